This design comes from an exercise in tuning for small area, a short achievable clock period and few clock cycles on the open sky130 flow, not from production work. RTL that was checked went through simulation tests only; none was proved equivalent to the original. Order is by start time. A run may have started before the one above it ended, and the first run may already hold edits. The series may have gaps, and a smaller design here may also do less where the tests do not look. The RTL of run 3 was laid out without a check of its function. Power and IR drop assume default switching activity.

==> flow/design.v <==
module alu_multicycle #(
    parameter int WIDTH   = 32,
    parameter int SHAMT_W = 5
) (
    input  logic               clk,
    input  logic               reset,
    input  logic               start,
    input  logic [3:0]         opCode,
    input  logic [WIDTH-1:0]   in1,
    input  logic [WIDTH-1:0]   in2,
    input  logic [SHAMT_W-1:0] shiftAmt,
    output logic               ready,
    output logic               valid,
    output logic [WIDTH-1:0]   result,
    output logic [WIDTH-1:0]   hi,
    output logic [WIDTH-1:0]   lo,
    output logic               overflow,
    output logic               zero,
    output logic               divByZero
);
    localparam logic [3:0] OP_AND   = 4'b0000;
    localparam logic [3:0] OP_OR    = 4'b0001;
    localparam logic [3:0] OP_ADD   = 4'b0010;
    localparam logic [3:0] OP_SRA   = 4'b0011;
    localparam logic [3:0] OP_SLL   = 4'b0100;
    localparam logic [3:0] OP_SRL   = 4'b0101;
    localparam logic [3:0] OP_SUB   = 4'b0110;
    localparam logic [3:0] OP_SLT   = 4'b0111;
    localparam logic [3:0] OP_SLTU  = 4'b1000;
    localparam logic [3:0] OP_MULT  = 4'b1001;
    localparam logic [3:0] OP_MULTU = 4'b1010;
    localparam logic [3:0] OP_DIV   = 4'b1011;
    localparam logic [3:0] OP_NOR   = 4'b1100;
    localparam logic [3:0] OP_DIVU  = 4'b1101;
    typedef enum logic [1:0] {IDLE, MUL, DIV} state_t;
    state_t state_q, state_d;
    logic [2*WIDTH-1:0] prod_q;       
    logic [WIDTH-1:0]   opa_q;        
    logic [WIDTH-1:0]   opb_q;        
    logic               neg_q;        
    logic               rneg_q;       
    logic               dbz_q;
    logic               dovf_q;
    logic [SHAMT_W-1:0] cnt_q;
    logic [WIDTH-1:0]   result_q, hi_q, lo_q;
    logic               valid_q, ovf_q, zero_q, divbyzero_q;
    logic accept, is_mul, is_div, op_signed, last;
    logic [WIDTH-1:0] mag_a, mag_b;
    assign ready     = (state_q == IDLE);
    assign accept    = start && ready;
    assign is_mul    = (opCode == OP_MULT) || (opCode == OP_MULTU);
    assign is_div    = (opCode == OP_DIV) || (opCode == OP_DIVU);
    assign op_signed = (opCode == OP_MULT) || (opCode == OP_DIV);
    assign mag_a     = (op_signed && in1[WIDTH-1]) ? -in1 : in1;
    assign mag_b     = (op_signed && in2[WIDTH-1]) ? -in2 : in2;
    assign last      = (cnt_q == SHAMT_W'(WIDTH-1));
    logic [WIDTH-1:0] alu_res, alu_sum, alu_dif;
    logic             alu_ovf, alu_def;
    always_comb begin
        alu_res = '0;
        alu_ovf = 1'b0;
        alu_def = 1'b1;
        alu_sum = in1 + in2;
        alu_dif = in1 - in2;
        case (opCode)
            OP_AND:  alu_res = in1 & in2;
            OP_OR:   alu_res = in1 | in2;
            OP_NOR:  alu_res = ~(in1 | in2);
            OP_ADD: begin
                alu_res = alu_sum;
                alu_ovf = (in1[WIDTH-1] == in2[WIDTH-1]) &&
                          (alu_sum[WIDTH-1] != in1[WIDTH-1]);
            end
            OP_SUB: begin
                alu_res = alu_dif;
                alu_ovf = (in1[WIDTH-1] != in2[WIDTH-1]) &&
                          (alu_dif[WIDTH-1] != in1[WIDTH-1]);
            end
            OP_SLL:  alu_res = in1 << shiftAmt;
            OP_SRL:  alu_res = in1 >> shiftAmt;
            OP_SRA:  alu_res = $unsigned($signed(in1) >>> shiftAmt);
            OP_SLT:  alu_res = {{(WIDTH-1){1'b0}}, ($signed(in1) < $signed(in2))};
            OP_SLTU: alu_res = {{(WIDTH-1){1'b0}}, (in1 < in2)};
            default: alu_def = 1'b0;
        endcase
    end
    logic [WIDTH:0]     mul_sum;
    logic [2*WIDTH-1:0] mul_next, mul_final;
    assign mul_sum   = {1'b0, prod_q[2*WIDTH-1:WIDTH]} + (prod_q[0] ? {1'b0, opb_q} : '0);
    assign mul_next  = {mul_sum, prod_q[WIDTH-1:1]};
    assign mul_final = neg_q ? -mul_next : mul_next;
    logic [WIDTH:0]   div_shift, div_diff;
    logic [WIDTH-1:0] div_rem, div_quo, rem_fin, quo_fin;
    assign div_shift = {prod_q[2*WIDTH-1:WIDTH], prod_q[WIDTH-1]};
    assign div_diff  = div_shift - {1'b0, opb_q};
    assign div_rem   = div_diff[WIDTH] ? div_shift[WIDTH-1:0] : div_diff[WIDTH-1:0];
    assign div_quo   = {prod_q[WIDTH-2:0], ~div_diff[WIDTH]};
    assign rem_fin   = rneg_q ? -div_rem : div_rem;
    assign quo_fin   = neg_q ? -div_quo : div_quo;
    always_ff @(posedge clk or posedge reset) begin
        if (reset) state_q <= IDLE;
        else       state_q <= state_d;
    end
    always_comb begin
        state_d = state_q;
        case (state_q)
            IDLE: begin
                if (accept && is_mul)      state_d = MUL;
                else if (accept && is_div) state_d = DIV;
            end
            MUL, DIV: if (last) state_d = IDLE;
            default: state_d = IDLE;
        endcase
    end
    always_ff @(posedge clk or posedge reset) begin
        if (reset) begin
            prod_q      <= '0;
            opa_q       <= '0;
            opb_q       <= '0;
            neg_q       <= 1'b0;
            rneg_q      <= 1'b0;
            dbz_q       <= 1'b0;
            dovf_q      <= 1'b0;
            cnt_q       <= '0;
            result_q    <= '0;
            hi_q        <= '0;
            lo_q        <= '0;
            valid_q     <= 1'b0;
            ovf_q       <= 1'b0;
            zero_q      <= 1'b0;
            divbyzero_q <= 1'b0;
        end else begin
            valid_q <= 1'b0;
            case (state_q)
                IDLE: if (accept) begin
                    cnt_q <= '0;
                    neg_q <= op_signed && (in1[WIDTH-1] ^ in2[WIDTH-1]);
                    if (is_mul) begin
                        opb_q  <= mag_a;
                        prod_q <= {{WIDTH{1'b0}}, mag_b};
                    end else if (is_div) begin
                        opa_q  <= in1;
                        opb_q  <= mag_b;
                        prod_q <= {{WIDTH{1'b0}}, mag_a};
                        rneg_q <= op_signed && in1[WIDTH-1];
                        dbz_q  <= (in2 == '0);
                        dovf_q <= op_signed && (in1 == {1'b1, {(WIDTH-1){1'b0}}}) &&
                                  (in2 == '1);
                    end else begin
                        result_q <= alu_res;
                        zero_q   <= alu_def && (alu_res == '0);
                        ovf_q    <= alu_ovf;
                        valid_q  <= 1'b1;
                    end
                end
                MUL: begin
                    cnt_q  <= cnt_q + 1'b1;
                    prod_q <= mul_next;
                    if (last) begin
                        hi_q     <= mul_final[2*WIDTH-1:WIDTH];
                        lo_q     <= mul_final[WIDTH-1:0];
                        result_q <= mul_final[WIDTH-1:0];
                        zero_q   <= (mul_final[WIDTH-1:0] == '0);
                        ovf_q    <= 1'b0;
                        valid_q  <= 1'b1;
                    end
                end
                DIV: begin
                    cnt_q  <= cnt_q + 1'b1;
                    prod_q <= {div_rem, div_quo};
                    if (last) begin
                        if (dbz_q) begin
                            hi_q     <= opa_q;
                            lo_q     <= '1;
                            result_q <= '1;
                            zero_q   <= 1'b0;
                        end else begin
                            hi_q     <= rem_fin;
                            lo_q     <= quo_fin;
                            result_q <= quo_fin;
                            zero_q   <= (quo_fin == '0);
                        end
                        ovf_q       <= dovf_q;
                        divbyzero_q <= dbz_q;
                        valid_q     <= 1'b1;
                    end
                end
                default: ;
            endcase
        end
    end
    assign valid     = valid_q;
    assign result    = result_q;
    assign hi        = hi_q;
    assign lo        = lo_q;
    assign overflow  = ovf_q;
    assign zero      = zero_q;
    assign divByZero = divbyzero_q;
endmodule
==> flow/run.sh <==
#!/bin/bash
# synth_recipe.tcl (not shown) runs the flow's synth.tcl, then flattens the netlist and writes it again
# the make line also repeats each setting of config.mk as NAME=value (left out here)
make -C /OpenROAD-flow-scripts/flow DESIGN_CONFIG=/design/flow/config.mk WORK_HOME=/design/flow/orfs CLKGATE_MAP_FILE= SYNTH_SCRIPT=/design/flow/synth_recipe.tcl finish
==> flow/config.mk <==
export PLATFORM = sky130hd
export DESIGN_NAME = alu_multicycle
export DESIGN_NICKNAME = alu_multicycle
export VERILOG_FILES = /design/flow/design.v
export SDC_FILE = /design/flow/constraint.sdc
export NUM_CORES = 4
export LEC_CHECK = 0
export CAP_MARGIN = 20
export CORE_MARGIN = 2
export CORE_UTILIZATION = 40
export SLEW_MARGIN = 20
==> flow/constraint.sdc <==
create_clock -name core_clock -period 8.0 [get_ports {clk}]
set_input_delay 1.6000 -clock core_clock [delete_from_list [all_inputs] [get_ports {clk}]]
set_output_delay 1.6000 -clock core_clock [all_outputs]
set_load 0.01 [all_outputs]
==> results of run 1 <==
kinds of logic after synthesis:
group / after synthesis / share of synthesized area, %
XOR/XNOR: 242 / 7.014
buffers and inverters: 504 / 6.728
AND/OR/NAND/NOR: 1438 / 22.22
adder cells (fa/ha/maj): 178 / 7.469
multiplexers: 132 / 6.902
AO/OA/AOI/OAI: 1387 / 29.88
flip-flops: 239 / 19.79
layer usage:
metal  track usage (%)  routed length (um)  share of wire [%]
met5                 0                  52              0.034
met2             59.21               66650                 44
met3             6.769               14460                9.5
met1             49.04               60560                 40
met4             20.68                9771                6.5
layout make-up:
type	count	area share (%)
Antenna cell	2	0.01490
Clock buffer	34	2.339
Clock inverter	14	0.4954
Inverter	174	1.955
Multi-Input combinational cell	3377	66.40
Sequential cell	239	17.81
Tap cell	969	3.609
Timing Repair Buffer	272	7.382
metrics by stage:
step / area (um^2) / hold WS [ns]
2_1_floorplan: 30220 / 0.4434
3_3_place_gp: 32630 / 0.4505
3_5_place_dp: 32630 / 0.4591
4_1_cts: 33580 / 0.4726
5_1_grt: 33590 / 0.4912
6_report: 33590 / 0.4669
cells in the mapped netlist, drive strengths merged (56+ instances only):
cell / instances / area (um^2)
inv: 172 / 645.6
nor2: 387 / 1455
o22ai: 63 / 394.1
dfrtp: 239 / 5981
a21oi: 261 / 1306
mux2i: 61 / 610.6
xnor2: 189 / 1655
clkbuf: 274 / 1111
ha: 174 / 2177
a22oi: 60 / 450.4
mux4: 60 / 1351
nor3: 97 / 495.5
buf: 56 / 269.0
o21ai: 430 / 2152
o31ai: 56 / 425.4
nand3: 78 / 395.4
nand2: 543 / 2038
worst max-delay path, delay by kind of cell, from the launching register on:
family          cells  cell delay [ns]
buf+inv             3             0.37
simple gates       10             2.70
compound gates      7             1.76
fa+ha+maj           3             0.97
flops               1             0.43
state kept, by name (all words and copies together) (netlist names), 2 cells and up:
| signal | cells |
|---|---|
| cnt_q | 5 |
| hi_q | 32 |
| lo_q | 32 |
| opa_q | 32 |
| opb_q | 32 |
| prod_q | 64 |
| result_q | 32 |
| state_q | 2 |
worst max-delay path by stage:
stage                          start      to  slack, ns  cells after the start
final                     prod_q[31]  zero_q       1.68                     23
after detailed placement      in1[9]  zero_q       1.34                     15
after CTS                 prod_q[31]  zero_q       1.85                     24
after global placement        in1[9]  zero_q       1.41                     15
after global routing      prod_q[31]  zero_q       1.42                     24
after floorplan           prod_q[31]  zero_q       2.46                     28
power by group through the flow:
stage	clock network (W)	registers [W]	logic [W]
after floorplan	0	0.00170	0.00300
after global placement	0	0.00196	0.00444
after detailed placement	0	0.00197	0.00442
after CTS	0.00138	0.00195	0.00444
after global routing	0.00143	0.00199	0.00488
final	0.00137	0.00197	0.00458
==> flow_metrics.tcl, run 1 <==
set metrics [dict create \
    synthArstFlopShare_pct 100.0 \
    ant_nets 0 \
    relSlewSlack_pct 21.28 \
    core_mm2 0.07457 \
    crit_required_ns 8.53 \
    ys_types 108 \
    clock.fmax_ghz 0.1582 \
    clock_latency_ns 0.60 \
    grt_start_max_net_pins 88 \
    fp.dieH_um 278.9 \
    fp.dieW_um 278.9 \
    place_ws_ns 1.338 \
    r2r_slack_ns 1.68 \
    multi_input_area_mm2 0.02231 \
    comb_power_share_pct 57.9 \
    start_util_pct 40.52 \
    final_layout_size_suffix_gt1_share_pct 7.275 \
    drtIter0Drc 4171 \
    report.power.total_w 0.007917 \
    drcViolationCount 0 \
    avgSynthCellArea_um2 7.335 \
    synth_ff_type "dfrtp_1" \
    netlist_instances 4120 \
    peakVddDrop_uv 172.6 \
    max_stage_delay_ns 0.78 \
    root_buffer "clkbuf_16" \
    rows 100 \
    rr_endpoint "zero_q" \
    vias_per_cell 6.669 \
    placed_cells 5031 \
    fin_skew_ns 0.01478 \
    routed-via-count 33880 \
    synth_fp_nets 4374 \
    p_per_area_mw_per_mm2 235.7 \
    gr-total-overflow 0 \
    power_switching_w 0.004078 \
    crit_path_end_kind "flop" \
    outcome "finished clean" \
    rsz0062_at_grt "false" \
    cts_buffers 30 \
    tritoncts "built" \
    period_share_pct 79.00 \
    ys_seq_elements 239 \
    synth-edff-count 0 \
    grt_usage_pct 37.70 \
    grt_pass1_wl_mm 218.5 \
    nNetsFinal 4348 \
    yosysSeqAreaShare_pct 19.79 \
    start_kind "flop" \
    clk_pin_slew_ns 0.06 \
    cp.arrival_ns 6.85 \
    layout_common_cells "nand2_1 (541), o21ai_0 (420), nor2_1 (382)" \
    clock_path_buffers 3 \
    yosys_warnings 1 \
    reg2reg_depth 23 \
    holdPathEnd "lo_q[4]" \
    cap_violations 0 \
    cts_resized 0 \
    leakage_nw 13.71 \
    clock_power_share_pct 17.3 \
    min-delay-start "lo_q[4]" \
    swShare_pct 51.52 \
    p_int_w 0.003838 \
    htreeDepth 1 \
    slew_violations 0 \
    drt-total-wl_mm 151.5 \
    final_util_pct 45.05 \
    grt_antenna_before_repair 8 \
    instances_no_fill 5081 \
    crit_type "flop to flop" \
    final.setup.tns_ns 0 \
    final_common_cell "nand2_1" \
    min_path_type "flop to flop" \
    syn_area_mm2 0.03022 \
    fp.dieArea_mm2 0.07776 \
    path_cells "inv_1, ha_1, inv_1, fa_1, a211oi_1, nor3_1, o21ai_1, a31oi_1, nor3_1, nor2_4, inv_2, ha_1, a21oi_1, o32ai_1, nand3_1, nor2_1, nand3b_1, or4b_1, nor4_1, nand4_1, nor4_1, o2111ai_1, o211ai_1" \
    slowest_stage "nor3_1" \
    period_minus_slack_ns 6.320 \
    dr.pass1.iters 6 \
    io_pins 177 \
    dp_hpwl_mm 120.4 \
    worstPathMaxFanout 6 \
    finalSetupViolCount 0 \
    min_path_cells 2 \
    avgRoutedWirePerCell_um 29.81 \
    seq_power_share_pct 24.9 \
    clock_sinks 239 \
    seq_area_mm2 0.005982 \
    port_buffers 176 \
    n_fill_cell 7777 \
    gp_congestion 1.096 \
    grt_pass1_vias 31370 \
    postCtsSetupBuffers 0 \
    setup_ws_ns 1.680 \
    hold_viol 0 \
    rr_startpoint "prod_q[31]" \
    area_growth_pct 11.17 \
    tightest_slew_ns 1.151 \
    hold_buffers 0 \
]
Testbench counts, summed over its fixed seeds: cycles 40,264.
==> run 2, diff against run 1 <==
==> flow/design.v (replaced) <==
module alu_multicycle #(
    parameter int WIDTH   = 32,
    parameter int SHAMT_W = 5
) (
    input  logic               clk,
    input  logic               reset,
    input  logic               start,
    input  logic [3:0]         opCode,
    input  logic [WIDTH-1:0]   in1,
    input  logic [WIDTH-1:0]   in2,
    input  logic [SHAMT_W-1:0] shiftAmt,
    output logic               ready,
    output logic               valid,
    output logic [WIDTH-1:0]   result,
    output logic [WIDTH-1:0]   hi,
    output logic [WIDTH-1:0]   lo,
    output logic               overflow,
    output logic               zero,
    output logic               divByZero
);
    localparam logic [3:0] OP_AND   = 4'b0000;
    localparam logic [3:0] OP_OR    = 4'b0001;
    localparam logic [3:0] OP_ADD   = 4'b0010;
    localparam logic [3:0] OP_SRA   = 4'b0011;
    localparam logic [3:0] OP_SLL   = 4'b0100;
    localparam logic [3:0] OP_SRL   = 4'b0101;
    localparam logic [3:0] OP_SUB   = 4'b0110;
    localparam logic [3:0] OP_SLT   = 4'b0111;
    localparam logic [3:0] OP_SLTU  = 4'b1000;
    localparam logic [3:0] OP_MULT  = 4'b1001;
    localparam logic [3:0] OP_MULTU = 4'b1010;
    localparam logic [3:0] OP_DIV   = 4'b1011;
    localparam logic [3:0] OP_NOR   = 4'b1100;
    localparam logic [3:0] OP_DIVU  = 4'b1101;
    typedef enum logic [2:0] {RUN, MP, MS, DP1, DP2, DS, DF} state_t;
    state_t st_q, st_d;
    logic [31:0] a_q, b_q;        
    logic [3:0]  op_q;
    logic [4:0]  sh_q;
    logic        alu_q;           
    logic [31:0] h_q, l_q;        
    logic [31:0] r_q;             
    logic        valid_q, sel_lo_q, undef_q, ovf_q, dbz_q;
    logic        qneg_q, rneg_q, dbzp_q;
    logic [4:0]  cnt_q;
    logic [2:0]  dg_q;            
    logic last, accept;
    assign last   = (cnt_q == 5'd0);
    assign ready  = (st_q == RUN) || (st_q == DF) || ((st_q == MS) && last);
    assign accept = start && ready;
    logic sgn_op;                 
    assign sgn_op = (op_q == OP_MULT) || (op_q == OP_DIV);
    function automatic logic [5:0] clz32(input logic [31:0] x);
        logic [15:0] z1; logic [15:0] c1;       
        logic [7:0]  z2; logic [15:0] c2;       
        logic [3:0]  z3; logic [11:0] c3;       
        logic [1:0]  z4; logic [7:0]  c4;       
        logic [4:0]  c5;
        integer i;
        for (i = 0; i < 16; i++) begin
            z1[i] = ~x[2*i+1] & ~x[2*i];
            c1[i] = ~x[2*i+1];
        end
        for (i = 0; i < 8; i++) begin
            z2[i] = z1[2*i+1] & z1[2*i];
            c2[2*i +: 2] = z1[2*i+1] ? {1'b1, c1[2*i]} : {1'b0, c1[2*i+1]};
        end
        for (i = 0; i < 4; i++) begin
            z3[i] = z2[2*i+1] & z2[2*i];
            c3[3*i +: 3] = z2[2*i+1] ? {1'b1, c2[2*(2*i) +: 2]} : {1'b0, c2[2*(2*i+1) +: 2]};
        end
        for (i = 0; i < 2; i++) begin
            z4[i] = z3[2*i+1] & z3[2*i];
            c4[4*i +: 4] = z3[2*i+1] ? {1'b1, c3[3*(2*i) +: 3]} : {1'b0, c3[3*(2*i+1) +: 3]};
        end
        c5 = z4[1] ? {1'b1, c4[3:0]} : {1'b0, c4[7:4]};
        clz32 = (z4[1] && z4[0]) ? 6'd32 : {1'b0, c5};
    endfunction
    function automatic logic [2:0] bdig(input logic [31:0] x, input logic s, input logic [4:0] i);
        logic [35:0] e;
        e = {s, s, s, x, 1'b0};
        bdig = e[2*i +: 3];
    endfunction
    function automatic logic [31:0] rev32(input logic [31:0] x);
        integer i;
        for (i = 0; i < 32; i++) rev32[i] = x[31-i];
    endfunction
    function automatic logic [31:0] cneg(input logic [31:0] x, input logic n);
        cneg = (x ^ {32{n}}) + {31'd0, n};
    endfunction
    logic        is_sub, is_sll, cout, add_ovf;
    logic [31:0] bx, sum, sh_out, alu_res;
    logic [33:0] sum34;
    logic [31:0] sh_src, sh_in;
    logic [4:0]  sh_amt;
    logic        sh_fill, sh_left;
    logic [31:0] sh_y;
    logic [5:0]  dza, dzb;
    logic [4:0]  dsh;
    assign is_sub  = (op_q == OP_SUB) || (op_q == OP_SLT) || (op_q == OP_SLTU);
    assign bx      = b_q ^ {32{is_sub}};
    assign sum34   = {1'b0, a_q, 1'b1} + {1'b0, bx, is_sub};
    assign sum     = sum34[32:1];
    assign cout    = sum34[33];
    assign add_ovf = (a_q[31] == bx[31]) && (sum[31] != a_q[31]);
    assign dza     = clz32(a_q);
    assign dzb     = clz32(b_q);
    assign dsh     = (dzb[5] || (dzb <= dza)) ? 5'd0 : 5'(dzb - dza);
    assign sh_left = (st_q == DP2) || (op_q == OP_SLL);
    assign sh_src  = (st_q == DP2) ? b_q : a_q;
    assign sh_amt  = (st_q == DP2) ? dsh : sh_q;
    assign sh_fill = (st_q != DP2) && (op_q == OP_SRA) && a_q[31];
    assign sh_in   = sh_left ? rev32(sh_src) : sh_src;
    assign sh_y    = 32'($signed({sh_fill, sh_in}) >>> sh_amt);
    assign sh_out  = sh_left ? rev32(sh_y) : sh_y;
    always_comb begin
        case (op_q)
            OP_AND:  alu_res = a_q & b_q;
            OP_OR:   alu_res = a_q | b_q;
            OP_NOR:  alu_res = ~(a_q | b_q);
            OP_ADD, OP_SUB: alu_res = sum;
            OP_SRA, OP_SLL, OP_SRL: alu_res = sh_out;
            OP_SLT:  alu_res = {31'd0, sum[31] ^ add_ovf};
            OP_SLTU: alu_res = {31'd0, ~cout};
            default: alu_res = '0;
        endcase
    end
    logic [5:0]  mla, mlb;
    logic [4:0]  ja, jb;          
    logic        swp, sa, sb;
    logic [2:0]  dg_first, dg_next;
    assign sa  = sgn_op && a_q[31];
    assign sb  = sgn_op && b_q[31];
    assign mla = clz32(a_q ^ {32{sa}});
    assign mlb = clz32(b_q ^ {32{sb}});
    assign ja  = 5'((6'd32 - mla) >> 1);
    assign jb  = 5'((6'd32 - mlb) >> 1);
    assign swp = (ja < jb);
    assign dg_first = swp ? bdig(a_q, sa, ja) : bdig(b_q, sb, jb);
    assign dg_next  = bdig(b_q, sb, cnt_q - 5'd1);
    logic        bneg, bone, btwo;
    logic [34:0] pmag, ppx;
    logic [36:0] low;
    logic [27:0] upp;
    logic [63:0] p_new;
    assign bneg = dg_q[2] && !(dg_q[1] && dg_q[0]);
    assign bone = dg_q[1] ^ dg_q[0];
    assign btwo = (dg_q[2] && !dg_q[1] && !dg_q[0]) || (!dg_q[2] && dg_q[1] && dg_q[0]);
    assign pmag = bone ? {{3{sa}}, a_q} : btwo ? {{2{sa}}, a_q, 1'b0} : 35'd0;
    assign ppx  = pmag ^ {35{bneg}};
    assign low  = {1'b0, h_q[1:0], l_q, 1'b0, bneg} + {1'b0, ppx[34], ppx};
    assign upp  = h_q[29:2] + {{27{ppx[34] & ~low[36]}}, ppx[34] ^ low[36]};
    assign p_new = {upp, low[35:0]};
    logic [32:0] dt;
    logic        dge;
    logic [31:0] n1, n2;
    logic        n1n, n2n;
    assign dt  = {1'b0, h_q} - {1'b0, b_q};
    assign dge = ~dt[32];
    assign n1n = (st_q == DF) ? rneg_q : sa;
    assign n2n = (st_q == DF) ? qneg_q : sb;
    assign n1  = cneg((st_q == DF) ? h_q : a_q, n1n);
    assign n2  = cneg((st_q == DF) ? l_q : b_q, n2n);
    state_t acc_st;
    always_comb begin
        if (opCode == OP_MULT || opCode == OP_MULTU)     acc_st = MP;
        else if (opCode == OP_DIV || opCode == OP_DIVU)  acc_st = DP1;
        else                                             acc_st = RUN;
    end
    always_comb begin
        st_d = st_q;
        case (st_q)
            RUN:     st_d = accept ? acc_st : RUN;
            MP:      st_d = MS;
            MS:      if (last) st_d = accept ? acc_st : RUN;
            DP1:     st_d = DP2;
            DP2:     st_d = DS;
            DS:      if (last) st_d = DF;
            DF:      st_d = accept ? acc_st : RUN;
            default: st_d = RUN;
        endcase
    end
    always_ff @(posedge clk or posedge reset) begin
        if (reset) begin
            st_q    <= RUN;
            valid_q <= 1'b0;
            alu_q   <= 1'b0;
            h_q     <= '0;
            l_q     <= '0;
            dbz_q   <= 1'b0;
        end else begin
            st_q    <= st_d;
            valid_q <= ((st_q == RUN) && alu_q) || ((st_q == MS) && last) || (st_q == DF);
            alu_q   <= accept && (acc_st == RUN);
            case (st_q)
                MP: begin
                    h_q <= '0;
                    l_q <= '0;
                end
                MS: {h_q, l_q} <= p_new;
                DP1: dbz_q <= (b_q == '0);
                DP2: begin
                    h_q <= a_q;
                    l_q <= '0;
                end
                DS: begin
                    if (dge) h_q <= dt[31:0];
                    l_q <= {l_q[30:0], dge};
                end
                DF: begin
                    h_q <= n1;
                    l_q <= dbzp_q ? '1 : n2;
                end
                default: ;
            endcase
        end
    end
    always_ff @(posedge clk) begin
        if (ready) begin
            a_q  <= in1;
            b_q  <= in2;
            op_q <= opCode;
            sh_q <= shiftAmt;
        end else begin
            case (st_q)
                MP: if (swp) begin
                    a_q <= b_q;
                    b_q <= a_q;
                end
                DP1: begin
                    a_q <= n1;
                    b_q <= n2;
                end
                DP2: b_q <= sh_out;
                DS:  b_q <= {1'b0, b_q[31:1]};
                default: ;
            endcase
        end
        case (st_q)
            MP: begin
                cnt_q <= swp ? ja : jb;
                dg_q  <= dg_first;
            end
            MS: begin
                cnt_q <= cnt_q - 5'd1;
                dg_q  <= dg_next;
            end
            DP1: begin
                rneg_q <= sa;
                qneg_q <= sgn_op && (a_q[31] ^ b_q[31]) && (b_q != '0);
                dbzp_q <= (b_q == '0);
                ovf_q  <= sgn_op && (a_q == 32'h8000_0000) && (b_q == 32'hFFFF_FFFF);
            end
            DP2: cnt_q <= dsh;
            DS:  cnt_q <= cnt_q - 5'd1;
            default: ;
        endcase
        if ((st_q == RUN) && alu_q) begin
            r_q      <= alu_res;
            ovf_q    <= ((op_q == OP_ADD) || (op_q == OP_SUB)) && add_ovf;
            undef_q  <= (op_q == 4'hE) || (op_q == 4'hF);
            sel_lo_q <= 1'b0;
        end else if (((st_q == MS) && last) || (st_q == DF)) begin
            sel_lo_q <= 1'b1;
            undef_q  <= 1'b0;
            if (st_q == MS) ovf_q <= 1'b0;
        end
    end
    assign valid     = valid_q;
    assign result    = sel_lo_q ? l_q : r_q;
    assign zero      = sel_lo_q ? (l_q == '0) : ((r_q == '0) && !undef_q);
    assign hi        = h_q;
    assign lo        = l_q;
    assign overflow  = ovf_q;
    assign divByZero = dbz_q;
endmodule
==> run 2 against run 1 <==
Net effect:
- still clean on timing, DRC and antenna
- non-clock buffer count rose by 93
- hold slack improved by 0.023 ns
- final cell count is 4.4% lower
- clock skew increased by 0.010 ns
- register-to-register slack lost 1.3 ns
- die area fell by 4.4%
- utilization is 0.68 points higher
- first-iteration DRC count up 32%
- sequential share of layout area decreased by 1.6 points
- worst setup slack worse by 1.3 ns
- cell area is 2.7% lower
==> flow_metrics.tcl, run 2 <==
set metrics [dict create \
    crit_path_end_kind "flop" \
    layout_common_cells "nand2_1 (364), a21oi_1 (359), nor2_1 (334)" \
    worstPathMaxFanout 24 \
    period_share_pct 95.26 \
    clock_latency_ns 0.53 \
    synth_fp_nets 4041 \
    ys_seq_elements 189 \
    gp_congestion 1.099 \
    rows 98 \
    synth-edff-count 117 \
    cap_violations 0 \
    root_buffer "clkbuf_16" \
    finalSetupViolCount 0 \
    rr_startpoint "a_q[13]" \
    vias_per_cell 7.049 \
    dp_hpwl_mm 121.3 \
    fp.dieW_um 272.7 \
    clock_path_buffers 2 \
    start_util_pct 40.39 \
    syn_area_mm2 0.02888 \
    netlist_instances 3814 \
    holdPathEnd "sel_lo_q" \
    yosys_warnings 1 \
    slew_violations 0 \
    outcome "finished clean" \
    ant_nets 0 \
    synthMostInstantiatedCell "nand2_1" \
    min_path_cells 2 \
    avgSynthCellArea_um2 7.571 \
    n_fill_cell 7249 \
    io_pins 177 \
    hold_viol 0 \
    rsz0062_at_grt "false" \
    dr.pass1.iters 10 \
    cp.arrival_ns 7.86 \
    fp.dieArea_mm2 0.07435 \
    grt_antenna_before_repair 13 \
    synth_common_cells "nand2_1 (364), a21oi_1 (359), nor2_1 (337)" \
    final.setup.tns_ns 0 \
    hold_buffers 0 \
    area_growth_pct 13.20 \
    cts_buffers 17 \
    crit_type "flop to flop" \
    min-delay-start "sel_lo_q" \
    ys_top_cells_by_area "edfxtp_1 (12%), ha_1 (6.4%), a21oi_1 (6.2%)" \
    grt_pass1_wl_mm 225.3 \
    r2r_slack_ns 0.38 \
    drt-total-wl_mm 161.8 \
    drcViolationCount 0 \
    synthArstFlopShare_pct 37.04 \
    htreeDepth 4 \
    grt_pass1_vias 30600 \
    fp.dieH_um 272.7 \
    yosysSeqAreaShare_pct 18.37 \
    tightest_slew_ns 1.187 \
    relSlewSlack_pct 20.06 \
    core_mm2 0.07149 \
    crit_required_ns 8.23 \
    min_path_type "flop to flop" \
    clock_sinks 189 \
    final_layout_size_suffix_gt1_share_pct 10.34 \
    ys_types 108 \
    tritoncts "built" \
    avgRoutedWirePerCell_um 33.32 \
    final_common_cell "nand2_1" \
    nNetsFinal 4112 \
    clk_pin_slew_ns 0.08 \
    routed-via-count 34240 \
    grt_usage_pct 41.89 \
    drtIter0Drc 5516 \
    grt_start_max_net_pins 78 \
    port_buffers 176 \
    reg2reg_depth 18 \
    rr_endpoint "r_q[21]" \
    clock.fmax_ghz 0.1312 \
    yosys.area.top_type "edfxtp_1" \
    period_minus_slack_ns 7.621 \
    gr-total-overflow 0 \
    synth_top_area_share_pct 12.17 \
    fin_skew_ns 0.02494 \
    start_kind "flop" \
    synth_ff_type "edfxtp_1" \
]
-- run 2: changes by cell type after synthesis, moves of 63 or more --
| cell | before | now |
|---|---|---|
| mux2i_1 | 61 | 136 |
| inv_1 | 170 | 107 |
| dfrtp_1 | 239 | 70 |
| a21oi_1 | 261 | 359 |
| o21ai_0 | 420 | 267 |
| nand2_1 | 543 | 364 |
| edfxtp_1 | 0 | 117 |
-- run 2: worst max-delay path, stage by stage, from the launching register on --
cell and delay, ns:
edfxtp_1 0.77, buf_4 0.31, nor4_1 0.90, nand3_1 0.39
or3_1 0.54, o21ai_0 0.18, inv_1 0.11, fa_1 0.42
nand2b_1 0.19, a21oi_1 0.24, o21ai_0 0.20, a211oi_2 0.63
nor2_4 0.29, mux2_2 0.40, o221ai_1 0.44, o211ai_1 0.14
o31ai_1 0.26, mux2i_1 0.33, o221ai_1 0.58
-- run 2: cell type report --
class / count / area [um^2] / share of cell area, %
inverters: 114 / 429.2 / 1.313
flip-flops and latches: 189 / 5309 / 16.24
diodes: 9 / 22.52 / 0.06890
clock inverters: 15 / 158.9 / 0.4861
repair buffers: 365 / 3184 / 9.742
well taps: 950 / 1189 / 3.636
clock buffers: 17 / 425.4 / 1.301
multi-input cells: 3198 / 21970 / 67.21
-- run 2: kinds of logic (layout without fill, tap and decap cells) --
family	Yosys count	after routing	synth area share, %
xor+xnor	289	289	8.766
simple gates	1176	1177	19.42
buf+inv	428	511	5.971
compound gates	1340	1340	30.54
other cells	0	9	0
mux	241	241	10.30
fa+ha+maj	151	151	6.621
flops	189	189	18.37
-- run 2: per-stage QoR --
| stage | hold WS, ns | util [%] | cells | cell area, um^2 | setup slack [ns] |
|---|---|---|---|---|---|
| 2_1_floorplan | 0.5040 | - | 3814 | 28880 | 0.03149 |
| 3_3_place_gp | 0.4589 | 44.81 | 4813 | 32030 | -0.1837 |
| 3_5_place_dp | 0.4724 | 44.81 | 4813 | 32040 | -0.2577 |
| 4_1_cts | 0.4826 | 45.64 | 4845 | 32630 | 0.07686 |
| 5_1_grt | 0.5080 | 45.69 | 4848 | 32670 | 0.06546 |
| 6_report | 0.4899 | 45.73 | 4857 | 32690 | 0.3791 |
-- run 2: worst max-delay path by stage --
stage | start | end | slack [ns] | depth (start not counted)
2_1_floorplan | b_q[15] | b_q[0] | 0.03 | 21
3_3_place_gp | dg_q[1] | h_q[25] | -0.18 | 32
3_5_place_dp | dg_q[1] | h_q[25] | -0.26 | 32
4_1_cts | dg_q[1] | h_q[25] | 0.08 | 32
5_1_grt | dg_q[1] | h_q[30] | 0.07 | 33
6_report | a_q[13] | r_q[21] | 0.38 | 18
-- run 2: what timing repair did --
| item | 4_1_cts | 5_1_grt |
|---|---|---|
| gates resized for setup | 1 | 4 |
| setup buffers | 0 | 2 |
| cloned | 0 | 1 |
| endpoints found under the setup margin | 10 | 17 |
| pin swaps | 0 | 0 |
-- run 2: metal layers --
metal	vias up	GRT usage [%]	wire (um)
met5	-	2.953	413
met4	22	26.58	12390
met3	699	16.13	23700
met2	2800	58.68	64530
met1	16210	53.23	60790
li1	14510	-	-
Testbench counts for the RTL of run 2, summed over its fixed seeds: cycles 13,621.
Power of run 2 is left out: the tool's default activity adds up to more than one toggle a clock period on the data nets, which glitch-free logic cannot reach.
==> run 3, diff against run 2 <==
==> flow/design.v (replaced) <==
module alu_multicycle #(
    parameter int WIDTH   = 32,
    parameter int SHAMT_W = 5
) (
    input  logic               clk,
    input  logic               reset,
    input  logic               start,
    input  logic [3:0]         opCode,
    input  logic [WIDTH-1:0]   in1,
    input  logic [WIDTH-1:0]   in2,
    input  logic [SHAMT_W-1:0] shiftAmt,
    output logic               ready,
    output logic               valid,
    output logic [WIDTH-1:0]   result,
    output logic [WIDTH-1:0]   hi,
    output logic [WIDTH-1:0]   lo,
    output logic               overflow,
    output logic               zero,
    output logic               divByZero
);
    localparam logic [3:0] OP_AND   = 4'b0000;
    localparam logic [3:0] OP_OR    = 4'b0001;
    localparam logic [3:0] OP_ADD   = 4'b0010;
    localparam logic [3:0] OP_SRA   = 4'b0011;
    localparam logic [3:0] OP_SLL   = 4'b0100;
    localparam logic [3:0] OP_SRL   = 4'b0101;
    localparam logic [3:0] OP_SUB   = 4'b0110;
    localparam logic [3:0] OP_SLT   = 4'b0111;
    localparam logic [3:0] OP_SLTU  = 4'b1000;
    localparam logic [3:0] OP_MULT  = 4'b1001;
    localparam logic [3:0] OP_MULTU = 4'b1010;
    localparam logic [3:0] OP_DIV   = 4'b1011;
    localparam logic [3:0] OP_NOR   = 4'b1100;
    localparam logic [3:0] OP_DIVU  = 4'b1101;
    typedef enum logic [2:0] {RUN, MP, MS, DP, DS, DR, DQ} state_t;
    state_t st_q, st_d;
    logic [31:0] a_q, b_q;        
    logic        bneg_q;          
    logic [3:0]  op_q;
    logic [4:0]  sh_q;
    logic        alu_q;           
    logic [31:0] h_q, l_q;        
    logic [31:0] r_q;             
    logic        valid_q, sel_lo_q, undef_q, ovf_q, dbz_q;
    logic        qneg_q, rneg_q, dbzp_q;
    logic [4:0]  cnt_q;
    logic [2:0]  dg_q;            
    logic last, fin, accept;
    assign last   = (cnt_q == 5'd0);
    assign fin    = ((st_q == MS) && last) ||
                    ((st_q == DS) && last && !rneg_q && !qneg_q) ||
                    ((st_q == DR) && !qneg_q) || (st_q == DQ);
    assign ready  = (st_q == RUN) || fin;
    assign accept = start && ready;
    logic sgn_op, an, bn;         
    assign sgn_op = (op_q == OP_MULT) || (op_q == OP_DIV);
    assign an     = sgn_op && a_q[31];
    assign bn     = sgn_op && b_q[31];
    function automatic logic [5:0] clz32(input logic [31:0] x);
        logic [15:0] z1; logic [15:0] c1;
        logic [7:0]  z2; logic [15:0] c2;
        logic [3:0]  z3; logic [11:0] c3;
        logic [1:0]  z4; logic [7:0]  c4;
        logic [4:0]  c5;
        integer i;
        for (i = 0; i < 16; i++) begin
            z1[i] = ~x[2*i+1] & ~x[2*i];
            c1[i] = ~x[2*i+1];
        end
        for (i = 0; i < 8; i++) begin
            z2[i] = z1[2*i+1] & z1[2*i];
            c2[2*i +: 2] = z1[2*i+1] ? {1'b1, c1[2*i]} : {1'b0, c1[2*i+1]};
        end
        for (i = 0; i < 4; i++) begin
            z3[i] = z2[2*i+1] & z2[2*i];
            c3[3*i +: 3] = z2[2*i+1] ? {1'b1, c2[2*(2*i) +: 2]} : {1'b0, c2[2*(2*i+1) +: 2]};
        end
        for (i = 0; i < 2; i++) begin
            z4[i] = z3[2*i+1] & z3[2*i];
            c4[4*i +: 4] = z3[2*i+1] ? {1'b1, c3[3*(2*i) +: 3]} : {1'b0, c3[3*(2*i+1) +: 3]};
        end
        c5 = z4[1] ? {1'b1, c4[3:0]} : {1'b0, c4[7:4]};
        clz32 = (z4[1] && z4[0]) ? 6'd32 : {1'b0, c5};
    endfunction
    function automatic logic [2:0] bdig(input logic [31:0] x, input logic s, input logic [4:0] i);
        logic [35:0] e;
        e = {s, s, s, x, 1'b0};
        bdig = e[2*i +: 3];
    endfunction
    function automatic logic [31:0] rev32(input logic [31:0] x);
        integer i;
        for (i = 0; i < 32; i++) rev32[i] = x[31-i];
    endfunction
    logic [5:0] la, lb;           
    assign la = clz32(a_q ^ {32{an}});
    assign lb = clz32(b_q ^ {32{bn}});
    logic [5:0]  za;
    logic [4:0]  dsh;
    logic [31:0] sh_src, sh_in, sh_y, sh_out;
    logic [4:0]  sh_amt;
    logic        sh_fill, sh_left;
    assign za      = la - {5'd0, an};            
    logic [6:0]  dd;
    assign dd      = {1'b0, lb} - {1'b0, za};
    assign dsh     = (dd[6] || (lb[5] && !bn)) ? 5'd0 : dd[5] ? 5'd31 : dd[4:0];
    assign sh_left = (st_q == DP) || (op_q == OP_SLL);
    assign sh_src  = (st_q == DP) ? b_q : a_q;
    assign sh_amt  = (st_q == DP) ? dsh : sh_q;
    assign sh_fill = (st_q != DP) && (op_q == OP_SRA) && a_q[31];
    assign sh_in   = sh_left ? rev32(sh_src) : sh_src;
    assign sh_y    = 32'($signed({sh_fill, sh_in}) >>> sh_amt);
    assign sh_out  = sh_left ? rev32(sh_y) : sh_y;
    logic        is_sub;
    logic        xinv, yinv, one, two, mext;
    logic [35:0] xsrc, xop, yop;
    logic [34:0] pmag;
    logic [37:0] s38;
    logic [35:0] s;
    logic        c36, cin;
    logic        bneg, bone, btwo;
    assign is_sub = (op_q == OP_SUB) || (op_q == OP_SLT) || (op_q == OP_SLTU);
    assign bneg   = dg_q[2] && !(dg_q[1] && dg_q[0]);
    assign bone   = dg_q[1] ^ dg_q[0];
    assign btwo   = (dg_q[2] && !dg_q[1] && !dg_q[0]) || (!dg_q[2] && dg_q[1] && dg_q[0]);
    always_comb begin
        xinv = 1'b0;
        yinv = 1'b0;
        one  = 1'b0;
        two  = 1'b0;
        mext = 1'b0;
        xsrc = {4'd0, a_q};
        case (st_q)
            MS: begin
                xsrc = {h_q[1:0], l_q, 2'b00};
                one  = bone;
                two  = btwo;
                yinv = bneg;
                mext = bn;
            end
            DP: xinv = an;
            DS: begin
                xsrc = {4'd0, h_q};
                one  = 1'b1;
                mext = bneg_q;
                yinv = !bneg_q;
            end
            DR: begin
                xsrc = {4'd0, h_q};
                xinv = 1'b1;
            end
            DQ: begin
                xsrc = {h_q[1:0], l_q, 2'b11};
                xinv = 1'b1;
            end
            default: begin
                one  = 1'b1;
                yinv = is_sub;
            end
        endcase
    end
    assign pmag = one ? {{3{mext}}, b_q} : two ? {{2{mext}}, b_q, 1'b0} : 35'd0;
    assign xop  = xsrc ^ ((st_q == DQ) ? {2'b00, {32{1'b1}}, 2'b00} : {4'b0000, {32{xinv}}});
    assign yop  = {pmag[34], pmag} ^ {36{yinv}};
    assign cin  = yinv || xinv;
    assign s38  = {1'b0, xop, 1'b1} + {1'b0, yop, cin};
    assign s    = s38[36:1];
    assign c36  = s38[37];
    logic        add_ovf, c32;
    logic [31:0] alu_res;
    assign add_ovf = (a_q[31] == yop[31]) && (s[31] != a_q[31]);
    assign c32     = s[32] ^ yop[32];
    always_comb begin
        case (op_q)
            OP_AND:  alu_res = a_q & b_q;
            OP_OR:   alu_res = a_q | b_q;
            OP_NOR:  alu_res = ~(a_q | b_q);
            OP_ADD, OP_SUB: alu_res = s[31:0];
            OP_SRA, OP_SLL, OP_SRL: alu_res = sh_out;
            OP_SLT:  alu_res = {31'd0, s[31] ^ add_ovf};
            OP_SLTU: alu_res = {31'd0, ~c32};
            default: alu_res = '0;
        endcase
    end
    logic [4:0]  ja, jb;          
    logic        swp;
    logic [2:0]  dg_first, dg_next;
    logic [27:0] upp;
    logic        uinc, udec;
    logic [27:0] all1, all0;      
    assign ja  = 5'((6'd32 - la) >> 1);
    assign jb  = 5'((6'd32 - lb) >> 1);
    assign swp = (jb < ja);       
    assign dg_first = swp ? bdig(b_q, bn, jb) : bdig(a_q, an, ja);
    assign dg_next  = bdig(a_q, an, cnt_q - 5'd1);
    assign uinc = c36 && !yop[35];
    assign udec = !c36 && yop[35];
    always_comb begin
        all1[0] = 1'b1;
        all0[0] = 1'b1;
        for (int i = 1; i < 28; i++) begin
            all1[i] = all1[i-1] && h_q[i+1];
            all0[i] = all0[i-1] && !h_q[i+1];
        end
        for (int i = 0; i < 28; i++)
            upp[i] = h_q[i+2] ^ ((uinc && all1[i]) || (udec && all0[i]));
    end
    logic dge;
    assign dge = !s[35];
    state_t acc_st;
    always_comb begin
        if (opCode == OP_MULT || opCode == OP_MULTU)     acc_st = MP;
        else if (opCode == OP_DIV || opCode == OP_DIVU)  acc_st = DP;
        else                                             acc_st = RUN;
    end
    always_comb begin
        st_d = st_q;
        if (fin || (st_q == RUN)) st_d = accept ? acc_st : RUN;
        else case (st_q)
            MP:      st_d = MS;
            DP:      st_d = DS;
            DS:      if (last) st_d = rneg_q ? DR : DQ;
            DR:      st_d = DQ;
            default: st_d = st_q;
        endcase
    end
    always_ff @(posedge clk or posedge reset) begin
        if (reset) begin
            st_q    <= RUN;
            valid_q <= 1'b0;
            alu_q   <= 1'b0;
            h_q     <= '0;
            l_q     <= '0;
            dbz_q   <= 1'b0;
        end else begin
            st_q    <= st_d;
            valid_q <= ((st_q == RUN) && alu_q) || fin;
            alu_q   <= accept && (acc_st == RUN);
            case (st_q)
                MP: begin
                    h_q <= '0;
                    l_q <= '0;
                end
                MS: {h_q, l_q} <= {upp, s};
                DP: begin
                    h_q   <= s[31:0];
                    l_q   <= '0;
                    dbz_q <= (b_q == '0);
                end
                DS: begin
                    if (dge) h_q <= s[31:0];
                    l_q <= (last && dbzp_q) ? '1 : {l_q[30:0], dge};
                end
                DR: h_q <= s[31:0];
                DQ: l_q <= s[33:2];
                default: ;
            endcase
        end
    end
    always_ff @(posedge clk) begin
        if (ready) begin
            a_q  <= in1;
            b_q  <= in2;
            op_q <= opCode;
            sh_q <= shiftAmt;
        end else begin
            case (st_q)
                MP: if (swp) begin
                    a_q <= b_q;
                    b_q <= a_q;
                end
                DP: b_q <= sh_out;
                DS: b_q <= {bneg_q, b_q[31:1]};
                default: ;
            endcase
        end
        case (st_q)
            MP: begin
                cnt_q <= swp ? jb : ja;
                dg_q  <= dg_first;
            end
            MS: begin
                cnt_q <= cnt_q - 5'd1;
                dg_q  <= dg_next;
            end
            DP: begin
                cnt_q  <= dsh;
                bneg_q <= bn;
                rneg_q <= an;
                qneg_q <= (an ^ bn) && (b_q != '0);
                dbzp_q <= (b_q == '0);
                ovf_q  <= sgn_op && (a_q == 32'h8000_0000) && (b_q == 32'hFFFF_FFFF);
            end
            DS:  cnt_q <= cnt_q - 5'd1;
            DR:  rneg_q <= 1'b0;
            default: ;
        endcase
        if ((st_q == RUN) && alu_q) begin
            r_q      <= alu_res;
            ovf_q    <= ((op_q == OP_ADD) || (op_q == OP_SUB)) && add_ovf;
            undef_q  <= (op_q == 4'hE) || (op_q == 4'hF);
            sel_lo_q <= 1'b0;
        end else if (fin) begin
            sel_lo_q <= 1'b1;
            undef_q  <= 1'b0;
            if (st_q == MS) ovf_q <= 1'b0;
        end
    end
    assign valid     = valid_q;
    assign result    = sel_lo_q ? l_q : r_q;
    assign zero      = sel_lo_q ? (l_q == '0) : ((r_q == '0) && !undef_q);
    assign hi        = h_q;
    assign lo        = l_q;
    assign overflow  = ovf_q;
    assign divByZero = dbz_q;
endmodule
--- a/flow/config.mk
+++ b/flow/config.mk
@@ -10,2 +10,3 @@
 export CORE_UTILIZATION = 40
+export SETUP_SLACK_MARGIN = 4.0
 export SLEW_MARGIN = 20
==> run 3 against run 2 <==
Net effect:
- area after synthesis fell by 24%
- clock-buffer cell count up 2
- die area shrank 24%
- utilization rose by 14 points
- wire length fell by 21%
- first-iteration DRC count fell by 27%
- global-route usage grew 1.1 points
- hold slack worse by 0.0014 ns
- via count down 20%
==> flow_metrics.tcl, run 3 <==
set metrics [dict create \
    outcome "finished clean" \
    min_path_type "flop to flop" \
    avgSynthCellArea_um2 7.970 \
    synth-edff-count 118 \
    gr-total-overflow 0 \
    tritoncts "built" \
    fp.dieArea_mm2 0.05684 \
    slew_violations 0 \
    min-delay-start "dbz_q" \
    relSlewSlack_pct 22.20 \
    holdPathEnd "dbz_q" \
    dr.pass1.iters 8 \
    clock_latency_ns 0.52 \
    startpoint "dg_q[1]" \
    yosysSeqAreaShare_pct 24.27 \
    crit_required_ns 8.41 \
    ys_top_cells_by_area "edfxtp_1 (16%), dfrtp_1 (8.0%), mux2i_1 (6.6%)" \
    fp.dieW_um 238.4 \
    final_common_cell "buf_4" \
    fp.dieH_um 238.4 \
    synth_fp_nets 2890 \
    rr_endpoint "h_q[31]" \
    slowest_stage "or4b_4" \
    instances_no_fill 3901 \
    vias_per_cell 6.982 \
    ys_types 107 \
    clk_pin_slew_ns 0.08 \
    grt_pass1_wl_mm 177.3 \
    drt-total-wl_mm 127.3 \
    leakage_nw 12.59 \
    htreeDepth 4 \
    ys_seq_elements 190 \
    gp_congestion 1.071 \
    period_share_pct 90.64 \
    worstPathMaxFanout 9 \
    clock_sinks 190 \
    rsz0062_at_grt "true" \
    finalSetupViolCount 0 \
    core_mm2 0.05403 \
    netlist_instances 2758 \
    dp_hpwl_mm 89.74 \
    grt_antenna_before_repair 7 \
    crit_type "flop to flop" \
    synth_common_cells "nand2_1 (326), clkbuf_1 (225), a21oi_1 (212)" \
    syn_area_mm2 0.02198 \
    grt_pass1_vias 25150 \
    synth_top_area_share_pct 16.12 \
    final_layout_size_suffix_gt1_share_pct 34.67 \
    r2r_slack_ns 0.75 \
    rows 85 \
    io_pins 177 \
    routed-via-count 27240 \
    start_kind "flop" \
    layout_common_cells "buf_4 (375), nand2_1 (317), a21oi_1 (180)" \
    yosys.area.top_type "edfxtp_1" \
    synthMostInstantiatedCell "nand2_1" \
    rr_startpoint "dg_q[1]" \
    drtIter0Drc 4028 \
    reg2reg_depth 30 \
    p_per_area_mw_per_mm2 466.0 \
    grt_usage_pct 43.03 \
    start_util_pct 40.69 \
    synth_ff_type "edfxtp_1" \
    ant_nets 0 \
    cap_violations 0 \
    nNetsFinal 3321 \
    area_growth_pct 45.75 \
    fin_skew_ns 0.01997 \
    tightest_slew_ns 1.167 \
    root_buffer "clkbuf_16" \
    min_path_cells 2 \
    hold_buffers 0 \
    clock_path_buffers 2 \
    crit_path_end_kind "flop" \
    final.setup.tns_ns 0 \
    cp.arrival_ns 7.66 \
    period_minus_slack_ns 7.251 \
    max_stage_delay_ns 0.49 \
    peakVddDrop_uv 389.0 \
    placed_cells 3567 \
    cts_buffers 17 \
    synthArstFlopShare_pct 36.84 \
    grt_start_max_net_pins 80 \
    clock.fmax_ghz 0.1379 \
    port_buffers 176 \
    hold_viol 0 \
    avgRoutedWirePerCell_um 32.64 \
    drcViolationCount 0 \
    yosys_warnings 1 \
]
[run 3: worst max path at each step]
stage | end | slack (ns) | cells after the start
final | h_q[31] | 0.75 | 30
after global routing | h_q[31] | 0.52 | 30
after CTS | h_q[31] | 0.98 | 31
after detailed placement | h_q[31] | 0.30 | 30
after global placement | h_q[31] | 0.31 | 29
after floorplan | h_q[31] | 1.26 | 31
[run 3: timing repair]
| item | 4_1_cts | 5_1_grt |
|---|---|---|
| setup endpoints to repair | 203 | 202 |
| pin swaps | 139 | 86 |
| setup buffers | 183 | 109 |
| cloned | 5 | 2 |
| endpoints found under the hold margin | 0 | 0 |
| resized for setup | 421 | 240 |
[run 3: per-stage QoR]
stage	instance area, um^2	hold slack [ns]	setup slack [ns]	util, %	power [W]
after floorplan	22810	0.4986	1.263	-	0.006980
after global placement	25850	0.4713	0.3123	47.84	0.01055
after detailed placement	25850	0.4803	0.3017	47.85	0.01058
after CTS	30000	0.4971	0.9769	55.53	0.01351
after global routing	32030	0.5312	0.5212	59.29	0.01533
final	32040	0.4885	0.7488	59.30	0.01493
[run 3: power by group]
group,total [W],internal [W],switching [W]
sequential,0.00197,0.00140,0.000570
combinational,0.0120,0.00531,0.00669
clock,0.000960,0.000484,0.000476
total,0.0149,0.00720,0.00773
[run 3: critical path, delay by kind of cell, from the launching register on]
| family | cells | cell delay [ns] |
|---|---|---|
| multiplexers | 1 | 0.28 |
| buffers and inverters | 4 | 0.58 |
| flip-flops | 1 | 0.45 |
| AND/OR/NAND/NOR | 12 | 2.73 |
| adder cells (fa/ha/maj) | 2 | 0.58 |
| AO/OA/AOI/OAI | 9 | 2.01 |
| XOR/XNOR | 2 | 0.47 |
[run 3: final cells by class]
type                    instances  area [um^2]
diodes                          3        7.507
multi-input cells            2250        18700
fillers                      4683        21990
well taps                     696        870.8
flip-flops and latches        190         5340
repair buffers                679         6301
clock buffers                  19        452.9
inverters                      51        216.5
clock inverters                13        150.1
[run 3: kinds of logic (layout without fill, tap and decap cells)]
| kind of cell | Yosys count | count (layout) | synth area share (%) |
|---|---|---|---|
| buf+inv | 321 | 762 | 5.743 |
| simple gates | 879 | 879 | 19.23 |
| mux | 240 | 240 | 12.76 |
| fa+ha+maj | 57 | 57 | 3.301 |
| compound gates | 924 | 927 | 28.76 |
| flops | 190 | 190 | 24.27 |
| other cells | 0 | 3 | 0 |
| xor+xnor | 147 | 147 | 5.926 |
[run 3: metal layers]
metal	wire (um)	vias up	share of wire, %	GRT usage [%]
li1	-	11300	-	-
met1	47070	13310	37	53.89
met2	53720	2068	42	63.60
met3	15960	558	13	13.60
met4	10520	8	8.3	28.16
met5	56	-	0.044	0
==> run 4, diff against run 3 <==
==> flow/design.v (replaced) <==
module alu_multicycle #(
    parameter int WIDTH   = 32,
    parameter int SHAMT_W = 5
) (
    input  logic               clk,
    input  logic               reset,
    input  logic               start,
    input  logic [3:0]         opCode,
    input  logic [WIDTH-1:0]   in1,
    input  logic [WIDTH-1:0]   in2,
    input  logic [SHAMT_W-1:0] shiftAmt,
    output logic               ready,
    output logic               valid,
    output logic [WIDTH-1:0]   result,
    output logic [WIDTH-1:0]   hi,
    output logic [WIDTH-1:0]   lo,
    output logic               overflow,
    output logic               zero,
    output logic               divByZero
);
    localparam logic [3:0] OP_AND   = 4'b0000;
    localparam logic [3:0] OP_OR    = 4'b0001;
    localparam logic [3:0] OP_ADD   = 4'b0010;
    localparam logic [3:0] OP_SRA   = 4'b0011;
    localparam logic [3:0] OP_SLL   = 4'b0100;
    localparam logic [3:0] OP_SRL   = 4'b0101;
    localparam logic [3:0] OP_SUB   = 4'b0110;
    localparam logic [3:0] OP_SLT   = 4'b0111;
    localparam logic [3:0] OP_SLTU  = 4'b1000;
    localparam logic [3:0] OP_MULT  = 4'b1001;
    localparam logic [3:0] OP_MULTU = 4'b1010;
    localparam logic [3:0] OP_DIV   = 4'b1011;
    localparam logic [3:0] OP_NOR   = 4'b1100;
    localparam logic [3:0] OP_DIVU  = 4'b1101;
    localparam int RUN = 0, MP = 1, MS = 2, DP = 3, DS = 4, DR = 5, DQ = 6;
    logic [6:0] st_q, st_d;
    logic [31:0] a_q, b_q;        
    logic [5:0]  la_q, lb_q;      
    logic        bneg_q;          
    logic [3:0]  op_q;
    logic [4:0]  sh_q;
    logic        sgn_q;           
    logic        alu_q;           
    logic [31:0] h_q, l_q;        
    logic [31:0] r_q;             
    logic        valid_q, sel_lo_q, undef_q, ovf_q, dbz_q;
    logic        qneg_q, rneg_q, dbzp_q;
    logic [4:0]  cnt_q;
    logic        xa_q, xh_q, xl_q, xinv_q;        
    logic        yone_q, ytwo_q, yinv_q, mext_q;  
    logic        zone_q, ztwo_q, zinv_q;          
    logic last, fin, accept;
    assign last   = (cnt_q == 5'd0);
    assign fin    = (st_q[MS] && last) ||
                    (st_q[DS] && last && !rneg_q && !qneg_q) ||
                    (st_q[DR] && !qneg_q) || st_q[DQ];
    assign ready  = st_q[RUN] || fin;
    assign accept = start && ready;
    logic an, bn;                 
    assign an = sgn_q && a_q[31];
    assign bn = sgn_q && b_q[31];
    function automatic logic [5:0] clz32(input logic [31:0] x);
        logic [15:0] z1; logic [15:0] c1;
        logic [7:0]  z2; logic [15:0] c2;
        logic [3:0]  z3; logic [11:0] c3;
        logic [1:0]  z4; logic [7:0]  c4;
        logic [4:0]  c5;
        integer i;
        for (i = 0; i < 16; i++) begin
            z1[i] = ~x[2*i+1] & ~x[2*i];
            c1[i] = ~x[2*i+1];
        end
        for (i = 0; i < 8; i++) begin
            z2[i] = z1[2*i+1] & z1[2*i];
            c2[2*i +: 2] = z1[2*i+1] ? {1'b1, c1[2*i]} : {1'b0, c1[2*i+1]};
        end
        for (i = 0; i < 4; i++) begin
            z3[i] = z2[2*i+1] & z2[2*i];
            c3[3*i +: 3] = z2[2*i+1] ? {1'b1, c2[2*(2*i) +: 2]} : {1'b0, c2[2*(2*i+1) +: 2]};
        end
        for (i = 0; i < 2; i++) begin
            z4[i] = z3[2*i+1] & z3[2*i];
            c4[4*i +: 4] = z3[2*i+1] ? {1'b1, c3[3*(2*i) +: 3]} : {1'b0, c3[3*(2*i+1) +: 3]};
        end
        c5 = z4[1] ? {1'b1, c4[3:0]} : {1'b0, c4[7:4]};
        clz32 = (z4[1] && z4[0]) ? 6'd32 : {1'b0, c5};
    endfunction
    function automatic logic [4:0] pdig(input logic [31:0] x, input logic s, input logic [3:0] i);
        logic [39:0] e;
        e = {{7{s}}, x, 1'b0};
        pdig = e[4*i +: 5];
    endfunction
    function automatic logic [31:0] rev32(input logic [31:0] x);
        integer i;
        for (i = 0; i < 32; i++) rev32[i] = x[31-i];
    endfunction
    logic [5:0]  za;
    logic [6:0]  dd;
    logic [4:0]  dsh;
    logic [31:0] sh_src, sh_in, sh_y, sh_out;
    logic [4:0]  sh_amt;
    logic        sh_fill, sh_left;
    assign za      = la_q - {5'd0, an};          
    assign dd      = {1'b0, lb_q} - {1'b0, za};
    assign dsh     = (dd[6] || (lb_q[5] && !bn)) ? 5'd0 : dd[5] ? 5'd31 : dd[4:0];
    assign sh_left = st_q[DP] || (op_q == OP_SLL);
    assign sh_src  = st_q[DP] ? b_q : a_q;
    assign sh_amt  = st_q[DP] ? dsh : sh_q;
    assign sh_fill = !st_q[DP] && (op_q == OP_SRA) && a_q[31];
    assign sh_in   = sh_left ? rev32(sh_src) : sh_src;
    assign sh_y    = 32'($signed({sh_fill, sh_in}) >>> sh_amt);
    assign sh_out  = sh_left ? rev32(sh_y) : sh_y;
    logic [39:0] xsrc, xop, yop, zop, csa_s, csa_c, s;
    logic [34:0] pmag, zmag;
    logic        cin;
    always_comb begin
        xsrc = '0;
        if (xa_q) xsrc = {8'd0, a_q};
        if (xh_q) xsrc = {8'd0, h_q};
        if (xl_q) xsrc = {2'b00, st_q[MS] ? h_q[1:0] : 2'b00, l_q,
                          st_q[DQ], st_q[DQ] || zinv_q, st_q[DQ], st_q[DQ]};
    end
    assign xop  = xsrc ^ (xl_q ? {4'd0, {32{xinv_q}}, 4'd0} : {8'd0, {32{xinv_q}}});
    assign pmag = yone_q ? {{3{mext_q}}, b_q} : ytwo_q ? {{2{mext_q}}, b_q, 1'b0} : 35'd0;
    assign zmag = zone_q ? {{3{mext_q}}, b_q} : ztwo_q ? {{2{mext_q}}, b_q, 1'b0} : 35'd0;
    assign yop  = {{5{pmag[34]}}, pmag} ^ {40{yinv_q}};
    assign zop  = {{3{zmag[34] ^ zinv_q}}, zmag ^ {35{zinv_q}}, 2'b00};
    assign cin  = yinv_q || xinv_q;
    assign csa_s = xop ^ yop ^ zop;
    assign csa_c = (xop & yop) | (xop & zop) | (yop & zop);
    assign s     = csa_s + {csa_c[38:0], cin};
    logic        add_ovf, c32;
    logic [31:0] alu_res;
    assign add_ovf = (a_q[31] == yop[31]) && (s[31] != a_q[31]);
    assign c32     = s[32] ^ yop[32];
    always_comb begin
        case (op_q)
            OP_AND:  alu_res = a_q & b_q;
            OP_OR:   alu_res = a_q | b_q;
            OP_NOR:  alu_res = ~(a_q | b_q);
            OP_ADD, OP_SUB: alu_res = s[31:0];
            OP_SRA, OP_SLL, OP_SRL: alu_res = sh_out;
            OP_SLT:  alu_res = {31'd0, s[31] ^ add_ovf};
            OP_SLTU: alu_res = {31'd0, ~c32};
            default: alu_res = '0;
        endcase
    end
    logic [3:0]  ja, jb;          
    logic        swp;
    logic [4:0]  dg_first, dg_next, dg;
    logic [25:0] upp;
    logic        uinc, udec;
    logic [25:0] all1, all0;      
    assign ja  = 4'((6'd32 - la_q) >> 2);
    assign jb  = 4'((6'd32 - lb_q) >> 2);
    assign swp = (jb < ja);       
    assign dg_first = swp ? pdig(b_q, bn, jb) : pdig(a_q, an, ja);
    assign dg_next  = pdig(a_q, an, 4'(cnt_q - 5'd1));
    assign dg       = st_q[MP] ? dg_first : dg_next;
    assign uinc = !s[39] && s[38];
    assign udec = s[39];
    logic [25:0] p1 [0:5];
    logic [25:0] p0 [0:5];
    always_comb begin
        for (int i = 0; i < 26; i++) begin
            p1[0][i] = (i == 0) ? 1'b1 : h_q[i+1];
            p0[0][i] = (i == 0) ? 1'b1 : !h_q[i+1];
        end
        for (int k = 0; k < 5; k++)
            for (int i = 0; i < 26; i++) begin
                p1[k+1][i] = (i >= (1 << k)) ? (p1[k][i] && p1[k][i - (1 << k)]) : p1[k][i];
                p0[k+1][i] = (i >= (1 << k)) ? (p0[k][i] && p0[k][i - (1 << k)]) : p0[k][i];
            end
        all1 = p1[5];
        all0 = p0[5];
        for (int i = 0; i < 26; i++)
            upp[i] = h_q[i+2] ^ ((uinc && all1[i]) || (udec && all0[i]));
    end
    logic dge;
    assign dge = !s[39];
    logic acc_mul, acc_div, acc_alu, acc_sgn;
    assign acc_mul = (opCode == OP_MULT) || (opCode == OP_MULTU);
    assign acc_div = (opCode == OP_DIV) || (opCode == OP_DIVU);
    assign acc_alu = !acc_mul && !acc_div;
    assign acc_sgn = (opCode == OP_MULT) || (opCode == OP_DIV);
    always_comb begin
        st_d = '0;
        if (st_q[RUN] || fin) begin
            if (accept && acc_mul)      st_d[MP]  = 1'b1;
            else if (accept && acc_div) st_d[DP]  = 1'b1;
            else                        st_d[RUN] = 1'b1;
        end else begin
            if (st_q[MP])                              st_d[MS] = 1'b1;
            if (st_q[MS])                              st_d[MS] = 1'b1;
            if (st_q[DP])                              st_d[DS] = 1'b1;
            if (st_q[DS] && !last)                     st_d[DS] = 1'b1;
            if (st_q[DS] && last && rneg_q)            st_d[DR] = 1'b1;
            if (st_q[DS] && last && !rneg_q)           st_d[DQ] = 1'b1;
            if (st_q[DR])                              st_d[DQ] = 1'b1;
        end
    end
    logic nz_neg, nz_one, nz_two, ny_neg, ny_one, ny_two;
    assign ny_neg = dg[2] && !(dg[1] && dg[0]);
    assign ny_one = dg[1] ^ dg[0];
    assign ny_two = (dg[2] && !dg[1] && !dg[0]) || (!dg[2] && dg[1] && dg[0]);
    assign nz_neg = dg[4] && !(dg[3] && dg[2]);
    assign nz_one = dg[3] ^ dg[2];
    assign nz_two = (dg[4] && !dg[3] && !dg[2]) || (!dg[4] && dg[3] && dg[2]);
    always_ff @(posedge clk or posedge reset) begin
        if (reset) begin
            st_q    <= 7'd1 << RUN;
            valid_q <= 1'b0;
            alu_q   <= 1'b0;
            h_q     <= '0;
            l_q     <= '0;
            dbz_q   <= 1'b0;
        end else begin
            st_q    <= st_d;
            valid_q <= (st_q[RUN] && alu_q) || fin;
            alu_q   <= accept && acc_alu;
            if (st_q[MP]) begin
                h_q <= '0;
                l_q <= '0;
            end
            if (st_q[MS]) {h_q, l_q} <= {upp, s[37:0]};
            if (st_q[DP]) begin
                h_q   <= s[31:0];
                l_q   <= '0;
                dbz_q <= (b_q == '0);
            end
            if (st_q[DS]) begin
                if (dge) h_q <= s[31:0];
                l_q <= (last && dbzp_q) ? '1 : {l_q[30:0], dge};
            end
            if (st_q[DR]) h_q <= s[31:0];
            if (st_q[DQ]) l_q <= s[35:4];
        end
    end
    always_ff @(posedge clk) begin
        if (ready) begin
            a_q   <= in1;
            b_q   <= in2;
            op_q  <= opCode;
            sh_q  <= shiftAmt;
            sgn_q <= acc_sgn;
            la_q  <= clz32(in1 ^ {32{acc_sgn && in1[31]}});
            lb_q  <= clz32(in2 ^ {32{acc_sgn && in2[31]}});
        end else begin
            if (st_q[MP] && swp) begin
                a_q <= b_q;
                b_q <= a_q;
            end
            if (st_q[DP]) b_q <= sh_out;
            if (st_q[DS]) b_q <= {bneg_q, b_q[31:1]};
        end
        if (st_q[MP]) cnt_q <= {1'b0, swp ? jb : ja};
        if (st_q[MS] || st_q[DS]) cnt_q <= cnt_q - 5'd1;
        if (st_q[DP]) begin
            cnt_q  <= dsh;
            bneg_q <= bn;
            rneg_q <= an;
            qneg_q <= (an ^ bn) && (b_q != '0);
            dbzp_q <= (b_q == '0);
            ovf_q  <= sgn_q && (a_q == 32'h8000_0000) && (b_q == 32'hFFFF_FFFF);
        end
        if (st_q[DR]) rneg_q <= 1'b0;
        xa_q   <= (st_d[RUN] && accept) || st_d[DP];
        xh_q   <= st_d[DS] || st_d[DR];
        xl_q   <= st_d[MS] || st_d[DQ];
        xinv_q <= (st_d[DP] && acc_sgn && in1[31]) || st_d[DR] || st_d[DQ];
        yone_q <= (st_d[RUN] && accept) || st_d[DS] || (st_d[MS] && ny_one);
        ytwo_q <= st_d[MS] && ny_two;
        yinv_q <= (st_d[RUN] && accept && ((opCode == OP_SUB) || (opCode == OP_SLT) ||
                                           (opCode == OP_SLTU))) ||
                  (st_d[DS] && !(st_q[DP] ? bn : bneg_q)) || (st_d[MS] && ny_neg);
        mext_q <= st_d[MS] ? ((st_q[MP] && swp) ? an : bn) :
                  st_d[DS] ? (st_q[DP] ? bn : bneg_q) : 1'b0;
        zone_q <= st_d[MS] && nz_one;
        ztwo_q <= st_d[MS] && nz_two;
        zinv_q <= st_d[MS] && nz_neg;
        if (st_q[RUN] && alu_q) begin
            r_q      <= alu_res;
            ovf_q    <= ((op_q == OP_ADD) || (op_q == OP_SUB)) && add_ovf;
            undef_q  <= (op_q == 4'hE) || (op_q == 4'hF);
            sel_lo_q <= 1'b0;
        end else if (fin) begin
            sel_lo_q <= 1'b1;
            undef_q  <= 1'b0;
            if (st_q[MS]) ovf_q <= 1'b0;
        end
    end
    assign valid     = valid_q;
    assign result    = sel_lo_q ? l_q : r_q;
    assign zero      = sel_lo_q ? (l_q == '0) : ((r_q == '0) && !undef_q);
    assign hi        = h_q;
    assign lo        = l_q;
    assign overflow  = ovf_q;
    assign divByZero = dbz_q;
endmodule
--- a/flow/config.mk
+++ b/flow/config.mk
@@ -10,3 +10,3 @@
 export CORE_UTILIZATION = 40
-export SETUP_SLACK_MARGIN = 4.0
+export SETUP_SLACK_MARGIN = 3.0
 export SLEW_MARGIN = 20
==> run 4 against run 3 <==
Net effect:
- die area up 9.9%
- critical path depth shrank 12
- hold slack better by 0.016 ns
- utilization shrank 9.9 points
- global-route usage decreased by 2.1 points
- wire length rose by 5.2%
- fmax is 45% higher
- highest routed layer unchanged
- sequential share of layout area rose by 3.4 points
- largest power group unchanged
==> flow_metrics.tcl, run 4 <==
set metrics [dict create \
    final_area_mm2 0.02970 \
    avgRoutedWirePerCell_um 32.07 \
    finalSetupViolCount 0 \
    grt_antenna_before_repair 5 \
    period_share_pct 62.42 \
    crit_path_end_kind "flop" \
    slowest_stage "o2111a_1" \
    final_layout_size_suffix_gt1_share_pct 15.42 \
    crit_type "flop to flop" \
    avgSynthCellArea_um2 7.532 \
    synth_ff_type "edfxtp_1" \
    critPathMostFrequentCell "ha_2" \
    holdWs_ns 0.5041 \
    report.power.total_w 0.008400 \
    min_path_type "flop to flop" \
    dr.pass1.iters 7 \
    grt_pass1_vias 25770 \
    seq_power_share_pct 24.7 \
    path_cells "nand2_2, inv_4, ha_2, ha_2, nor3b_2, xnor2_1, ha_2, nor2b_2, a221o_1, a211oi_4, a21o_1, o2111a_1, nand2_1, a211o_1, o221ai_1, a211oi_2, buf_4, o221ai_2" \
    fp.dieW_um 250 \
    hold_viol 0 \
    cts_buffers 28 \
    htreeDepth 1 \
    start_util_pct 40.26 \
    gr-total-overflow 0 \
    cp.arrival_ns 5.34 \
    setup_ws_ns 3.007 \
    final.setup.tns_ns 0 \
    port_buffers 176 \
    outcome "finished clean" \
    root_buffer "clkbuf_16" \
    worst-path-buf-inv 2 \
    clk_pin_slew_ns 0.06 \
    p_int_w 0.004050 \
    routed-via-count 27810 \
    leakage_nw 11.50 \
    yosys.area.top_type "edfxtp_1" \
    crit_required_ns 8.35 \
    io_pins 177 \
    ys_top_cells_by_area "edfxtp_1 (16%), nand2_1 (8.2%), dfrtp_1 (7.5%)" \
    ant_nets 0 \
    tritoncts "built" \
    grt_usage_pct 40.93 \
    max_stage_delay_ns 0.49 \
    area_growth_pct 22.70 \
    slew_violations 0 \
    grt_start_max_net_pins 88 \
    clock_path_buffers 3 \
    gp_congestion 1.033 \
    relSlewSlack_pct 26.97 \
    p_per_area_mw_per_mm2 282.8 \
    synth-edff-count 126 \
    layout_common_cells "nand2_1 (520), o21ai_0 (272), nor2_1 (229)" \
    fp.dieArea_mm2 0.06250 \
    swShare_pct 51.79 \
    drtIter0Drc 3466 \
    yosys_warnings 3 \
    crit_family "compound AO/OA/AOI/OAI gates" \
    grt_pass1_wl_mm 186.8 \
    worstPathMaxFanout 9 \
    drcViolationCount 0 \
    rows 90 \
    clock_power_share_pct 15.4 \
    fp.dieH_um 250 \
    period_minus_slack_ns 4.993 \
    synth_top_area_share_pct 15.63 \
    placed_area_mm2 0.02684 \
    clock.fmax_ghz 0.2003 \
    vias_per_cell 6.655 \
    power_switching_w 0.004350 \
    cap_violations 0 \
    clock_latency_ns 0.61 \
    synth_fp_nets 3386 \
    synthArstFlopShare_pct 34.42 \
    netlist_instances 3214 \
    rsz0062_at_grt "true" \
    ys_seq_elements 215 \
    yosysSeqAreaShare_pct 24.53 \
    drt-total-wl_mm 134.0 \
    fin_skew_ns 0.02896 \
    place_ws_ns 1.741 \
    final_common_cell "nand2_1" \
    clock_sinks 215 \
    comb_power_share_pct 59.8 \
    synthMostInstantiatedCell "nand2_1" \
    syn_area_mm2 0.02421 \
    nNetsFinal 3541 \
    dp_hpwl_mm 96.24 \
    synth_common_cells "nand2_1 (526), o21ai_0 (303), nor2_1 (241)" \
    core_mm2 0.06013 \
    tightest_slew_ns 1.092 \
    ys_types 99 \
    peakVddDrop_uv 167.0 \
    start_kind "flop" \
]
-- run 4: final cells by class --
type / count / area [um^2]
antenna: 5 / 12.51
inverter: 131 / 496.7
clock inverter: 14 / 116.4
sequential: 215 / 5974
tap: 782 / 978.4
multi-input combinational: 2595 / 17590
timing repair buffer: 398 / 3741
clock buffer: 38 / 790.8
fill: 5906 / 30430
-- run 4: final timing paths --
path / start / endpoint / slack [ns] / cells after the start
min in group asynchronous: reset / valid_q / 1.35 / 2
worst max-delay path: sgn_q / b_q[30] / 3.01 / 18
worst min-delay path: st_q[5] / rneg_q / 0.50 / 1
worst min register to register: st_q[5] / rneg_q / 0.50 / 1
max in group asynchronous: reset / st_q[6] / 5.47 / 3
worst max register to register: sgn_q / b_q[30] / 3.01 / 18
-- run 4: layer usage --
| layer | track usage (%) | up-vias | wire (um) |
|---|---|---|---|
| met5 | 0 | - | 69 |
| met4 | 27.01 | 6 | 10430 |
| met3 | 8.751 | 505 | 14750 |
| met2 | 63.61 | 1888 | 58700 |
| met1 | 51.27 | 13410 | 50060 |
| li1 | - | 11990 | - |
-- run 4: through the flow --
stage | util [%] | instances
2_1_floorplan | - | 3214
3_3_place_gp | 44.60 | 4017
3_5_place_dp | 44.63 | 4017
4_1_cts | 47.66 | 4110
5_1_grt | 49.37 | 4173
6_report | 49.39 | 4178
-- run 4: kinds of logic after synthesis --
family / count (synthesis) / share of synthesized area, %
AO/OA/AOI/OAI: 991 / 26.23
XOR/XNOR: 177 / 6.404
adder cells (fa/ha/maj): 97 / 6.213
buffers and inverters: 405 / 6.482
flip-flops: 215 / 24.53
multiplexers: 155 / 8.048
AND/OR/NAND/NOR: 1174 / 22.10
-- run 4: timing repair --
item | CTS | global route
endpoints found under the setup margin | 120 | 101
resized for setup | 110 | 137
gates cloned | 2 | 4
setup buffers | 39 | 59
hold buffers | 0 | 0
pin swaps | 12 | 51
-- run 4: power groups by stage --
stage               clock (W)  sequential, W  combinational (W)
floorplan                   0        0.00172            0.00243
global placement            0        0.00213            0.00428
detailed placement          0        0.00213            0.00431
CTS                   0.00131        0.00206            0.00461
global route          0.00134        0.00207            0.00520
finish                0.00130        0.00208            0.00503
Testbench counts for the RTL of run 4, summed over its fixed seeds: cycles 10,138.
==> run 5, diff against run 4 <==
--- a/flow/design.v
+++ b/flow/design.v
@@ -51,7 +51,5 @@
     logic        zone_q, ztwo_q, zinv_q;          
-    logic last, fin, accept;
-    assign last   = (cnt_q == 5'd0);
-    assign fin    = (st_q[MS] && last) ||
-                    (st_q[DS] && last && !rneg_q && !qneg_q) ||
-                    (st_q[DR] && !qneg_q) || st_q[DQ];
+    logic last, fin, accept, last_q, fin_q, last_d, fin_d;
+    assign last   = last_q;
+    assign fin    = fin_q;
     assign ready  = st_q[RUN] || fin;
@@ -201,2 +199,12 @@
     end
+    always_comb begin
+        last_d = 1'b0;
+        if (st_q[MP])               last_d = ((swp ? jb : ja) == 4'd0);
+        if (st_q[DP])               last_d = (dsh == 5'd0);
+        if (st_q[MS] || st_q[DS])   last_d = (cnt_q == 5'd1);
+        fin_d = (st_d[MS] && last_d) ||
+                (st_d[DS] && last_d && !(st_q[DP] ? an : rneg_q) &&
+                 !(st_q[DP] ? ((an ^ bn) && (b_q != '0)) : qneg_q)) ||
+                (st_d[DR] && !qneg_q) || st_d[DQ];
+    end
     logic nz_neg, nz_one, nz_two, ny_neg, ny_one, ny_two;
@@ -211,2 +219,3 @@
             st_q    <= 7'd1 << RUN;
+            fin_q   <= 1'b0;
             valid_q <= 1'b0;
@@ -218,2 +227,3 @@
             st_q    <= st_d;
+            fin_q   <= fin_d;
             valid_q <= (st_q[RUN] && alu_q) || fin;
@@ -239,2 +249,7 @@
     always_ff @(posedge clk) begin
+        op_q <= opCode;
+        sh_q <= shiftAmt;
+        la_q <= clz32(in1 ^ {32{acc_sgn && in1[31]}});
+        lb_q <= clz32(in2 ^ {32{acc_sgn && in2[31]}});
+        r_q  <= alu_res;
         if (ready) begin
@@ -242,7 +257,3 @@
             b_q   <= in2;
-            op_q  <= opCode;
-            sh_q  <= shiftAmt;
             sgn_q <= acc_sgn;
-            la_q  <= clz32(in1 ^ {32{acc_sgn && in1[31]}});
-            lb_q  <= clz32(in2 ^ {32{acc_sgn && in2[31]}});
         end else begin
@@ -255,2 +266,3 @@
         end
+        last_q <= last_d;
         if (st_q[MP]) cnt_q <= {1'b0, swp ? jb : ja};
@@ -281,3 +293,2 @@
         if (st_q[RUN] && alu_q) begin
-            r_q      <= alu_res;
             ovf_q    <= ((op_q == OP_ADD) || (op_q == OP_SUB)) && add_ovf;
--- a/flow/config.mk
+++ b/flow/config.mk
@@ -9,4 +9,4 @@
 export CORE_MARGIN = 2
-export CORE_UTILIZATION = 40
-export SETUP_SLACK_MARGIN = 3.0
+export CORE_UTILIZATION = 70
+export SETUP_SLACK_MARGIN = 3.25
 export SLEW_MARGIN = 20
==> run 5 against run 4 <==
Net effect:
- the flow now stops in global routing
- area after synthesis is 1.6% lower
- synthesized cell count decreased by 1.4%
==> flow_metrics.tcl, run 5 <==
set metrics [dict create \
    outcome "did not finish" \
    stop_stage "global routing" \
    error "[ERROR GRT-0116] Global routing finished with congestion. Check the congestion regions in the DRC Viewer." \
    synth_common_cells "nand2_1 (503), o21ai_0 (294), nor2_1 (234)" \
    synth_ff_type "dfrtp_1" \
    io_pins 177 \
    start_util_pct 71.00 \
    grt_usage_pct 71.32 \
    grt_start_max_net_pins 76 \
    gp_congestion 1.204 \
    gr-total-overflow 3 \
    synth_fp_nets 3341 \
    ys_types 96 \
    fp.dieH_um 188.4 \
    synth_top_area_share_pct 9.081 \
    fp.dieW_um 188.4 \
    ys_seq_elements 217 \
    synth-edff-count 72 \
    clock_sinks 217 \
    yosys_warnings 3 \
    netlist_instances 3168 \
    rows 67 \
    ys_top_cells_by_area "edfxtp_1 (9.1%), nand2_1 (7.9%), dfrtp_1 (7.8%)" \
    yosysSeqAreaShare_pct 22.85 \
    root_buffer "clkbuf_16" \
    avgSynthCellArea_um2 7.515 \
    port_buffers 176 \
    syn_area_mm2 0.02381 \
    synthArstFlopShare_pct 34.56 \
    htreeDepth 1 \
    yosys.area.top_type "edfxtp_1" \
    cts_buffers 25 \
    dp_hpwl_mm 76.84 \
    grt_pass1_vias 29930 \
    grt_pass1_wl_mm 190.2 \
    synthMostInstantiatedCell "nand2_1" \
    clock_path_buffers 3 \
]
[run 5: changes by cell type after synthesis, sizes merged, moves of 14 or more]
| cell | before | now |
|---|---|---|
| a221oi | 44 | 58 |
| a31oi | 41 | 20 |
| dfxtp | 15 | 70 |
| edfxtp | 126 | 72 |
| inv | 130 | 97 |
| mux2i | 81 | 99 |
| nand2 | 526 | 503 |
| nand3 | 80 | 59 |
| o21ai | 326 | 302 |
[run 5: metrics by stage]
step           std cells  hold slack, ns  area, um^2  util (%)  worst slack, ns
2_1_floorplan       3168          0.4271       23820         -            3.251
3_3_place_gp        3600          0.4530       25700     76.63            2.121
3_5_place_dp        3600          0.4671       25700     76.65            2.032
4_1_cts             3735          0.4754       27910     83.23            3.193
[run 5: kinds of logic after synthesis]
| group | share of synthesized area (%) |
|---|---|
| AOI/OAI and AO/OA | 25.45 |
| xor gates and xnor gates | 6.732 |
| adders and majority gates | 6.369 |
| buffers and inverters | 6.143 |
| DFF | 22.85 |
| muxes | 9.365 |
| and+or+nand+nor | 23.09 |
[run 5: worst max-delay path by stage]
stage / to / cells past startpoint / from
after floorplan: h_q[28] / 22 / xh_q
after global placement: r_q[3] / 17 / a_q[31]
after detailed placement: b_q[26] / 17 / a_q[31]
after CTS: b_q[26] / 15 / sgn_q
[run 5: repair_timing]
action,in CTS
cloned,2
setup endpoints to repair,122
endpoints found under the hold margin,0
pin swaps,32
resized for setup,132
setup buffers,88
hold buffers,0
[run 5: metal layers]
metal | GRT usage [%] | GRT overflow
met1 | 73.92 | 0
met3 | 55.91 | 1
met5 | 21.15 | 0
met4 | 63.97 | 1
met2 | 88.62 | 1
Testbench counts for the RTL of run 5, summed over its fixed seeds: cycles 10,138.
==> run 6, diff against run 5 <==
--- a/flow/design.v
+++ b/flow/design.v
@@ -147,3 +147,3 @@
     logic        swp;
-    logic [4:0]  dg_first, dg_next, dg;
+    logic [4:0]  dg;
     logic [25:0] upp;
@@ -154,5 +154,9 @@
     assign swp = (jb < ja);       
-    assign dg_first = swp ? pdig(b_q, bn, jb) : pdig(a_q, an, ja);
-    assign dg_next  = pdig(a_q, an, 4'(cnt_q - 5'd1));
-    assign dg       = st_q[MP] ? dg_first : dg_next;
+    logic [31:0] mpl;
+    logic        mpl_s;
+    logic [3:0]  dg_i;
+    assign mpl   = (st_q[MP] && swp) ? b_q : a_q;
+    assign mpl_s = (st_q[MP] && swp) ? bn : an;
+    assign dg_i  = st_q[MP] ? (swp ? jb : ja) : 4'(cnt_q - 5'd1);
+    assign dg    = pdig(mpl, mpl_s, dg_i);
     assign uinc = !s[39] && s[38];
@@ -259,5 +263,5 @@
         end else begin
-            if (st_q[MP] && swp) begin
-                a_q <= b_q;
-                b_q <= a_q;
+            if (st_q[MP]) begin
+                a_q <= mpl;
+                if (swp) b_q <= a_q;
             end
@@ -304,3 +308,3 @@
     assign result    = sel_lo_q ? l_q : r_q;
-    assign zero      = sel_lo_q ? (l_q == '0) : ((r_q == '0) && !undef_q);
+    assign zero      = (result == '0) && !(undef_q && !sel_lo_q);
     assign hi        = h_q;
--- a/flow/config.mk
+++ b/flow/config.mk
@@ -9,4 +9,4 @@
 export CORE_MARGIN = 2
-export CORE_UTILIZATION = 70
-export SETUP_SLACK_MARGIN = 3.25
+export CORE_UTILIZATION = 40
+export SETUP_SLACK_MARGIN = 3.0
 export SLEW_MARGIN = 20
==> run 6 against run 5 <==
Net effect:
- the run now finishes clean
- area after synthesis increased by 2.6%
- synthesized cell count is 4.3% higher
==> flow_metrics.tcl, run 6 <==
set metrics [dict create \
    period_share_pct 61.36 \
    cap_violations 0 \
    period_minus_slack_ns 4.909 \
    holdWs_ns 0.5052 \
    synth-edff-count 72 \
    synth_top_area_share_pct 8.853 \
    avgRoutedWirePerCell_um 30.75 \
    path_depth 17 \
    ys_seq_elements 217 \
    htreeDepth 1 \
    syn_area_mm2 0.02442 \
    gp_congestion 1.014 \
    clock_latency_ns 0.61 \
    tritoncts "built" \
    synth_ff_type "dfrtp_1" \
    synthArstFlopShare_pct 34.56 \
    yosys_warnings 3 \
    clk_pin_slew_ns 0.06 \
    dr.pass1.iters 7 \
    fp.dieW_um 251.1 \
    yosys.area.top_type "edfxtp_1" \
    core_mm2 0.06036 \
    finalSetupViolCount 0 \
    tightest_slew_ns 1.227 \
    leakage_nw 11.51 \
    root_buffer "clkbuf_16" \
    final_common_cell "nand2_1" \
    netlist_instances 3303 \
    layout_common_cells "nand2_1 (423), o21ai_0 (295), nor2_1 (252)" \
    p_per_area_mw_per_mm2 428.6 \
    cp.arrival_ns 5.44 \
    path_cells "buf_12, nor2b_2, a22oi_1, o21ai_1, xor2_1, fa_1, ha_1, a21oi_1, o21ai_0, a2111oi_4, and2_1, o31a_1, o21ai_0, xnor2_1, a221o_1, o21ai_0, a21oi_1" \
    start_kind "flop" \
    crit_required_ns 8.53 \
    io_pins 177 \
    worst-path-buf-inv 1 \
    grt_start_max_net_pins 71 \
    nNetsFinal 3577 \
    hold_buffers 0 \
    drcViolationCount 0 \
    clock.fmax_ghz 0.2037 \
    ys_types 101 \
    gr-total-overflow 0 \
    clock_sinks 217 \
    synth_common_cells "nand2_1 (426), o21ai_0 (316), nor2_1 (259)" \
    drtIter0Drc 4009 \
    reg2reg_depth 17 \
    min_path_cells 1 \
    vias_per_cell 6.718 \
    hold_viol 0 \
    crit_type "flop to flop" \
    grt_pass1_vias 25920 \
    placed_area_mm2 0.02694 \
    grt_pass1_wl_mm 184.2 \
    grt_antenna_before_repair 6 \
    cts_buffers 28 \
    critPathMostFrequentCell "o21ai_0" \
    port_buffers 176 \
    avgSynthCellArea_um2 7.394 \
    rsz0062_at_grt "true" \
    fin_skew_ns 0.02241 \
    start_util_pct 40.46 \
    relSlewSlack_pct 17.92 \
    grt_usage_pct 39.55 \
    crit_family "compound AO/OA/AOI/OAI gates" \
    synthMostInstantiatedCell "nand2_1" \
    ys_top_cells_by_area "edfxtp_1 (8.9%), dfrtp_1 (7.6%), nand2_1 (6.5%)" \
    clock_path_buffers 3 \
    slew_violations 0 \
    final.setup.tns_ns 0 \
    rows 90 \
    routed-via-count 28300 \
    dp_hpwl_mm 94.63 \
    crit_path_end_kind "flop" \
    n_fill_cell 5985 \
    peakVddDrop_uv 206.0 \
    outcome "finished clean" \
    slowest_stage "xnor2_1" \
    worstPathMaxFanout 30 \
    synth_fp_nets 3476 \
    drt-total-wl_mm 129.5 \
    fp.dieArea_mm2 0.06305 \
    fp.dieH_um 251.1 \
    min_path_type "flop to flop" \
    final_area_mm2 0.02918 \
    max_stage_delay_ns 0.55 \
    ant_nets 0 \
    final_layout_size_suffix_gt1_share_pct 12.73 \
    area_growth_pct 19.46 \
    yosysSeqAreaShare_pct 22.28 \
]
==> run 6: report_power, final <==
group | internal [W] | total (W) | switching, W
registers | 0.00169 | 0.00252 | 0.000828
logic | 0.00295 | 0.00856 | 0.00561
clock network | 0.000850 | 0.00143 | 0.000578
total | 0.00549 | 0.0125 | 0.00701
==> run 6: through the flow <==
step,instances,worst slack (ns),total power [W],util [%]
after floorplan,3303,3.302,0.006411,-
after global placement,4090,2.065,0.01010,44.60
after detailed placement,4091,2.088,0.01015,44.64
after CTS,4164,2.878,0.01176,47.09
after global routing,4209,2.917,0.01286,48.33
final,4212,3.091,0.01250,48.34
==> run 6: logic make-up after synthesis <==
| kind of cell | Yosys count | share of synthesized area (%) |
|---|---|---|
| adder cells (fa/ha/maj) | 98 | 6.209 |
| AO/OA/AOI/OAI | 1051 | 27.80 |
| multiplexers | 198 | 8.587 |
| AND/OR/NAND/NOR | 1154 | 22.15 |
| buffers and inverters | 412 | 6.773 |
| XOR/XNOR | 173 | 6.204 |
| flip-flops | 217 | 22.28 |
==> run 6: worst reg2reg max path, stage by stage (launching register included) <==
cell and delay (ns):
dfxtp_1 0.35, buf_12 0.20, nor2b_2 0.22, a22oi_1 0.08
o21ai_1 0.29, xor2_1 0.25, fa_1 0.45, ha_1 0.34
a21oi_1 0.16, o21ai_0 0.21, a2111oi_4 0.50, and2_1 0.33
o31a_1 0.29, o21ai_0 0.13, xnor2_1 0.55, a221o_1 0.23
o21ai_0 0.07, a21oi_1 0.17
==> run 6: final timing paths <==
path | startpoint | endpoint | slack (ns)
setup / recovery | xa_q | l_q[18] | 3.09
hold / removal | st_q[5] | rneg_q | 0.51
setup reg to reg | xa_q | l_q[18] | 3.09
hold reg to reg | st_q[5] | rneg_q | 0.51
max in group asynchronous | reset | st_q[3] | 5.42
min in group asynchronous | reset | l_q[18] | 1.28
==> run 6: layout make-up <==
type                       count  area, um^2  share of cell area, %
timing repair buffer         358        3294                  11.29
multi-input combinational   2676       17920                  61.42
antenna                        4       10.01                0.03431
sequential                   217        5472                  18.75
clock inverter                 9       93.84                 0.3216
inverter                     123       462.9                  1.587
clock buffer                  43       944.7                  3.238
tap                          782       978.4                  3.354
==> run 6: timing repair <==
action / 4_1_cts / 5_1_grt
gates cloned: 2 / 2
setup endpoints to repair: 122 / 119
resized for setup: 66 / 85
pin swaps: 5 / 9
setup buffers: 19 / 42
==> run 6: per-layer routing <==
layer / part of all wire, % / global-route usage, %
met4: 9.5 / 29.06
met5: 0.044 / 0
met2: 43 / 60.19
met1: 37 / 48.73
met3: 11 / 9.536
Testbench counts for the RTL of run 6, summed over its fixed seeds: cycles 10,138.
==> run 7, diff against run 6 <==
--- a/flow/design.v
+++ b/flow/design.v
@@ -34,4 +34,4 @@
     localparam logic [3:0] OP_DIVU  = 4'b1101;
-    localparam int RUN = 0, MP = 1, MS = 2, DP = 3, DS = 4, DR = 5, DQ = 6;
-    logic [6:0] st_q, st_d;
+    localparam int RUN = 0, MS = 1, DP = 2, DS = 3, DR = 4, DQ = 5;
+    logic [5:0] st_q, st_d;
     logic [31:0] a_q, b_q;        
@@ -51,2 +51,3 @@
     logic        zone_q, ztwo_q, zinv_q;          
+    logic        msf_q;                           
     logic last, fin, accept, last_q, fin_q, last_d, fin_d;
@@ -117,4 +118,4 @@
         if (xh_q) xsrc = {8'd0, h_q};
-        if (xl_q) xsrc = {2'b00, st_q[MS] ? h_q[1:0] : 2'b00, l_q,
-                          st_q[DQ], st_q[DQ] || zinv_q, st_q[DQ], st_q[DQ]};
+        if (xl_q) xsrc = {2'b00, st_q[MS] ? h_q[1:0] : 2'b00, l_q, {4{st_q[DQ]}}};
+        xsrc[2] = xsrc[2] || zinv_q;              
     end
@@ -145,18 +146,44 @@
     end
-    logic [3:0]  ja, jb;          
-    logic        swp;
     logic [4:0]  dg;
-    logic [25:0] upp;
+    logic [25:0] upp, hu;
     logic        uinc, udec;
     logic [25:0] all1, all0;      
-    assign ja  = 4'((6'd32 - la_q) >> 2);
-    assign jb  = 4'((6'd32 - lb_q) >> 2);
-    assign swp = (jb < ja);       
-    logic [31:0] mpl;
-    logic        mpl_s;
-    logic [3:0]  dg_i;
-    assign mpl   = (st_q[MP] && swp) ? b_q : a_q;
-    assign mpl_s = (st_q[MP] && swp) ? bn : an;
-    assign dg_i  = st_q[MP] ? (swp ? jb : ja) : 4'(cnt_q - 5'd1);
-    assign dg    = pdig(mpl, mpl_s, dg_i);
+    logic        s1, s2, swp_in, acc_m;
+    logic [31:0] x1, x2;
+    logic [8:0]  f1, f2, o1, o2;
+    logic [4:0]  d1, d2, dg0;
+    logic [3:0]  k1, k2, kmin;
+    assign s1 = acc_sgn && in1[31];
+    assign s2 = acc_sgn && in2[31];
+    assign x1 = in1 ^ {32{s1}};
+    assign x2 = in2 ^ {32{s2}};
+    always_comb begin
+        for (int k = 0; k < 8; k++) begin
+            f1[k] = ((x1 >> (4*k + 3)) == 32'd0);
+            f2[k] = ((x2 >> (4*k + 3)) == 32'd0);
+        end
+        f1[8] = 1'b1;
+        f2[8] = 1'b1;
+        o1[0] = f1[0];
+        o2[0] = f2[0];
+        for (int k = 1; k < 9; k++) begin
+            o1[k] = f1[k] && !f1[k-1];
+            o2[k] = f2[k] && !f2[k-1];
+        end
+        d1 = '0;
+        d2 = '0;
+        k1 = '0;
+        k2 = '0;
+        for (int k = 0; k < 9; k++) begin
+            d1 = d1 | ({5{o1[k]}} & pdig(in1, s1, 4'(k)));
+            d2 = d2 | ({5{o2[k]}} & pdig(in2, s2, 4'(k)));
+            k1 = k1 | ({4{o1[k]}} & 4'(k));
+            k2 = k2 | ({4{o2[k]}} & 4'(k));
+        end
+    end
+    assign swp_in = |(f2 & ~f1);               
+    assign dg0    = swp_in ? d2 : d1;
+    assign kmin   = swp_in ? k2 : k1;
+    assign acc_m  = accept && acc_mul;
+    assign dg = acc_m ? dg0 : pdig(a_q, an, 4'(cnt_q - 5'd1));
     assign uinc = !s[39] && s[38];
@@ -165,6 +192,7 @@
     logic [25:0] p0 [0:5];
+    assign hu = msf_q ? 26'd0 : h_q[27:2];
     always_comb begin
         for (int i = 0; i < 26; i++) begin
-            p1[0][i] = (i == 0) ? 1'b1 : h_q[i+1];
-            p0[0][i] = (i == 0) ? 1'b1 : !h_q[i+1];
+            p1[0][i] = (i == 0) ? 1'b1 : hu[i-1];
+            p0[0][i] = (i == 0) ? 1'b1 : !hu[i-1];
         end
@@ -178,3 +206,3 @@
         for (int i = 0; i < 26; i++)
-            upp[i] = h_q[i+2] ^ ((uinc && all1[i]) || (udec && all0[i]));
+            upp[i] = hu[i] ^ ((uinc && all1[i]) || (udec && all0[i]));
     end
@@ -190,3 +218,3 @@
         if (st_q[RUN] || fin) begin
-            if (accept && acc_mul)      st_d[MP]  = 1'b1;
+            if (accept && acc_mul)      st_d[MS]  = 1'b1;
             else if (accept && acc_div) st_d[DP]  = 1'b1;
@@ -194,3 +222,2 @@
         end else begin
-            if (st_q[MP])                              st_d[MS] = 1'b1;
             if (st_q[MS])                              st_d[MS] = 1'b1;
@@ -205,5 +232,5 @@
         last_d = 1'b0;
-        if (st_q[MP])               last_d = ((swp ? jb : ja) == 4'd0);
         if (st_q[DP])               last_d = (dsh == 5'd0);
         if (st_q[MS] || st_q[DS])   last_d = (cnt_q == 5'd1);
+        if (acc_m)                  last_d = (kmin == 4'd0);
         fin_d = (st_d[MS] && last_d) ||
@@ -222,3 +249,3 @@
         if (reset) begin
-            st_q    <= 7'd1 << RUN;
+            st_q    <= 6'd1 << RUN;
             fin_q   <= 1'b0;
@@ -234,6 +261,2 @@
             alu_q   <= accept && acc_alu;
-            if (st_q[MP]) begin
-                h_q <= '0;
-                l_q <= '0;
-            end
             if (st_q[MS]) {h_q, l_q} <= {upp, s[37:0]};
@@ -259,10 +282,6 @@
         if (ready) begin
-            a_q   <= in1;
-            b_q   <= in2;
+            a_q   <= (acc_mul && swp_in) ? in2 : in1;
+            b_q   <= (acc_mul && swp_in) ? in1 : in2;
             sgn_q <= acc_sgn;
         end else begin
-            if (st_q[MP]) begin
-                a_q <= mpl;
-                if (swp) b_q <= a_q;
-            end
             if (st_q[DP]) b_q <= sh_out;
@@ -271,4 +290,4 @@
         last_q <= last_d;
-        if (st_q[MP]) cnt_q <= {1'b0, swp ? jb : ja};
         if (st_q[MS] || st_q[DS]) cnt_q <= cnt_q - 5'd1;
+        if (acc_m) cnt_q <= {1'b0, kmin};
         if (st_q[DP]) begin
@@ -284,3 +303,4 @@
         xh_q   <= st_d[DS] || st_d[DR];
-        xl_q   <= st_d[MS] || st_d[DQ];
+        xl_q   <= (st_d[MS] && !acc_m) || st_d[DQ];
+        msf_q  <= acc_m;
         xinv_q <= (st_d[DP] && acc_sgn && in1[31]) || st_d[DR] || st_d[DQ];
@@ -291,3 +311,3 @@
                   (st_d[DS] && !(st_q[DP] ? bn : bneg_q)) || (st_d[MS] && ny_neg);
-        mext_q <= st_d[MS] ? ((st_q[MP] && swp) ? an : bn) :
+        mext_q <= st_d[MS] ? (acc_m ? (swp_in ? s1 : s2) : bn) :
                   st_d[DS] ? (st_q[DP] ? bn : bneg_q) : 1'b0;
==> run 7 against run 6 <==
Net effect:
- still clean on timing, DRC and antenna
- non-clock buffer count grew 81
- clock skew is 0.013 ns higher
- flip-flop and latch count did not move
- power shrank 9.5%
- hold slack worse by 0.019 ns
- critical endpoint is now r_q[0]
==> flow_metrics.tcl, run 7 <==
set metrics [dict create \
    rows 91 \
    final_common_cell "nand2_1" \
    cp.arrival_ns 5.41 \
    grt_pass1_vias 27590 \
    hold_buffers 0 \
    hold_viol 0 \
    start_kind "flop" \
    yosys.area.top_type "edfxtp_1" \
    max_stage_delay_ns 0.56 \
    clock.fmax_ghz 0.2023 \
    clock_latency_ns 0.62 \
    ys_types 103 \
    report.power.total_w 0.01131 \
    yosys_warnings 3 \
    synth-edff-count 72 \
    port_buffers 176 \
    ys_top_cells_by_area "edfxtp_1 (8.7%), dfrtp_1 (7.4%), nand2_1 (6.2%)" \
    synthArstFlopShare_pct 34.10 \
    final_area_mm2 0.03081 \
    grt_start_max_net_pins 77 \
    cts_buffers 28 \
    tightest_slew_ns 1.238 \
    place_ws_ns 1.368 \
    clock_sinks 217 \
    fp.dieW_um 253.2 \
    nNetsFinal 3667 \
    n_fill_cell 6050 \
    fp.dieH_um 253.2 \
    crit_family "compound AO/OA/AOI/OAI gates" \
    io_pins 177 \
    outcome "finished clean" \
    p_per_area_mw_per_mm2 367.1 \
    clk_pin_slew_ns 0.07 \
    cap_violations 0 \
    avgRoutedWirePerCell_um 32.23 \
    clock_path_buffers 3 \
    period_minus_slack_ns 4.944 \
    worstPathMaxFanout 7 \
    setup_ws_ns 3.056 \
    yosysSeqAreaShare_pct 21.88 \
    leakage_nw 11.99 \
    crit_path_end_kind "flop" \
    dp_hpwl_mm 100.2 \
    area_growth_pct 24.04 \
    tritoncts "built" \
    synth_top_area_share_pct 8.704 \
    synthMostInstantiatedCell "nand2_1" \
    grt_antenna_before_repair 7 \
    fp.dieArea_mm2 0.06411 \
    drcViolationCount 0 \
    root_buffer "clkbuf_16" \
    rsz0062_at_grt "true" \
    gr-total-overflow 0 \
    placed_cells 4144 \
    final_layout_size_suffix_gt1_share_pct 18.07 \
    htreeDepth 1 \
    grt_pass1_wl_mm 196.5 \
    crit_required_ns 8.47 \
    min_path_type "flop to flop" \
    routed-via-count 30150 \
    relSlewSlack_pct 16.41 \
    start_util_pct 40.33 \
    netlist_instances 3331 \
    finalSetupViolCount 0 \
    final.setup.tns_ns 0 \
    layout_common_cells "nand2_1 (409), o21ai_0 (263), a21oi_1 (239)" \
    slew_violations 0 \
    synth_ff_type "dfrtp_1" \
    avgSynthCellArea_um2 7.458 \
    period_share_pct 61.79 \
    synth_fp_nets 3500 \
    drt-total-wl_mm 140.5 \
    core_mm2 0.06160 \
    ant_nets 0 \
    slowest_stage "a2111o_2" \
    peakVddDrop_uv 206.0 \
    dr.pass1.iters 8 \
    crit_type "flop to flop" \
    ys_seq_elements 217 \
    syn_area_mm2 0.02484 \
    drtIter0Drc 4886 \
    worst-path-buf-inv 3 \
    vias_per_cell 6.914 \
    synth_common_cells "nand2_1 (413), o21ai_0 (295), a21oi_1 (255)" \
    fin_skew_ns 0.03507 \
    path_cells "and2_4, ha_4, nand2_2, nor4_4, xnor2_2, ha_4, buf_6, nor2b_1, a221o_1, a2111o_2, nand4_1, o211ai_1, buf_4, a22oi_1, a41oi_1, a221oi_4, buf_6, mux2i_2, a221oi_2, o31ai_1" \
    instances_no_fill 4360 \
    grt_usage_pct 41.94 \
    gp_congestion 1.048 \
    placed_area_mm2 0.02730 \
]
==> run 7: changes by cell type after synthesis, moves of 19 or more <==
cell / previous run / this run
xor2_1: 75 / 51
o21ai_0: 316 / 295
a21oi_1: 233 / 255
mux2_2: 58 / 90
clkbuf_1: 211 / 246
a221oi_1: 49 / 68
mux2i_1: 134 / 92
==> run 7: what timing repair did <==
action | in CTS | in global routing
cloned | 3 | 3
setup endpoints to repair | 162 | 117
pin swaps | 26 | 45
hold endpoints to repair | 0 | 0
resized for setup | 115 | 178
setup buffers | 79 | 75
==> run 7: per-layer routing <==
| layer | wire [um] | vias to the layer above | track usage [%] |
|---|---|---|---|
| met1 | 49850 | 14350 | 49.99 |
| met3 | 16830 | 722 | 12.12 |
| met5 | 68 | - | 0 |
| li1 | - | 12650 | - |
| met4 | 14120 | 10 | 32.34 |
| met2 | 59660 | 2411 | 63.53 |
==> run 7: through the flow <==
stage | util, % | hold WS, ns
2_1_floorplan | - | 0.4553
3_3_place_gp | 44.32 | 0.4562
3_5_place_dp | 44.32 | 0.4634
4_1_cts | 47.75 | 0.4798
5_1_grt | 50.01 | 0.5041
6_report | 50.02 | 0.4863
==> run 7: worst register-to-register path, stage by stage (launching register included) <==
cell and delay, ns:
edfxtp_1 0.44, and2_4 0.25, ha_4 0.16, nand2_2 0.08, nor4_4 0.28, xnor2_2 0.15
ha_4 0.34, buf_6 0.14, nor2b_1 0.06, a221o_1 0.34, a2111o_2 0.56, nand4_1 0.15
o211ai_1 0.24, buf_4 0.23, a22oi_1 0.20, a41oi_1 0.21, a221oi_4 0.32, buf_6 0.18
mux2i_2 0.11, a221oi_2 0.27, o31ai_1 0.11
==> run 7: worst paths after layout <==
kind / from / end / slack (ns) / depth (start not counted)
worst max register to register: sgn_q / r_q[0] / 3.06 / 20
worst min register to register: sel_lo_q / sel_lo_q / 0.49 / 1
worst max-delay path: sgn_q / r_q[0] / 3.06 / 20
max in group asynchronous: reset / st_q[2] / 5.48 / 3
worst min-delay path: sel_lo_q / sel_lo_q / 0.49 / 1
min in group asynchronous: reset / h_q[18] / 1.33 / 2
==> run 7: logic make-up after synthesis <==
family                   Yosys count  synth area share [%]
AO/OA/AOI/OAI                   1102                 29.51
XOR/XNOR                         161                 5.707
adder cells (fa/ha/maj)           94                 5.903
buffers and inverters            432                 6.835
flip-flops                       217                 21.88
multiplexers                     192                 8.658
AND/OR/NAND/NOR                 1133                 21.50
==> run 7: area by class of cell <==
class | instances | area [um^2] | area share [%]
clock inverters | 14 | 138.9 | 0.4507
clock buffers | 38 | 793.3 | 2.575
diodes | 3 | 7.507 | 0.02436
flip-flops and latches | 217 | 5479 | 17.78
inverters | 126 | 474.2 | 1.539
well taps | 837 | 1047 | 3.399
repair buffers | 439 | 4114 | 13.35
multi-input cells | 2686 | 18760 | 60.88
==> run 7: where the power goes <==
group          internal (W)  switching (W)  total, W
Sequential          0.00157       0.000802   0.00237
Combinational       0.00277        0.00484   0.00760
Clock              0.000760       0.000577   0.00134
Total               0.00509        0.00622    0.0113
Testbench counts for the RTL of run 7, summed over its fixed seeds: cycles 9,466.
==> run 8, diff against run 7 <==
--- a/flow/config.mk
+++ b/flow/config.mk
@@ -7,2 +7,3 @@
 export LEC_CHECK = 0
+export ABC_AREA = 1
 export CAP_MARGIN = 20
@@ -10,3 +11,3 @@
 export CORE_UTILIZATION = 40
-export SETUP_SLACK_MARGIN = 3.0
+export SETUP_SLACK_MARGIN = 3.35
 export SLEW_MARGIN = 20
==> run 8 against run 7 <==
Net effect:
- power increased by 29%
- first-iteration DRC count shrank 5.3%
- utilization fell by 1.0 points
- synthesized cell count grew 26%
- flip-flop and latch count did not move
- register-to-register slack improved by 0.38 ns
- fmax is 6.1% higher
- still clean on timing, DRC and antenna
- critical path depth fell by 3
- sequential power shrank 3%
- largest power group unchanged
==> flow_metrics.tcl, run 8 <==
set metrics [dict create \
    cap_violations 0 \
    final.setup.tns_ns 0 \
    rsz0062_at_grt "true" \
    placed_area_mm2 0.02745 \
    period_minus_slack_ns 4.658 \
    grt_antenna_before_repair 7 \
    clock_sinks 217 \
    hold_viol 0 \
    area_growth_pct 20.86 \
    start_util_pct 40.56 \
    avgSynthCellArea_um2 5.969 \
    synth_compound_area_share_pct 19.93 \
    fp.dieW_um 254.4 \
    synth_ff_type "dfrtp_1" \
    synth-adder-area-share_pct 5.808 \
    num_antenna_cells 0 \
    fp.dieH_um 254.4 \
    min_path_type "flop to flop" \
    htreeDepth 1 \
    swShare_pct 60.15 \
    crit_path_end_kind "flop" \
    outcome "finished clean" \
    gp_congestion 1.044 \
    yosysSeqAreaShare_pct 21.68 \
    layout_common_cells "nand2_1 (1,052), inv_1 (514), nand3_1 (470)" \
    placed_cells 5059 \
    hold_buffers 0 \
    core_mm2 0.06183 \
    tritoncts "built" \
    synthSimpleGateAreaFrac_pct 35.86 \
    synth_common_cells "nand2_1 (1,084), inv_1 (534), nand3_1 (473)" \
    place_ws_ns 1.364 \
    power_switching_w 0.008765 \
    gr-total-overflow 0 \
    ys_top_cells_by_area "nand2_1 (16%), nand3_1 (9.4%), o21ai_0 (8.8%)" \
    final_layout_size_suffix_gt1_share_pct 9.261 \
    p_per_area_mw_per_mm2 480.9 \
    io_pins 177 \
    synth_fp_nets 4370 \
    crit_type "primary input to flop" \
    setup_ws_ns 3.342 \
    p_int_w 0.005807 \
    rows 91 \
    slew_violations 0 \
    ys_seq_elements 217 \
    muxShareOfSynthArea_pct 0.04491 \
    ys_types 57 \
    clk_pin_slew_ns 0.06 \
    fp.dieArea_mm2 0.06470 \
    ant_nets 0 \
    drcViolationCount 0 \
    synth_top_area_share_pct 16.23 \
    vias_per_cell 6.066 \
    drt-total-wl_mm 146.3 \
    synth-xor-area-share_pct 4.995 \
    cp.arrival_ns 4.96 \
    period_share_pct 58.22 \
    yosys.area.top_type "nand2_1" \
    synthMostInstantiatedCell "nand2_1" \
    clock.fmax_ghz 0.2147 \
    port_buffers 176 \
    relSlewSlack_pct 12.85 \
    final_area_mm2 0.03030 \
    clock_path_buffers 3 \
    start_kind "primary input" \
    finalSetupViolCount 0 \
    leakage_nw 13.96 \
    tightest_slew_ns 1.303 \
    routed-via-count 31600 \
    peakVddDrop_uv 364.4 \
    yosys_warnings 3 \
    root_buffer "clkbuf_16" \
    syn_area_mm2 0.02507 \
    cts_buffers 29 \
    grt_usage_pct 44.10 \
    final_common_cell "nand2_1" \
    dp_hpwl_mm 115.5 \
    drtIter0Drc 4629 \
    synth_comb_area_leader "simple AND/OR/NAND/NOR gates" \
    instances_no_fill 5210 \
    clock_power_share_pct 9.5 \
    crit_required_ns 8.30 \
    seq_power_share_pct 15.8 \
    holdWs_ns 0.4479 \
    synth-edff-count 72 \
    nNetsFinal 4519 \
    fin_skew_ns 0.04578 \
    netlist_instances 4201 \
    clock_latency_ns 0.63 \
    grt_pass1_vias 28780 \
    worstPathMaxFanout 29 \
    grt_start_max_net_pins 69 \
    comb_power_share_pct 74.7 \
    dr.pass1.iters 6 \
    grt_pass1_wl_mm 205.4 \
    synthArstFlopShare_pct 34.10 \
    avgRoutedWirePerCell_um 28.09 \
]
## run 8: changes by cell type in the layout (fill, tap and decap cells not counted), moves of 58 or more
cell / before / now
nor2_1: 238 / 333
buf_4: 222 / 122
nand3_1: 96 / 470
inv_1: 122 / 514
mux2i_1: 83 / 0
mux2_2: 84 / 1
a221oi_1: 59 / 1
o21ai_0: 263 / 402
xnor2_1: 100 / 13
xor2_1: 46 / 113
nand2_1: 409 / 1052
## run 8: worst max-delay path, cell delays in order
cell and delay [ns]:
clkdlybuf4s50_1 0.91, inv_1 0.17, nand4_1 0.25, nand2_1 0.14, inv_1 0.07, nand2_1 0.05, nor2_1 0.08, nand2_1 0.10
nor2_1 0.13, nand2_1 0.11, nand2_1 0.10, nand2_2 0.08, nor3_4 0.20, buf_12 0.15, nor2_4 0.04, buf_4 0.22
o21ai_1 0.54
## run 8: layout make-up
cell class	instances	area, um^2
clock buffer	37	807.0
clock inverter	17	170.2
fill	6603	31520
inverter	549	2143
multi-input combinational	3229	17620
sequential	217	5454
tap	837	1047
timing repair buffer	319	3030
timing repair inverter	5	35.03
## run 8: timing repair
item                       4_1_cts  5_1_grt
resized for setup              139      158
pin swaps                       10       19
setup buffers                   37       48
cloned                           9        3
setup endpoints to repair      195      148
## run 8: kinds of logic after synthesis
| group | after synthesis |
|---|---|
| buf+inv | 758 |
| compound gates | 889 |
| mux | 1 |
| simple gates | 2100 |
| xor+xnor | 143 |
| flops | 217 |
| fa+ha+maj | 93 |
## run 8: power by group through the flow
| stage | clock network, W | registers [W] | logic, W |
|---|---|---|---|
| 2_1_floorplan | 0 | 0.00198 | 0.00512 |
| 3_3_place_gp | 0 | 0.00235 | 0.00906 |
| 3_5_place_dp | 0 | 0.00235 | 0.00904 |
| 4_1_cts | 0.00139 | 0.00230 | 0.00962 |
| 5_1_grt | 0.00143 | 0.00229 | 0.0114 |
| 6_report | 0.00139 | 0.00230 | 0.0109 |
## run 8: layer usage
metal  vias up  global-route usage [%]  part of all wire, %
met4         8                   31.13                  8.9
met2      2097                   67.54                   43
met5         -                       0                0.032
li1      14290                       -                    -
met1     14710                   55.63                   38
met3       497                   8.696                   10
## run 8: per-stage QoR
| step | total power, W | utilization (%) |
|---|---|---|
| 2_1_floorplan | 0.007101 | - |
| 3_3_place_gp | 0.01141 | 44.40 |
| 3_5_place_dp | 0.01139 | 44.40 |
| 4_1_cts | 0.01330 | 47.50 |
| 5_1_grt | 0.01511 | 49.02 |
| 6_report | 0.01457 | 49.02 |
## run 8: worst paths after layout
path | depth (start not counted) | start | end | slack [ns]
setup reg to reg | 24 | xh_q | l_q[10] | 3.44
min in group asynchronous | 2 | reset | valid_q | 1.28
hold reg to reg | 1 | st_q[4] | rneg_q | 0.45
max in group asynchronous | 3 | reset | l_q[11] | 5.56
hold / removal | 1 | st_q[4] | rneg_q | 0.45
setup / recovery | 17 | in1[6] | a_q[13] | 3.34
==> run 9, diff against run 8 <==
--- a/flow/config.mk
+++ b/flow/config.mk
@@ -11,3 +11,3 @@
 export CORE_UTILIZATION = 40
-export SETUP_SLACK_MARGIN = 3.35
+export SETUP_SLACK_MARGIN = 3.5
 export SLEW_MARGIN = 20
==> run 9 against run 8 <==
Net effect:
- still clean on timing, DRC and antenna
- global-route usage rose by 0.26 points
- synthesized cell count did not move
- non-clock buffer count rose by 50
- die area is the same
- critical path depth unchanged
- flip-flop and latch count unchanged
- cell area rose by 3.9%
- hold slack gained 0.00069 ns
- utilization up 1.9 points
- clock skew is 0.017 ns lower
- worst setup slack gained 0.17 ns
- via count grew 1.9%
- critical path type unchanged
- largest cell class unchanged
==> flow_metrics.tcl, run 9 <==
set metrics [dict create \
    outcome "finished clean" \
    syn_area_mm2 0.02507 \
    grt_start_max_net_pins 69 \
    ant_nets 0 \
    clock.fmax_ghz 0.2228 \
    ys_seq_elements 217 \
    finalSetupViolCount 0 \
    gr-total-overflow 0 \
    cap_violations 0 \
    ys_top_cells_by_area "nand2_1 (16%), nand3_1 (9.4%), o21ai_0 (8.8%)" \
    tightest_slew_ns 1.386 \
    worstPathMaxFanout 29 \
    clk_pin_slew_ns 0.06 \
    place_ws_ns 1.364 \
    grt_antenna_before_repair 4 \
    setup_ws_ns 3.513 \
    synth_common_cells "nand2_1 (1,084), inv_1 (534), nand3_1 (473)" \
    slew_violations 0 \
    rsz0062_at_grt "true" \
    hold_viol 0 \
    critPathMostFrequentCell "nand2_1" \
    synth_ff_type "dfrtp_1" \
    placed_cells 5059 \
    area_growth_pct 25.57 \
    root_buffer "clkbuf_16" \
    seq_area_mm2 0.005454 \
    clock_path_buffers 3 \
    nNetsFinal 4571 \
    crit_required_ns 8.35 \
    clock_latency_ns 0.61 \
    n_fill_cell 6507 \
    start_kind "primary input" \
    multi_input_area_mm2 0.01816 \
    instances_no_fill 5262 \
    grt_pass1_wl_mm 206.6 \
    rows 91 \
    synthArstFlopShare_pct 34.10 \
    hold_buffers 0 \
    final.setup.tns_ns 0 \
    yosysSeqAreaShare_pct 21.68 \
    min_path_type "flop to flop" \
    drcViolationCount 0 \
    start_util_pct 40.56 \
    max_stage_delay_ns 0.65 \
    num_antenna_cells 0 \
    cts_buffers 29 \
    crit_path_end_kind "flop" \
    relSlewSlack_pct 7.289 \
    vias_per_cell 6.119 \
    netlist_instances 4201 \
    synth_fp_nets 4370 \
    drt-total-wl_mm 148.9 \
    fp.dieW_um 254.4 \
    dp_hpwl_mm 115.5 \
    final_common_cell "nand2_1" \
    period_share_pct 56.09 \
    final_layout_size_suffix_gt1_share_pct 12.86 \
    period_minus_slack_ns 4.487 \
    avgSynthCellArea_um2 5.969 \
    fp.dieH_um 254.4 \
    path_cells "clkdlybuf4s50_1, inv_1, nand4_1, nand2_1, nor2_1, nand2_1, nor2_2, nand2_2, nor2_2, nand2_1, nand2_2, nor3_4, buf_12, nor2_4, buf_4, nand2_1, o21ai_2" \
    synth_top_area_share_pct 16.23 \
    port_buffers 176 \
    avgRoutedWirePerCell_um 28.30 \
    clock_sinks 217 \
    yosys.area.top_type "nand2_1" \
    synthMostInstantiatedCell "nand2_1" \
    drtIter0Drc 4778 \
    gp_congestion 1.044 \
    tritoncts "built" \
    grt_usage_pct 44.36 \
    core_mm2 0.06183 \
    ys_types 57 \
    dr.pass1.iters 6 \
    synth-edff-count 72 \
    fp.dieArea_mm2 0.06470 \
    crit_family "simple AND/OR/NAND/NOR gates" \
    holdWs_ns 0.4486 \
    htreeDepth 1 \
    slowest_stage "clkdlybuf4s50_1" \
    fin_skew_ns 0.02871 \
    yosys_warnings 3 \
    routed-via-count 32200 \
    grt_pass1_vias 28910 \
    io_pins 177 \
    cp.arrival_ns 4.84 \
    layout_common_cells "nand2_1 (1,015), inv_1 (507), nand3_1 (430)" \
    crit_type "primary input to flop" \
    worst-path-buf-inv 4 \
]
==> run 9: cell types whose count changed in the layout (fill, tap and decap cells not counted), moves of 7 or more <==
cell | previous run | this run
buf_12 | 6 | 16
buf_4 | 122 | 160
clkdlybuf4s50_1 | 168 | 161
dlymetal6s2s_1 | 3 | 10
inv_1 | 514 | 507
nand2_1 | 1052 | 1015
nand2_2 | 32 | 63
nand3_1 | 470 | 430
nand3_2 | 3 | 40
nor2_1 | 333 | 325
o21ai_0 | 402 | 384
o21ai_1 | 49 | 63
==> run 9: area by class of cell <==
cell class / instances / area share, %
inverter: 549 / 6.910
multi-input combinational: 3230 / 57.66
timing repair inverter: 6 / 0.1470
timing repair buffer: 369 / 11.53
clock inverter: 17 / 0.5404
tap: 837 / 3.326
sequential: 217 / 17.32
clock buffer: 37 / 2.563
==> run 9: layer usage <==
metal  vias up  share of wire (%)  GRT usage (%)
met1     15050                 38          55.60
li1      14390                  -              -
met4         4                8.8          31.04
met3       529                 11          9.104
met5         -              0.015              0
met2      2228                 43          68.21
==> run 9: path summary, 6_finish.rpt <==
kind | cells after the start | to | slack, ns | startpoint
setup / recovery | 17 | a_q[12] | 3.51 | in2[28]
hold / removal | 1 | rneg_q | 0.45 | st_q[4]
setup reg to reg | 23 | h_q[1] | 3.58 | a_q[12]
hold reg to reg | 1 | rneg_q | 0.45 | st_q[4]
max in group asynchronous | 3 | l_q[11] | 5.56 | reset
min in group asynchronous | 2 | valid_q | 1.28 | reset
==> run 9: stage by stage <==
stage / util [%] / cell area, um^2
after floorplan: - / 25070
after global placement: 44.40 / 27450
after detailed placement: 44.40 / 27450
after CTS: 47.83 / 29570
after global routing: 50.93 / 31490
final: 50.93 / 31490
==> run 9: timing repair <==
item | in CTS | in global routing
pin swaps | 19 | 56
hold endpoints to repair | 0 | 0
gates cloned | 11 | 10
setup buffers | 45 | 83
setup endpoints to repair | 202 | 147
gates resized for setup | 185 | 295
==> run 9: logic make-up (layout without fill, tap and decap cells) <==
kind of cell,count (synthesis),in the layout,share of synthesized area (%)
multiplexers,1,1,0.04491
XOR/XNOR,143,143,4.995
flip-flops,217,217,21.68
buffers and inverters,758,978,11.68
AO/OA/AOI/OAI,889,889,19.93
adder cells (fa/ha/maj),93,93,5.808
AND/OR/NAND/NOR,2100,2104,35.86
Power of run 9 is not shown: the default activity estimate is doubtful for this run.
==> run 10, diff against run 9 <==
--- a/flow/design.v
+++ b/flow/design.v
@@ -60,2 +60,5 @@
     assign bn = sgn_q && b_q[31];
+    logic dn, vn;                 
+    assign dn = bn;
+    assign vn = an;
     function automatic logic [5:0] clz32(input logic [31:0] x);
@@ -101,7 +104,7 @@
     logic        sh_fill, sh_left;
-    assign za      = la_q - {5'd0, an};          
+    assign za      = la_q - {5'd0, dn};          
     assign dd      = {1'b0, lb_q} - {1'b0, za};
-    assign dsh     = (dd[6] || (lb_q[5] && !bn)) ? 5'd0 : dd[5] ? 5'd31 : dd[4:0];
+    assign dsh     = (dd[6] || (lb_q[5] && !vn)) ? 5'd0 : dd[5] ? 5'd31 : dd[4:0];
     assign sh_left = st_q[DP] || (op_q == OP_SLL);
-    assign sh_src  = st_q[DP] ? b_q : a_q;
+    assign sh_src  = a_q;
     assign sh_amt  = st_q[DP] ? dsh : sh_q;
@@ -198,9 +201,8 @@
         end
-        for (int k = 0; k < 5; k++)
-            for (int i = 0; i < 26; i++) begin
-                p1[k+1][i] = (i >= (1 << k)) ? (p1[k][i] && p1[k][i - (1 << k)]) : p1[k][i];
-                p0[k+1][i] = (i >= (1 << k)) ? (p0[k][i] && p0[k][i - (1 << k)]) : p0[k][i];
-            end
-        all1 = p1[5];
-        all0 = p0[5];
+        all1[0] = 1'b1;
+        all0[0] = 1'b1;
+        for (int i = 1; i < 26; i++) begin
+            all1[i] = all1[i-1] && p1[0][i];
+            all0[i] = all0[i-1] && p0[0][i];
+        end
         for (int i = 0; i < 26; i++)
@@ -236,4 +238,4 @@
         fin_d = (st_d[MS] && last_d) ||
-                (st_d[DS] && last_d && !(st_q[DP] ? an : rneg_q) &&
-                 !(st_q[DP] ? ((an ^ bn) && (b_q != '0)) : qneg_q)) ||
+                (st_d[DS] && last_d && !(st_q[DP] ? dn : rneg_q) &&
+                 !(st_q[DP] ? ((dn ^ vn) && (a_q != '0)) : qneg_q)) ||
                 (st_d[DR] && !qneg_q) || st_d[DQ];
@@ -265,3 +267,3 @@
                 l_q   <= '0;
-                dbz_q <= (b_q == '0);
+                dbz_q <= (a_q == '0);
             end
@@ -282,4 +284,4 @@
         if (ready) begin
-            a_q   <= (acc_mul && swp_in) ? in2 : in1;
-            b_q   <= (acc_mul && swp_in) ? in1 : in2;
+            a_q   <= ((acc_mul && swp_in) || acc_div) ? in2 : in1;
+            b_q   <= ((acc_mul && swp_in) || acc_div) ? in1 : in2;
             sgn_q <= acc_sgn;
@@ -294,10 +296,10 @@
             cnt_q  <= dsh;
-            bneg_q <= bn;
-            rneg_q <= an;
-            qneg_q <= (an ^ bn) && (b_q != '0);
-            dbzp_q <= (b_q == '0);
-            ovf_q  <= sgn_q && (a_q == 32'h8000_0000) && (b_q == 32'hFFFF_FFFF);
+            bneg_q <= vn;
+            rneg_q <= dn;
+            qneg_q <= (dn ^ vn) && (a_q != '0);
+            dbzp_q <= (a_q == '0);
+            ovf_q  <= sgn_q && (b_q == 32'h8000_0000) && (a_q == 32'hFFFF_FFFF);
         end
         if (st_q[DR]) rneg_q <= 1'b0;
-        xa_q   <= (st_d[RUN] && accept) || st_d[DP];
+        xa_q   <= st_d[RUN] && accept;
         xh_q   <= st_d[DS] || st_d[DR];
@@ -305,4 +307,4 @@
         msf_q  <= acc_m;
-        xinv_q <= (st_d[DP] && acc_sgn && in1[31]) || st_d[DR] || st_d[DQ];
-        yone_q <= (st_d[RUN] && accept) || st_d[DS] || (st_d[MS] && ny_one);
+        xinv_q <= st_d[DR] || st_d[DQ];
+        yone_q <= (st_d[RUN] && accept) || st_d[DP] || st_d[DS] || (st_d[MS] && ny_one);
         ytwo_q <= st_d[MS] && ny_two;
@@ -310,5 +312,6 @@
                                            (opCode == OP_SLTU))) ||
-                  (st_d[DS] && !(st_q[DP] ? bn : bneg_q)) || (st_d[MS] && ny_neg);
+                  (st_d[DS] && !(st_q[DP] ? vn : bneg_q)) || (st_d[MS] && ny_neg) ||
+                  (st_d[DP] && acc_sgn && in1[31]);
         mext_q <= st_d[MS] ? (acc_m ? (swp_in ? s1 : s2) : bn) :
-                  st_d[DS] ? (st_q[DP] ? bn : bneg_q) : 1'b0;
+                  st_d[DS] ? (st_q[DP] ? vn : bneg_q) : 1'b0;
         zone_q <= st_d[MS] && nz_one;
--- a/flow/config.mk
+++ b/flow/config.mk
@@ -11,3 +11,3 @@
 export CORE_UTILIZATION = 40
-export SETUP_SLACK_MARGIN = 3.5
+export SETUP_SLACK_MARGIN = 3.35
 export SLEW_MARGIN = 20
==> run 10 against run 9 <==
Net effect:
- flip-flop and latch count unchanged
- critical path depth stayed put
- synthesized cell count fell by 4.0%
- critical path type is now flop to flop
- highest routed layer is now met4
==> flow_metrics.tcl, run 10 <==
set metrics [dict create \
    grt_start_max_net_pins 77 \
    ys_types 62 \
    fp.dieH_um 251.0 \
    drcViolationCount 0 \
    fp.dieW_um 251.0 \
    drtIter0Drc 4326 \
    avgSynthCellArea_um2 6.048 \
    port_buffers 176 \
    report.power.total_w 0.01226 \
    tightest_slew_ns 1.099 \
    htreeDepth 1 \
    finalSetupViolCount 0 \
    area_growth_pct 21.69 \
    p_per_area_mw_per_mm2 412.8 \
    nNetsFinal 4365 \
    path_cells "inv_1, o221ai_1, o21ai_0, xor2_1, fa_1, ha_1, a21oi_1, o21ai_0, a21oi_1, o21bai_1, a21oi_1, o21bai_1, xor2_2, nand2_1, o211ai_1, o211ai_1, o21ai_0" \
    synth_top_area_share_pct 16.71 \
    grt_pass1_vias 26700 \
    vias_per_cell 5.936 \
    start_kind "flop" \
    ys_seq_elements 217 \
    dp_hpwl_mm 97.13 \
    clk_pin_slew_ns 0.06 \
    layout_common_cells "nand2_1 (1,051), inv_1 (486), nand3_1 (427)" \
    placed_area_mm2 0.02668 \
    grt_pass1_wl_mm 178.9 \
    yosysSeqAreaShare_pct 22.28 \
    holdWs_ns 0.4381 \
    cp.arrival_ns 5.16 \
    period_share_pct 58.13 \
    synth_ff_type "dfrtp_1" \
    crit_type "flop to flop" \
    cts_buffers 28 \
    rows 90 \
    worstPathMaxFanout 7 \
    synth-edff-count 72 \
    peakVddDrop_uv 254.1 \
    final_common_cell "nand2_1" \
    num_antenna_cells 0 \
    min_path_type "flop to flop" \
    synth_common_cells "nand2_1 (1,086), inv_1 (512), nand3_1 (437)" \
    multi_input_area_mm2 0.01699 \
    final_util_pct 49.19 \
    clock_sinks 217 \
    avgRoutedWirePerCell_um 25.26 \
    period_minus_slack_ns 4.650 \
    synth_fp_nets 4204 \
    hold_buffers 0 \
    rsz0062_at_grt "true" \
    grt_usage_pct 38.32 \
    cap_violations 0 \
    syn_area_mm2 0.02440 \
    drt-total-wl_mm 126.3 \
    tritoncts "built" \
    max_stage_delay_ns 0.69 \
    relSlewSlack_pct 26.46 \
    clock.fmax_ghz 0.2150 \
    clock_path_buffers 3 \
    leakage_nw 13.93 \
    final.setup.tns_ns 0 \
    outcome "finished clean" \
    core_mm2 0.06036 \
    ys_top_cells_by_area "nand2_1 (17%), nand3_1 (9.0%), edfxtp_1 (8.9%)" \
    synthMostInstantiatedCell "nand2_1" \
    synthArstFlopShare_pct 34.10 \
    root_buffer "clkbuf_16" \
    dr.pass1.iters 6 \
    seq_area_mm2 0.005459 \
    slowest_stage "edfxtp_1" \
    yosys.area.top_type "nand2_1" \
    fp.dieArea_mm2 0.06298 \
    fin_skew_ns 0.02893 \
    routed-via-count 29680 \
    yosys_warnings 3 \
    crit_required_ns 8.51 \
    final_layout_size_suffix_gt1_share_pct 10.77 \
    final_area_mm2 0.02969 \
    gr-total-overflow 0 \
    start_util_pct 40.42 \
    hold_viol 0 \
    io_pins 177 \
    n_fill_cell 6388 \
    slew_violations 0 \
    clock_latency_ns 0.60 \
    ant_nets 0 \
    gp_congestion 1.059 \
    netlist_instances 4034 \
    grt_antenna_before_repair 3 \
    crit_path_end_kind "flop" \
]
run 10: cell types whose count changed in the layout (fill, tap and decap cells not counted), moves of 20 or more:
cell      previous run  this run
o211ai_1            69        29
nor2_1             325       236
buf_4              160       112
nor3_1              47        27
inv_1              507       486
nand4_1             73        49
nand2_1           1015      1051
o21ai_1             63        86
nand3_2             40        11
nand2_2             63        34
run 10: metal layers:
layer  part of all wire [%]  global-route usage, %  wire, um
met1                     38                  48.62     47730
met2                     43                  59.10     54150
met3                     10                  6.834     13230
met4                    8.9                  26.82     11190
met5                      0                0.07722         0
run 10: report_power, final:
group | switching (W) | total (W) | internal [W] | leakage (nW)
logic | 0.00585 | 0.00870 | 0.00285 | 11.3
registers | 0.000600 | 0.00219 | 0.00159 | 2.18
clock network | 0.000542 | 0.00137 | 0.000826 | 0.489
run 10: area by class of cell:
cell class                 instances  area share (%)
clock buffer                      42           2.971
clock inverter                    10          0.3919
inverter                         532           6.929
multi-input combinational       3090           57.23
sequential                       217           18.39
tap                              782           3.296
timing repair buffer             317           10.57
timing repair inverter             9          0.2276
run 10: worst max-delay path, delay by kind of cell, from the launching register on:
| family | cells | cell delay [ns] |
|---|---|---|
| simple gates | 1 | 0.09 |
| fa+ha+maj | 2 | 0.82 |
| compound gates | 11 | 2.07 |
| flops | 1 | 0.69 |
| buf+inv | 1 | 0.21 |
| xor+xnor | 2 | 0.69 |
run 10: through the flow:
| stage | cells | worst slack, ns |
|---|---|---|
| finish | 4999 | 3.350 |
| global route | 4999 | 3.296 |
| CTS | 4936 | 3.349 |
| detailed placement | 4835 | 1.959 |
| global placement | 4834 | 2.064 |
| floorplan | 4034 | 3.580 |
run 10: cell families after synthesis:
kind of cell,share of synthesized area (%)
XOR/XNOR,5.698
adder cells (fa/ha/maj),6.021
buffers and inverters,11.67
AO/OA/AOI/OAI,20.09
multiplexers,0.04103
AND/OR/NAND/NOR,34.20
flip-flops,22.28
run 10: path summary, 6_finish.rpt:
path                       startpoint  endpoint  slack (ns)  cells after the start
min reg2reg                   st_q[4]    rneg_q        0.44                      1
min                           st_q[4]    rneg_q        0.44                      1
max reg2reg                    a_q[5]   l_q[26]        3.35                     17
min in group asynchronous       reset   l_q[26]        1.35                      2
max in group asynchronous       reset    l_q[5]        5.52                      3
max                            a_q[5]   l_q[26]        3.35                     17
run 10: repair_timing:
action | 4_1_cts | 5_1_grt
setup endpoints to repair | 175 | 160
gates cloned | 11 | 7
setup buffers | 38 | 56
pin swaps | 9 | 26
gates resized for setup | 90 | 198
Testbench counts for the RTL of run 10, summed over its fixed seeds: cycles 9,466.
==> run 11, diff against run 10 <==
--- a/flow/design.v
+++ b/flow/design.v
@@ -37,3 +37,3 @@
     logic [31:0] a_q, b_q;        
-    logic [5:0]  la_q, lb_q;      
+    logic [5:0]  za_q, lb_q;      
     logic        bneg_q;          
@@ -104,3 +104,3 @@
     logic        sh_fill, sh_left;
-    assign za      = la_q - {5'd0, dn};          
+    assign za      = za_q;          
     assign dd      = {1'b0, lb_q} - {1'b0, za};
@@ -280,3 +280,3 @@
         sh_q <= shiftAmt;
-        la_q <= clz32(in1 ^ {32{acc_sgn && in1[31]}});
+        za_q <= clz32(s1 ? {x1[30:0], 1'b1} : x1);
         lb_q <= clz32(in2 ^ {32{acc_sgn && in2[31]}});
==> run 11 against run 10 <==
Net effect:
- combinational power increased by 12%
- clock skew decreased by 0.0056 ns
- utilization increased by 0.21 points
- critical endpoint is now zero
- power increased by 9.3%
- cell area decreased by 1.4%
- register-to-register slack improved by 0.08 ns
- final cell count decreased by 1.4%
- non-clock buffer count increased by 15
==> flow_metrics.tcl, run 11 <==
set metrics [dict create \
    cts_buffers 29 \
    report.power.total_w 0.01340 \
    fp.dieW_um 249.1 \
    final_util_pct 49.40 \
    dp_hpwl_mm 99.07 \
    placed_area_mm2 0.02638 \
    start_util_pct 40.55 \
    synthArstFlopShare_pct 34.10 \
    io_pins 177 \
    hold_buffers 0 \
    r2r_slack_ns 3.43 \
    synth_common_cells "nand2_1 (1,027), inv_1 (511), o21ai_0 (461)" \
    synth-edff-count 72 \
    peakVddDrop_uv 238.7 \
    period_minus_slack_ns 4.705 \
    swShare_pct 58.01 \
    layout_common_cells "nand2_1 (1,001), inv_1 (491), o21ai_0 (410)" \
    root_buffer "clkbuf_16" \
    worstPathMaxFanout 28 \
    synth_ff_type "dfrtp_1" \
    final_area_mm2 0.02926 \
    cp.arrival_ns 3.11 \
    seq_power_share_pct 17.3 \
    clk_pin_slew_ns 0.06 \
    crit_path_end_kind "primary output" \
    grt_start_max_net_pins 69 \
    finalSetupViolCount 0 \
    p_per_area_mw_per_mm2 457.8 \
    synth_fp_nets 4122 \
    ys_types 65 \
    slew_violations 0 \
    nNetsFinal 4302 \
    port_buffers 176 \
    rsz0062_at_grt "true" \
    cap_violations 0 \
    synth_top_area_share_pct 16.05 \
    ys_top_cells_by_area "nand2_1 (16%), o21ai_0 (9.6%), edfxtp_1 (9.0%)" \
    tightest_slew_ns 1.280 \
    clock_path_buffers 3 \
    ys_seq_elements 217 \
    path_cells "inv_12, buf_16, nand2_1, o21ai_0, nor4_1, nand4_1, a211oi_2, dlygate4sd2_1" \
    final_layout_size_suffix_gt1_share_pct 10.32 \
    fp.dieH_um 249.1 \
    crit_required_ns 6.40 \
    final.setup.tns_ns 0 \
    grt_pass1_wl_mm 181.9 \
    drcViolationCount 0 \
    avgSynthCellArea_um2 6.075 \
    crit_type "flop to primary output" \
    yosys.area.top_type "nand2_1" \
    area_growth_pct 21.83 \
    grt_antenna_before_repair 4 \
    grt_pass1_vias 26830 \
    dr.pass1.iters 6 \
    power_switching_w 0.007771 \
    yosys_warnings 3 \
    comb_power_share_pct 72.6 \
    rows 89 \
    period_share_pct 58.81 \
    outcome "finished clean" \
    start_kind "flop" \
    hold_viol 0 \
    grt_usage_pct 39.26 \
    netlist_instances 3954 \
    clock_latency_ns 0.61 \
    gr-total-overflow 0 \
    syn_area_mm2 0.02402 \
    htreeDepth 1 \
    ant_nets 0 \
    synthMostInstantiatedCell "nand2_1" \
    clock_power_share_pct 10.0 \
    leakage_nw 13.74 \
    p_int_w 0.005625 \
    slowest_stage "nor4_1" \
    tritoncts "built" \
    core_mm2 0.05924 \
    avgRoutedWirePerCell_um 25.77 \
    drt-total-wl_mm 127.1 \
    yosysSeqAreaShare_pct 22.63 \
    clock.fmax_ghz 0.2125 \
    vias_per_cell 5.954 \
    relSlewSlack_pct 14.35 \
    fin_skew_ns 0.02333 \
    clock_sinks 217 \
    drtIter0Drc 3624 \
    gp_congestion 1.075 \
    max_stage_delay_ns 0.47 \
    routed-via-count 29360 \
    final_common_cell "nand2_1" \
    fp.dieArea_mm2 0.06203 \
    min_path_type "flop to flop" \
]
run 11: changes by cell type after synthesis, moves of 6 or more:
| cell | previous run | this run |
|---|---|---|
| a21oi_1 | 221 | 235 |
| a311oi_1 | 1 | 8 |
| a31oi_1 | 42 | 32 |
| buf_1 | 37 | 30 |
| nand2_1 | 1086 | 1027 |
| nand3_1 | 437 | 407 |
| nor2_1 | 261 | 249 |
| nor2_2 | 15 | 7 |
| nor4_1 | 26 | 32 |
| o21ai_0 | 423 | 461 |
| o21ai_1 | 64 | 50 |
| o22ai_1 | 8 | 14 |
| xor2_1 | 137 | 123 |
run 11: power by group through the flow:
stage | clock, W | combinational (W) | sequential (W)
after floorplan | 0 | 0.00482 | 0.00204
after global placement | 0 | 0.00824 | 0.00234
after detailed placement | 0 | 0.00820 | 0.00234
after global routing | 0.00139 | 0.0103 | 0.00233
after CTS | 0.00135 | 0.00850 | 0.00230
final | 0.00134 | 0.00973 | 0.00232
run 11: cell families (layout without fill, tap and decap cells):
kind of cell,count (synthesis),count (layout),share of synthesized area [%]
and+or+nand+nor,1843,1848,32.68
buffers and inverters,720,917,11.66
adders and majority gates,92,92,6.011
AOI/OAI and AO/OA,943,944,21.92
other,0,1,0
xor gates and xnor gates,137,137,4.995
muxes,2,2,0.09375
DFF,217,217,22.63
run 11: path summary, 6_finish.rpt:
| path | depth (start not counted) | start | endpoint |
|---|---|---|---|
| max in group asynchronous | 3 | reset | l_q[12] |
| worst min-delay path | 1 | st_q[4] | rneg_q |
| worst min register to register | 1 | st_q[4] | rneg_q |
| min in group asynchronous | 2 | reset | st_q[2] |
| worst max-delay path | 8 | sel_lo_q | zero |
| worst max register to register | 21 | h_q[6] | l_q[19] |
run 11: critical path: cells and delay by family, from the launching register on:
family | cells | cell delay [ns]
flip-flops | 1 | 0.40
buffers and inverters | 3 | 0.55
AO/OA/AOI/OAI | 2 | 0.56
AND/OR/NAND/NOR | 3 | 0.97
run 11: through the flow:
stage / instances / hold WS, ns / setup slack (ns)
5_1_grt: 4930 / 0.4895 / 3.262
6_report: 4931 / 0.4607 / 3.295
3_5_place_dp: 4758 / 0.4486 / 1.916
3_3_place_gp: 4758 / 0.4423 / 1.915
2_1_floorplan: 3954 / 0.4092 / 3.656
4_1_cts: 4840 / 0.4598 / 3.331
run 11: final cells by class:
| cell class | count | area (um^2) |
|---|---|---|
| Timing Repair inverter | 6 | 45.04 |
| Fill cell | 6311 | 29980 |
| Clock buffer | 40 | 838.3 |
| Antenna cell | 1 | 2.502 |
| Inverter | 525 | 2023 |
| Clock inverter | 14 | 128.9 |
| Sequential cell | 217 | 5468 |
| Multi-Input combinational cell | 3023 | 16610 |
| Tap cell | 773 | 967.2 |
| Timing Repair Buffer | 332 | 3176 |
run 11: metal layers:
layer	global-route usage, %	vias to the layer above	share of wire (%)
li1	-	13560	-
met1	48.06	13530	38
met2	61.33	1784	43
met3	6.458	486	9.5
met4	31.31	6	9.7
met5	0	-	0.028
run 11: timing repair:
item,CTS,global route
pin swaps,8,24
gates resized for setup,83,200
setup buffers,22,82
endpoints found under the hold margin,0,0
setup endpoints to repair,176,148
cloned,6,7
Testbench counts for the RTL of run 11, summed over its fixed seeds: cycles 9,466.

afterwards: timing with drivers on the ports:
The flow's constraints put no driver on any port. The routed layouts listed below were extracted and timed again, unchanged, in two steps.
Step 1: set_driving_cell puts a clkbuf_16 on clk and a buf_2 on each other input, an assumption about the parent block.
Step 2 also shifts input and output timing later by t, the mid clock arrival at the registers, as if the neighbouring blocks saw the same clock.
Slacks: ideal ports / drivers / drivers and shift; pairs: ideal ports / drivers.
| run | shift t [ns] | setup WS [ns] | latest minus earliest clock arrival (ns) | worst register clock-pin slew, ns | pins driven straight from the clock port |
|---|---|---|---|---|---|
| run 1 | 0.661 | 1.680 / 1.680 / 1.180 | 0.015 / 0.015 | 0.06 / 0.06 | 1 |
| run 2 | 0.587 | 0.379 / 0.379 / 0.379 | 0.025 / 0.025 | 0.10 / 0.10 | 1 |
| run 3 | 0.576 | 0.749 / 0.749 / 0.749 | 0.020 / 0.020 | 0.09 / 0.09 | 1 |
| run 4 | 0.661 | 3.007 / 3.007 / 2.574 | 0.029 / 0.029 | 0.08 / 0.08 | 1 |
| run 6 | 0.666 | 3.091 / 3.091 / 2.680 | 0.022 / 0.022 | 0.08 / 0.08 | 1 |
| run 7 | 0.669 | 3.056 / 3.056 / 2.452 | 0.035 / 0.035 | 0.07 / 0.07 | 1 |
| run 8 | 0.673 | 3.342 / 3.345 / 2.716 | 0.046 / 0.046 | 0.07 / 0.07 | 1 |
| run 9 | 0.673 | 3.513 / 3.550 / 2.878 | 0.029 / 0.029 | 0.07 / 0.07 | 1 |
| run 10 | 0.651 | 3.350 / 3.350 / 3.078 | 0.029 / 0.029 | 0.07 / 0.07 | 1 |
| run 11 | 0.671 | 3.295 / 3.225 / 2.896 | 0.025 / 0.025 | 0.07 / 0.07 | 1 |
After both steps setup and hold are still met in every run listed. The setup slack of run 9, which loses most, moves by +0.037 ns with the drivers and by -0.635 ns with both steps.
